From an optimization exercise on the open Yosys and OpenROAD flow, aimed at small area; shortcuts taken in it are not production practice.
In this exercise RTL edits were held to simulation tests only and were not proved equivalent to the original.
Order is by start time. A run may have started before the one above it ended, and the first run may already hold edits.
Not every run is shown, and edits may drop behaviour that the tests do not exercise.
Power figures rest on the tool's default switching activity, not on a simulated workload.

File: flow/design.v
`timescale 1ns/1ps
`default_nettype none
module dma_rx_csr (
   input  logic                        clk,
   input  logic                        rst,
   input  logic [8-1:0]      avmm_address,
   input  logic                        avmm_read,
   input  logic                        avmm_write,
   input  logic [32-1:0]      avmm_writedata,
   input  logic [32/8-1:0]    avmm_byteenable,
   output logic [32-1:0]      avmm_readdata,
   output logic                        avmm_readdatavalid,
   output logic [3-1:0]          cfg_drop_en,
   output logic [8*3-1:0]        cfg_threshold
);
   localparam logic [8-1:0] EN_OFS = 8'(0);
   logic [8-1:0] ofs;
   logic [32-1:0] rd_word;
   logic [32-1:0] rd_data_q;
   logic                   rd_valid_q;
   function automatic logic [8-1:0] thresh_ofs(input integer c);
      thresh_ofs = 8'(4 + c * 4);
   endfunction
   assign ofs = avmm_address - 8'('h60);
   always_ff @(posedge clk) begin
      if (rst) begin
         for (int c = 0; c < 3; c++) begin
            cfg_drop_en[c]         <= 1'b0;
            cfg_threshold[8*c +: 8] <= 8'hFF;
         end
      end else if (avmm_write && avmm_byteenable[0]) begin
         for (int c = 0; c < 3; c++) begin
            if (ofs == EN_OFS)
               cfg_drop_en[c] <= avmm_writedata[c];
            if (ofs == thresh_ofs(c))
               cfg_threshold[8*c +: 8] <= avmm_writedata[7:0];
         end
      end
   end
   always_comb begin
      rd_word = '0;
      for (int c = 0; c < 3; c++) begin
         if (ofs == EN_OFS)
            rd_word[c] = cfg_drop_en[c];
         if (ofs == thresh_ofs(c))
            rd_word = 32'(cfg_threshold[8*c +: 8]);
      end
   end
   always_ff @(posedge clk) begin
      if (avmm_read)
         rd_data_q <= rd_word;
   end
   always_ff @(posedge clk) begin
      if (rst)
         rd_valid_q <= 1'b0;
      else
         rd_valid_q <= avmm_read;
   end
   assign avmm_readdata      = rd_data_q;
   assign avmm_readdatavalid = rd_valid_q;
endmodule
`default_nettype wire
`timescale 1ns/1ps
`default_nettype none
module dma_rx_chan_admit #(
   parameter int CHAN = 0
) (
   input  logic                       clk,
   input  logic                       rst,
   input  logic                       accept,
   input  logic [64-1:0]        in_tdata,
   input  logic [64/8-1:0]      in_tkeep,
   input  logic                       in_tlast,
   input  logic [2:0]                 in_egr_port,
   input  logic                       in_mcast_en,
   input  logic [3-1:0]         in_mcast_port,
   input  logic                       cfg_drop_en,
   input  logic [7:0]                 cfg_threshold,
   input  logic [$clog2(16+1)-1:0] occ,
   output logic                       wr,
   output logic [64-1:0]        wr_tdata,
   output logic [64/8-1:0]      wr_tkeep,
   output logic                       wr_tlast,
   output logic                       drop_event
);
   localparam logic [2:0] MY_PORT = 3'(2 + CHAN);
   localparam logic PASS  = 1'b0;
   localparam logic TRUNC = 1'b1;
   logic match;
   logic hit;
   logic over;
   logic trunc_end;
   logic state_q;
   logic state_d;
   always_comb begin
      if (in_mcast_en)
         match = in_mcast_port[CHAN];
      else
         match = (in_egr_port == MY_PORT);
   end
   assign hit = accept & match;
   assign over = cfg_drop_en & ~in_tlast & (8'(occ) > cfg_threshold);
   assign wr_tdata = in_tdata;
   assign wr_tkeep = in_tkeep;
   always_comb begin
      state_d   = state_q;
      wr        = 1'b0;
      wr_tlast  = in_tlast;
      trunc_end = 1'b0;
      if (hit) begin
         if (state_q == TRUNC) begin
            if (in_tlast) begin
               state_d   = PASS;
               trunc_end = 1'b1;
            end
         end else if (over) begin
            wr       = 1'b1;
            wr_tlast = 1'b1;
            state_d  = TRUNC;
         end else begin
            wr = 1'b1;
         end
      end
   end
   always_ff @(posedge clk) begin
      if (rst) begin
         state_q    <= PASS;
         drop_event <= 1'b0;
      end else begin
         state_q    <= state_d;
         drop_event <= trunc_end;
      end
   end
endmodule
`default_nettype wire
`timescale 1ns/1ps
`default_nettype none
module dma_rx_chan_fifo (
   input  logic                       clk,
   input  logic                       rst,
   input  logic                       wr,
   input  logic [64-1:0]        wr_tdata,
   input  logic [64/8-1:0]      wr_tkeep,
   input  logic                       wr_tlast,
   output logic                       out_valid,
   output logic [64-1:0]        out_tdata,
   output logic [64/8-1:0]      out_tkeep,
   output logic                       out_tlast,
   input  logic                       out_ready,
   output logic [$clog2(16+1)-1:0] occ,
   output logic                       room
);
   localparam int OW         = $clog2(16+1);
   localparam int AW         = $clog2(16);
   localparam int BW         = 64 + 64/8 + 1;
   localparam logic [OW-1:0] ROOM_LIMIT = OW'(16 - 4);
   logic [BW-1:0]  mem [16];
   logic [AW-1:0]  wr_ptr;
   logic [AW-1:0]  rd_ptr;
   logic           rd;
   assign out_valid = (occ != '0);
   assign {out_tdata, out_tkeep, out_tlast} = mem[rd_ptr];
   assign rd        = out_valid & out_ready;
   always_ff @(posedge clk) begin
      if (wr)
         mem[wr_ptr] <= {wr_tdata, wr_tkeep, wr_tlast};
   end
   always_ff @(posedge clk) begin
      if (rst) begin
         wr_ptr <= '0;
         rd_ptr <= '0;
         occ    <= '0;
         room   <= 1'b1;
      end else begin
         if (wr)
            wr_ptr <= wr_ptr + 1'b1;
         if (rd)
            rd_ptr <= rd_ptr + 1'b1;
         case ({wr, rd})
            2'b10:   occ <= occ + 1'b1;
            2'b01:   occ <= occ - 1'b1;
            default: occ <= occ;
         endcase
         room <= (occ < ROOM_LIMIT);
      end
   end
endmodule
`default_nettype wire
`timescale 1ns/1ps
`default_nettype none
module dma_rx_dmux (
   input  logic                        clk,
   input  logic                        rst,
   input  logic                        in_valid,
   output logic                        in_ready,
   input  logic [64-1:0]         in_tdata,
   input  logic [64/8-1:0]       in_tkeep,
   input  logic                        in_tlast,
   input  logic [2:0]                  in_egr_port,
   input  logic                        in_mcast_en,
   input  logic [3-1:0]          in_mcast_port,
   output logic [3-1:0]          dma_valid,
   output logic [3*64-1:0] dma_tdata,
   output logic [3*64/8-1:0] dma_tkeep,
   output logic [3-1:0]          dma_tlast,
   input  logic [3-1:0]          dma_ready,
   input  logic [8-1:0]      avmm_address,
   input  logic                        avmm_read,
   input  logic                        avmm_write,
   input  logic [32-1:0]      avmm_writedata,
   input  logic [32/8-1:0]    avmm_byteenable,
   output logic [32-1:0]      avmm_readdata,
   output logic                        avmm_readdatavalid,
   output logic [3-1:0]          drop_event
);
   localparam int OW = $clog2(16+1);
   logic [3-1:0]   cfg_drop_en;
   logic [8*3-1:0] cfg_threshold;
   logic [3-1:0]   room;
   logic                 accept;
   assign in_ready = &room;
   assign accept   = in_valid & in_ready;
   dma_rx_csr u_csr (
      .clk                (clk),
      .rst                (rst),
      .avmm_address       (avmm_address),
      .avmm_read          (avmm_read),
      .avmm_write         (avmm_write),
      .avmm_writedata     (avmm_writedata),
      .avmm_byteenable    (avmm_byteenable),
      .avmm_readdata      (avmm_readdata),
      .avmm_readdatavalid (avmm_readdatavalid),
      .cfg_drop_en        (cfg_drop_en),
      .cfg_threshold      (cfg_threshold)
   );
   for (genvar c = 0; c < 3; c++) begin : gen_chan
      logic                  wr;
      logic [64-1:0]   wr_tdata;
      logic [64/8-1:0] wr_tkeep;
      logic                  wr_tlast;
      logic [OW-1:0]         occ;
      dma_rx_chan_admit #(.CHAN(c)) u_admit (
         .clk           (clk),
         .rst           (rst),
         .accept        (accept),
         .in_tdata      (in_tdata),
         .in_tkeep      (in_tkeep),
         .in_tlast      (in_tlast),
         .in_egr_port   (in_egr_port),
         .in_mcast_en   (in_mcast_en),
         .in_mcast_port (in_mcast_port),
         .cfg_drop_en   (cfg_drop_en[c]),
         .cfg_threshold (cfg_threshold[8*c +: 8]),
         .occ           (occ),
         .wr            (wr),
         .wr_tdata      (wr_tdata),
         .wr_tkeep      (wr_tkeep),
         .wr_tlast      (wr_tlast),
         .drop_event    (drop_event[c])
      );
      dma_rx_chan_fifo u_fifo (
         .clk       (clk),
         .rst       (rst),
         .wr        (wr),
         .wr_tdata  (wr_tdata),
         .wr_tkeep  (wr_tkeep),
         .wr_tlast  (wr_tlast),
         .out_valid (dma_valid[c]),
         .out_tdata (dma_tdata[c*64 +: 64]),
         .out_tkeep (dma_tkeep[c*64/8 +: 64/8]),
         .out_tlast (dma_tlast[c]),
         .out_ready (dma_ready[c]),
         .occ       (occ),
         .room      (room[c])
      );
   end
endmodule
`default_nettype wire
File: flow/run.sh
#!/bin/bash
# synth_recipe.tcl (not shown) runs the flow's synth.tcl, then flattens the netlist and writes it again
# the make line also repeats each setting of config.mk as NAME=value (left out here)
make -C /OpenROAD-flow-scripts/flow DESIGN_CONFIG=/design/flow/config.mk WORK_HOME=/design/flow/orfs CLKGATE_MAP_FILE= SYNTH_SCRIPT=/design/flow/synth_recipe.tcl finish
File: flow/config.mk
export PLATFORM = sky130hd
export DESIGN_NAME = dma_rx_dmux
export DESIGN_NICKNAME = dma_rx_dmux
export VERILOG_FILES = /design/flow/design.v
export SDC_FILE = /design/flow/constraint.sdc
export NUM_CORES = 4
export LEC_CHECK = 0
export CAP_MARGIN = 20
export CORE_MARGIN = 2
export CORE_UTILIZATION = 40
export SLEW_MARGIN = 20
File: flow/constraint.sdc
create_clock -name core_clock -period 6.0 [get_ports {clk}]
set_input_delay 1.2000 -clock core_clock [delete_from_list [all_inputs] [get_ports {clk}]]
set_output_delay 1.2000 -clock core_clock [all_outputs]
set_load 0.01 [all_outputs]
==> results_dict.tcl, run 1 <==
set metrics [dict create \
    outcome "complete, no violations" \
    synthCells 5973 \
    synth_cell_type_count 61 \
    slew_violations 0 \
    yosys_warnings 5 \
    initial_core_util_pct 40.1 \
    required_ns 4.80 \
    critPathKind "reg -> out" \
    drc 0 \
    finalCriticalPeriod_ns 5.27 \
    peakVddDrop_mv 0.247 \
    cts_resized 0 \
    worstSetupEndpointType "primary output" \
    grt_remaining_overflow 0 \
    first_pass_iters 5 \
    numCtsBuffers 370 \
    fin_nets 6790 \
    synth_edf_count 3512 \
    hold_class "reg -> reg" \
    port_buffers 339 \
    cts-root-buf "clkbuf_16" \
    wirelength_um 344000 \
    grt_max_degree 141 \
    n_fill_cell 27711 \
    dp_hpwl_um 196000 \
    gp_congestion 0.739 \
    rsz0062_at_grt "false" \
    design.core.area_um2 339000 \
    cp_slowest_cell "dfxtp_4" \
    final_cell_mix "edfxtp_1 (3512), mux4_2 (879), a22oi_1 (443)" \
    antenna_found_initial 25 \
    worst_slew_pin_slew_ns 1.18 \
    grt_pass1_vias 67208 \
    ios 391 \
    clk_pin_slew_ns 0.06 \
    htree_levels 5 \
    critPathMaxFanout 24 \
    setup_viol 0 \
    cts_num_sinks 3600 \
    dr.first_iter.drc_count 7071 \
    worst_hold_slack_ns 0.484 \
    power.density_nw_per_um2 389 \
    ys_ff_latch 3600 \
    cts_setup_buffers 0 \
    worstPathCellList "buf_4 -> mux4_2 -> a22oi_1 -> nand2_1 -> clkdlybuf4s50_1" \
    num_vias 64697 \
    setup_tns_ns 0 \
    yosysSeqAreaShare_pct 78.8 \
    min_period_over_period_pct 87.8 \
    cts_tree "done" \
    cp.arrival_ns 4.07 \
    ctsHoldBuffers 0 \
    fmax_ghz 0.190 \
    rows 214 \
    async_flop_share_pct 0 \
    clk_latency_ns 0.95 \
    final_common_cell "edfxtp_1" \
    wire_per_inst_um 30.0 \
    synth_top_flop_cell "edfxtp_1" \
    slew_headroom_pct 21.1 \
    clk_path_buf_depth 4 \
    p_leak_uw 0.0493 \
    drive_above_1_share_pct 25.2 \
    slowest_delay_ns 0.82 \
    dieArea_um2 345000 \
    die_x_um 587 \
    fin_skew_ns 0.0652 \
    track_usage_pct 19.6 \
    setup_ws_ns 0.730 \
    syn_area_um2 136000 \
    rrSetupSlack_ns 2.52 \
    synth.avg_cell_area_um2 22.8 \
    hold_violations 0 \
    ant_nets 0 \
    viasPerCell 5.65 \
    grt_pass1_wl_um 488000 \
    syn_to_final_growth_pct 16.8 \
    dieHeight_um 587 \
    critPathLaunchType "flip-flop" \
    post-place-ws_ns 1.27 \
    drv_cap 0 \
]
## per-stage QoR
step	utilization, %	total power (uW)	cell area, um2	cells
floorplan	-	35800	136000	5996
detailed placement	43.3	40100	147000	10780
CTS	46.8	62700	159000	11449
global route	46.8	64200	159000	11452
finish	46.8	61900	159000	11458
global placement	43.3	40000	147000	10779
## critical path: cells and delay by family, from the launching register on
family,cells,cell delay (ns)
AOI/OAI and AO/OA,1,0.23
and+or+nand+nor,1,0.50
buffers and inverters,2,1.05
muxes,1,0.54
DFF,1,0.82
## cell type report
| type | count | area (um2) | share of cell area (%) |
|---|---|---|---|
| clock buffer | 447 | 9650 | 6.08 |
| tap | 4536 | 5680 | 3.57 |
| inverter | 47 | 176 | 0.111 |
| sequential | 3600 | 107000 | 67.5 |
| multi-input combinational | 2000 | 27500 | 17.3 |
| antenna | 9 | 22.5 | 0.0142 |
| clock inverter | 222 | 2250 | 1.42 |
| timing repair buffer | 597 | 6340 | 3.99 |
## flip-flops by register name, indices dropped and copies added (netlist names), 8 cells and up, named ones only
register                cells
u_csr.rd_data_q             8
u_csr.cfg_threshold        24
gen_chan.u_fifo.mem      3504
gen_chan.u_fifo.rd_ptr     12
gen_chan.u_fifo.occ        15
gen_chan.u_fifo.wr_ptr     12
## Yosys cell counts, drive strengths merged (3+ instances only)
cell,count,area share [%]
or4,4,0.022
a31o,4,0.026
a2111oi,3,0.042
nand3,16,0.059
dfxtp,88,1.3
o211ai,10,0.055
buf,155,0.60
nor4,15,0.069
a2111o,4,0.033
o21ai,16,0.059
a21oi,22,0.081
nor4b,4,0.026
nor3,8,0.029
nor2b,21,0.097
a21o,8,0.044
xnor2,5,0.032
nand2b,9,0.041
nand4,10,0.060
mux4,879,15
nand4b,4,0.026
o21a,6,0.033
xor2,15,0.097
a32oi,3,0.019
ha,42,0.39
and3,18,0.083
or3,5,0.023
a22oi,443,2.4
o2111ai,3,0.019
mux2,4,0.033
inv,47,0.13
nor2,45,0.12
and2,20,0.092
o31a,3,0.019
nand2,264,0.73
clkbuf,194,0.54
edfxtp,3512,78
mux2i,32,0.24
and4,7,0.045
## where the power goes
part           total [uW]  internal [uW]  switching (uW)
clock network       22600          12900            9620
logic               11100           5560            5550
registers           28200          27800             357
## worst paths after layout
kind,end,cells past startpoint,start
setup reg to reg,gen_chan[0].u_fifo.mem[6][28],5,gen_chan[0].u_fifo.room
setup / recovery,dma_tdata[152],5,flip-flop
hold reg to reg,u_csr.cfg_threshold[11],2,u_csr.cfg_threshold[11]
hold / removal,u_csr.cfg_threshold[11],2,u_csr.cfg_threshold[11]
## logic make-up (layout without fill, tap and decap cells)
| kind of cell | count (synthesis) | after routing | share of synthesized area [%] |
|---|---|---|---|
| flops | 3600 | 3600 | 78.8 |
| compound gates | 538 | 538 | 2.96 |
| fa+ha+maj | 42 | 42 | 0.386 |
| simple gates | 461 | 461 | 1.60 |
| buf+inv | 396 | 1313 | 1.27 |
| xor+xnor | 20 | 20 | 0.129 |
| other cells | 1 | 33 | 0.00276 |
| mux | 915 | 915 | 14.8 |
## per-layer routing
| layer | wire length, um | global-route usage [%] | share of wire [%] | vias up |
|---|---|---|---|---|
| li1 | - | - | - | 26710 |
| met4 | 11200 | 6.57 | 3.3 | 20 |
| met3 | 23300 | 3.53 | 6.8 | 524 |
| met2 | 168000 | 32.2 | 49 | 2340 |
| met1 | 141000 | 26.6 | 41 | 35103 |
| met5 | 113 | 0 | 0.033 | - |
==> run 2, diff against run 1 <==
--- a/flow/design.v
+++ b/flow/design.v
@@ -18,3 +18,3 @@
    logic [32-1:0] rd_word;
-   logic [32-1:0] rd_data_q;
+   logic [7:0]             rd_data_q;
    logic                   rd_valid_q;
@@ -50,3 +50,3 @@
       if (avmm_read)
-         rd_data_q <= rd_word;
+         rd_data_q <= rd_word[7:0];
    end
@@ -58,3 +58,3 @@
    end
-   assign avmm_readdata      = rd_data_q;
+   assign avmm_readdata      = 32'(rd_data_q);
    assign avmm_readdatavalid = rd_valid_q;
@@ -78,3 +78,3 @@
    input  logic [7:0]                 cfg_threshold,
-   input  logic [$clog2(16+1)-1:0] occ,
+   input  logic [4-1:0]          occ,
    output logic                       wr,
@@ -149,20 +149,34 @@
    input  logic                       out_ready,
-   output logic [$clog2(16+1)-1:0] occ,
+   output logic [4-1:0]          occ,
    output logic                       room
 );
-   localparam int OW         = $clog2(16+1);
-   localparam int AW         = $clog2(16);
+   localparam int DEPTH      = (16 - 4 + 1);
+   localparam int AW         = $clog2(DEPTH);
+   localparam int OW         = 4;
    localparam int BW         = 64 + 64/8 + 1;
    localparam logic [OW-1:0] ROOM_LIMIT = OW'(16 - 4);
-   logic [BW-1:0]  mem [16];
-   logic [AW-1:0]  wr_ptr;
-   logic [AW-1:0]  rd_ptr;
-   logic           rd;
+   logic [BW-1:0]    wdata;
+   logic [BW-1:0]    slot_q [DEPTH];
+   logic [DEPTH-1:0] we;
+   logic [DEPTH-1:0] rsel;
+   logic [AW-1:0]    wr_ptr;
+   logic [AW-1:0]    rd_ptr;
+   logic             rd;
+   assign wdata = {wr_tdata, wr_tkeep, wr_tlast};
+   for (genvar i = 0; i < DEPTH; i++) begin : gen_slot
+      assign we[i]   = wr & (wr_ptr == AW'(i));
+      assign rsel[i] = (rd_ptr == AW'(i));
+      always_ff @(posedge clk) begin
+         slot_q[i] <= (wdata & {BW{we[i]}}) | (slot_q[i] & {BW{~we[i]}});
+      end
+   end
+   always_comb begin
+      logic [BW-1:0] head;
+      head = '0;
+      for (int i = 0; i < DEPTH; i++)
+         head = head | (slot_q[i] & {BW{rsel[i]}});
+      {out_tdata, out_tkeep, out_tlast} = head;
+   end
    assign out_valid = (occ != '0);
-   assign {out_tdata, out_tkeep, out_tlast} = mem[rd_ptr];
    assign rd        = out_valid & out_ready;
-   always_ff @(posedge clk) begin
-      if (wr)
-         mem[wr_ptr] <= {wr_tdata, wr_tkeep, wr_tlast};
-   end
    always_ff @(posedge clk) begin
@@ -175,5 +189,5 @@
          if (wr)
-            wr_ptr <= wr_ptr + 1'b1;
+            wr_ptr <= (wr_ptr == AW'(DEPTH-1)) ? '0 : wr_ptr + 1'b1;
          if (rd)
-            rd_ptr <= rd_ptr + 1'b1;
+            rd_ptr <= (rd_ptr == AW'(DEPTH-1)) ? '0 : rd_ptr + 1'b1;
          case ({wr, rd})
@@ -215,3 +229,3 @@
 );
-   localparam int OW = $clog2(16+1);
+   localparam int OW = 4;
    logic [3-1:0]   cfg_drop_en;
--- a/flow/config.mk
+++ b/flow/config.mk
@@ -9,3 +9,4 @@
 export CORE_MARGIN = 2
-export CORE_UTILIZATION = 40
+export CORE_UTILIZATION = 60
+export PLACE_DENSITY = 0.72
 export SLEW_MARGIN = 20
==> results_dict.tcl, run 2 <==
set metrics [dict create \
    power.density_nw_per_um2 372 \
    grt_max_degree 74 \
    final_cell_mix "edfxtp_1 (2855), a22oi_1 (980), clkbuf_16 (302)" \
    power.share.switching_pct 23.7 \
    setup_viol 0 \
    track_usage_pct 33.2 \
    initial_core_util_pct 60.3 \
    cellInternalPower_uw 34700 \
    syn_area_um2 106000 \
    cts-root-buf "clkbuf_16" \
    p_leak_uw 0.0380 \
    clock_power_share_pct 38.2 \
    dieArea_um2 180000 \
    clk_latency_ns 0.94 \
    synth_top_area_cell "edfxtp_1" \
    ff2ff_path_depth 5 \
    grt_remaining_overflow 0 \
    required_ns 4.80 \
    slew_violations 0 \
    dr.first_iter.drc_count 9822 \
    fmax_ghz 0.176 \
    worstSetupEndpointType "primary output" \
    min_path_cells 1 \
    wire_per_inst_um 34.6 \
    p_sw_uw 10800 \
    grt_pass1_wl_um 424000 \
    hold_class "reg -> reg" \
    cts_resized 0 \
    cts_setup_buffers 0 \
    cts_num_sinks 2928 \
    seqPwrFrac_pct 49.7 \
    synth.most_common_cell "edfxtp_1" \
    num_vias 60909 \
    drive_above_1_share_pct 11.9 \
    yosys_warnings 6 \
    cts_tree "done" \
    drc 0 \
    synth_edf_count 2855 \
    total_power_uw 45500 \
    yosysSeqAreaShare_pct 82.1 \
    die_x_um 425 \
    gp_congestion 0.798 \
    clk_pin_slew_ns 0.07 \
    combPwrFrac_pct 12.1 \
    dp_hpwl_um 159000 \
    ys_ff_latch 2928 \
    cp.arrival_ns 4.50 \
    critPathKind "reg -> out" \
    port_buffers 339 \
    synth_cell_type_count 64 \
    peakVddDrop_mv 0.362 \
    clk_path_buf_depth 4 \
    setup_tns_ns 0 \
    synth.avg_cell_area_um2 18.7 \
    hold_violations 0 \
    setup_ws_ns 0.302 \
    dp_cells 8200 \
    min_period_over_period_pct 95.0 \
    post-route-util_pct 69.5 \
    synth_common_cells "edfxtp_1 (2855), a22oi_1 (980), and3_1 (224), clkbuf_1 (178), a222oi_1 (170)" \
    viasPerCell 7.00 \
    post-place-ws_ns 1.31 \
    grt_pass1_vias 59485 \
    synth_top_flop_cell "edfxtp_1" \
    ctsHoldBuffers 0 \
    slew_headroom_pct 17.2 \
    rsz0062_at_grt "false" \
    outcome "complete, no violations" \
    critPathLaunchType "flip-flop" \
    ant_nets 0 \
    ios 391 \
    fin_skew_ns 0.0632 \
    final_cell_count_no_fill 8704 \
    worst_slew_pin_slew_ns 1.24 \
    drv_cap 0 \
    wirelength_um 301000 \
    async_flop_share_pct 0 \
    first_pass_iters 9 \
    critPathMaxFanout 42 \
    finalCriticalPeriod_ns 5.70 \
    final_common_cell "edfxtp_1" \
    numCtsBuffers 296 \
    htree_levels 5 \
    design.core.area_um2 176000 \
    synth_area_leaders "edfxtp_1 (81%), a22oi_1 (6.9%), a222oi_1 (1.6%)" \
    rrSetupSlack_ns 2.66 \
    dieHeight_um 425 \
    antenna_found_initial 9 \
    syn_to_final_growth_pct 15.3 \
    synth_top_area_share_pct 80.7 \
    fin_nets 6340 \
    synthCells 5667 \
    rows 154 \
]
[run 2: cell types whose count changed after synthesis, sizes merged, moves of 70 or more]
cell    previous run  this run
a22oi            443       980
and3              18       224
nand2            264        50
nand4             10       169
edfxtp          3512      2855
mux4             879         3
a22o               0        70
a222oi             0       170
[run 2: area by class of cell]
type | count | area [um2]
flip-flops and latches | 2928 | 87200
well taps | 2340 | 2930
clock buffers | 352 | 7760
fillers | 10884 | 53600
repair buffers | 550 | 5610
clock inverters | 144 | 1180
diodes | 7 | 17.5
inverters | 40 | 150
multi-input cells | 2343 | 17600
[run 2: kinds of logic after synthesis]
group                      share of synthesized area, %
AOI/OAI and AO/OA                                  10.4
xor gates and xnor gates                         0.0577
adders and majority gates                         0.598
buffers and inverters                              1.74
DFF                                                82.1
muxes                                             0.801
other                                           0.00353
and+or+nand+nor                                    4.34
[run 2: final timing paths]
| path | start | end |
|---|---|---|
| max | gen_chan[2].u_fifo.rd_ptr[0] | dma_tdata[191] |
| min | gen_chan[0].u_fifo.occ[3] | gen_chan[0].u_fifo.room |
| max reg2reg | gen_chan[0].u_fifo.room | flip-flop |
| min reg2reg | gen_chan[0].u_fifo.occ[3] | gen_chan[0].u_fifo.room |
[run 2: layer usage]
metal / vias to the layer above / global-route usage [%] / routed length, um
li1: 24797 / - / -
met1: 31068 / 45.9 / 107000
met2: 4497 / 52.1 / 141000
met3: 543 / 7.12 / 40500
met4: 4 / 13.3 / 12500
met5: - / 0 / 26
[run 2: stage by stage]
stage                     hold WS [ns]  area (um2)
after floorplan                  0.412      106000
after global placement           0.449      113000
after detailed placement         0.466      113000
after CTS                        0.478      122000
after global routing             0.510      122000
final                            0.480      122000
[run 2: worst max-delay path, cell delays in order (launching register included)]
cell and delay (ns):
dfxtp_1 0.37, inv_1 0.10, ha_1 0.44, and3b_4 0.98
buf_4 0.49, a222oi_1 0.16, and3_1 0.20, nand4_1 0.22
clkdlybuf4s50_1 0.60
[run 2: power by group through the flow]
stage                     registers, uW  logic, uW  clock network, uW
after floorplan                   23100       2240                  0
after global placement            23100       5390                  0
after detailed placement          23100       5430                  0
after CTS                         22700       5470              17500
after global routing              22700       5720              18300
final                             22700       5500              17400
==> run 3, diff against run 2 <==
--- a/flow/design.v
+++ b/flow/design.v
@@ -153,3 +153,2 @@
    localparam int DEPTH      = (16 - 4 + 1);
-   localparam int AW         = $clog2(DEPTH);
    localparam int OW         = 4;
@@ -157,15 +156,9 @@
    localparam logic [OW-1:0] ROOM_LIMIT = OW'(16 - 4);
-   logic [BW-1:0]    wdata;
    logic [BW-1:0]    slot_q [DEPTH];
-   logic [DEPTH-1:0] we;
-   logic [DEPTH-1:0] rsel;
-   logic [AW-1:0]    wr_ptr;
-   logic [AW-1:0]    rd_ptr;
    logic             rd;
-   assign wdata = {wr_tdata, wr_tkeep, wr_tlast};
-   for (genvar i = 0; i < DEPTH; i++) begin : gen_slot
-      assign we[i]   = wr & (wr_ptr == AW'(i));
-      assign rsel[i] = (rd_ptr == AW'(i));
-      always_ff @(posedge clk) begin
-         slot_q[i] <= (wdata & {BW{we[i]}}) | (slot_q[i] & {BW{~we[i]}});
+   always_ff @(posedge clk) begin
+      if (wr) begin
+         slot_q[0] <= {wr_tdata, wr_tkeep, wr_tlast};
+         for (int i = 1; i < DEPTH; i++)
+            slot_q[i] <= slot_q[i-1];
       end
@@ -176,3 +169,4 @@
       for (int i = 0; i < DEPTH; i++)
-         head = head | (slot_q[i] & {BW{rsel[i]}});
+         if (occ == OW'(i + 1))
+            head = head | slot_q[i];
       {out_tdata, out_tkeep, out_tlast} = head;
@@ -183,4 +177,2 @@
       if (rst) begin
-         wr_ptr <= '0;
-         rd_ptr <= '0;
          occ    <= '0;
@@ -188,6 +180,2 @@
       end else begin
-         if (wr)
-            wr_ptr <= (wr_ptr == AW'(DEPTH-1)) ? '0 : wr_ptr + 1'b1;
-         if (rd)
-            rd_ptr <= (rd_ptr == AW'(DEPTH-1)) ? '0 : rd_ptr + 1'b1;
          case ({wr, rd})
==> flow/flow/run.sh (new file) <==
#!/bin/bash
# Standard ORFS layout (standard.sh) with two changes:
#  - port buffers use the smallest buffer cell instead of ORFS's default pick
#  - CTS uses small clock buffers and no dummy loads
set -euo pipefail
export BUFFER_PORTS_ARGS="-buffer_cell sky130_fd_sc_hd__buf_1"
export CTS_ARGS="-sink_clustering_enable -repair_clock_nets -dont_use_dummy_load -buf_list sky130_fd_sc_hd__clkbuf_4"
bash standard.sh finish > flow_make.log 2>&1
==> flow/standard.sh (new file) <==
#!/bin/bash
# synth_recipe.tcl (not shown) runs the flow's synth.tcl, then flattens the netlist and writes it again
# the make line also repeats each setting of config.mk as NAME=value (left out here)
make -C /OpenROAD-flow-scripts/flow DESIGN_CONFIG=/design/flow/config.mk WORK_HOME=/design/flow/orfs CLKGATE_MAP_FILE= SYNTH_SCRIPT=/design/flow/synth_recipe.tcl "${@:-finish}"
removed: flow/run.sh
==> results_dict.tcl, run 3 <==
set metrics [dict create \
    outcome "complete, no violations" \
    viasPerCell 6.85 \
    critPathLaunchType "flip-flop" \
    hold_violations 0 \
    cts_tree "done" \
    largest_register_ffs 2847 \
    numCtsBuffers 718 \
    hp-start "avmm_writedata[5]" \
    track_usage_pct 29.9 \
    final_cell_mix "edfxtp_1 (2855), a22oi_1 (968), clkbuf_4 (718)" \
    grt_pass1_vias 59460 \
    grt_pass1_wl_um 390000 \
    die_x_um 422 \
    rows 153 \
    rrSetupSlack_ns 2.70 \
    worst_slew_pin_slew_ns 1.17 \
    slowest_delay_ns 0.99 \
    synth_top_flop_cell "edfxtp_1" \
    worstPathCellList "buf_4 -> and3b_4 -> buf_4 -> a222oi_1 -> and3_1 -> nand4_1 -> buf_1" \
    setup_tns_ns 0 \
    hold_class "in -> reg" \
    cp_slowest_cell "dfxtp_1" \
    num_vias 59646 \
    initial_core_util_pct 60.3 \
    critPathLaunch "gen_chan[2].u_fifo.occ[3]" \
    crit_end "dma_tdata[180]" \
    worst_hold_slack_ns 0.200 \
    synth_area_leaders "edfxtp_1 (82%), a22oi_1 (6.9%), a222oi_1 (1.5%)" \
    synth.most_common_cell "edfxtp_1" \
    peakVddDrop_mv 0.234 \
    synth_top_area_share_pct 81.9 \
    power.density_nw_per_um2 365 \
    ios 391 \
    ys_ff_latch 2904 \
    port_buffers 339 \
    wire_per_inst_um 30.9 \
    critPathKind "reg -> out" \
    yosysSeqAreaShare_pct 82.9 \
    synth_comb_area_leader "compound AO/OA/AOI/OAI gates" \
    htree_levels 6 \
    synth_edf_count 2855 \
    dp_hpwl_um 160000 \
    first_pass_iters 7 \
    cts_num_sinks 2904 \
    synthAdderAreaFrac_pct 0.371 \
    fmax_ghz 0.173 \
    syn_to_final_growth_pct 9.74 \
    crit_cells 7 \
    cp_common_cell "buf_4" \
    drive_above_1_share_pct 15.6 \
    syn_area_um2 105000 \
    crit_buf_inv 3 \
    synth_top_area_cell "edfxtp_1" \
    wirelength_um 269000 \
    gp_congestion 0.861 \
    total_power_uw 41900 \
    synth-compound-area-share_pct 10.3 \
    drv_cap 0 \
    r2r_end "gen_chan[1].u_fifo.occ[3]" \
    dieHeight_um 422 \
    slew_headroom_pct 22.3 \
    antenna_found_initial 34 \
    min_period_over_period_pct 96.1 \
    slew_violations 0 \
    clk_pin_slew_ns 0.07 \
    design.core.area_um2 174000 \
    cp.arrival_ns 4.57 \
    ff2ff_path_depth 9 \
    dp_cells 7943 \
    synth_common_cells "edfxtp_1 (2855), a22oi_1 (968), and3_1 (219), clkbuf_1 (174), nand4_1 (168)" \
    synthCells 5456 \
    fin_nets 6508 \
    synth_cell_type_count 46 \
    final_common_cell "edfxtp_1" \
    yosys.area_share.simple_pct 3.80 \
    clk_latency_ns 1.41 \
    rsz0062_at_grt "false" \
    grt_remaining_overflow 0 \
    r2r-start "gen_chan[1].u_fifo.occ[2]" \
    grt_max_degree 138 \
    ant_nets 0 \
    setup_viol 0 \
    required_ns 4.80 \
    dr.first_iter.drc_count 10035 \
    yosys_warnings 6 \
    drc 0 \
    synth_xor_area_share_pct 0.0837 \
    async_flop_share_pct 0 \
    fin_skew_ns 0.128 \
    largestRegisters "gen_chan.u_fifo.slot_q: 2847 flops, u_csr.cfg_threshold: 24 flops, gen_chan.u_fifo.occ: 12 flops" \
    dieArea_um2 178000 \
    top_register "gen_chan.u_fifo.slot_q" \
    worstSetupEndpointType "primary output" \
    p_leak_uw 0.0357 \
    clk_path_buf_depth 4 \
    critPathMaxFanout 32 \
    final_cell_count_no_fill 8707 \
    post-route-util_pct 66.1 \
    crit_family "simple AND/OR/NAND/NOR gates" \
    synth.avg_cell_area_um2 19.2 \
    synthMuxAreaShare_pct 0.935 \
    finalCriticalPeriod_ns 5.77 \
    cts-root-buf "clkbuf_4" \
]
[run 3: cell types whose count changed in the layout (fill, tap and decap cells not counted), sizes merged, moves of 24 or more]
cell,before,now
buf,258,512
nor2,78,49
dfxtp,73,49
and2,67,31
a22o,70,104
clkbuf,352,719
clkdlybuf4s50,292,0
inv,45,19
clkinv,112,0
diode,7,39
[run 3: cell families (layout without fill, tap and decap cells)]
logic type               count (synthesis)  count (layout)
AND/OR/NAND/NOR                        662             662
flip-flops                            2904            2904
adder cells (fa/ha/maj)                 31              31
XOR/XNOR                                10              10
other                                    1              63
buffers and inverters                  389            1253
AO/OA/AOI/OAI                         1369            1369
multiplexers                            90              90
[run 3: how the worst min path moves through the flow]
stage,to,slack (ns),cells past startpoint
2_1_floorplan,gen_chan[0].u_fifo.slot_q[10][52],0.42,0
3_3_place_gp,gen_chan[2].u_fifo.slot_q[11][0],0.42,0
3_5_place_dp,gen_chan[2].u_fifo.slot_q[11][32],0.43,0
4_1_cts,u_csr.cfg_threshold[13],0.01,3
5_1_grt,u_csr.cfg_threshold[13],0.07,3
6_report,u_csr.cfg_threshold[13],0.20,3
[run 3: worst register-to-register path: stages (launching register included)]
cell     delay, ns
dfxtp_2       0.83
buf_4         0.41
nor2_1        0.07
nand2_1       0.24
and2_1        0.38
ha_2          0.29
or4b_2        0.59
a21oi_1       0.19
xnor2_1       0.13
nor2_1        0.05
[run 3: per-stage QoR]
stage	cell area [um2]	worst slack, ns
detailed placement	109000	1.39
finish	115000	0.232
CTS	115000	0.105
global route	115000	0.0793
floorplan	105000	-11.66
global placement	109000	1.42
[run 3: report_power, final]
group / switching [uW] / total (uW) / internal (uW)
clock network: 6930 / 12400 / 5440
registers: 444 / 23400 / 23000
logic: 4230 / 6080 / 1840
total: 11600 / 41900 / 30300
[run 3: metal layers]
| layer | share of wire, % | global-route usage [%] | vias up |
|---|---|---|---|
| li1 | - | - | 24878 |
| met1 | 37 | 41.0 | 29920 |
| met2 | 46 | 44.5 | 4297 |
| met3 | 13 | 8.99 | 531 |
| met4 | 4.2 | 14.1 | 20 |
| met5 | 0.053 | 0 | - |
[run 3: timing repair]
item / CTS / global route
endpoints found under the setup margin: 17 / 1
setup buffers: 4 / 0
cloned: 0 / 0
gates resized for setup: 2 / 1
endpoints found under the hold margin: 5 / 0
hold buffers: 3 / 0
[run 3: area by class of cell]
type,count,area [um2]
tap,2325,2910
antenna,39,97.6
sequential,2904,86700
inverter,19,71.3
multi-input combinational,2186,16500
fill,11691,58800
timing repair buffer,516,3210
clock buffer,718,5390
==> run 4, diff against run 3 <==
--- a/flow/design.v
+++ b/flow/design.v
@@ -70,4 +70,3 @@
    input  logic                       accept,
-   input  logic [64-1:0]        in_tdata,
-   input  logic [64/8-1:0]      in_tkeep,
+   input  logic                       accept_n,
    input  logic                       in_tlast,
@@ -80,4 +79,3 @@
    output logic                       wr,
-   output logic [64-1:0]        wr_tdata,
-   output logic [64/8-1:0]      wr_tkeep,
+   output logic                       wr_n,
    output logic                       wr_tlast,
@@ -102,7 +100,6 @@
    assign over = cfg_drop_en & ~in_tlast & (8'(occ) > cfg_threshold);
-   assign wr_tdata = in_tdata;
-   assign wr_tkeep = in_tkeep;
+   assign wr   = hit & (state_q == PASS);
+   assign wr_n = accept_n | ~match | (state_q == TRUNC);
    always_comb begin
       state_d   = state_q;
-      wr        = 1'b0;
       wr_tlast  = in_tlast;
@@ -116,7 +113,4 @@
          end else if (over) begin
-            wr       = 1'b1;
             wr_tlast = 1'b1;
             state_d  = TRUNC;
-         end else begin
-            wr = 1'b1;
          end
@@ -137,2 +131,11 @@
 `default_nettype none
+module dma_rx_phase_dec #(
+   parameter int W = 1
+) (
+   input  logic         phase,
+   input  logic [W-1:0] din,
+   output logic [W-1:0] dout
+);
+   assign dout = din ^ {W{phase}};
+endmodule
 module dma_rx_chan_fifo (
@@ -140,5 +143,7 @@
    input  logic                       rst,
+   input  logic                       phase,
    input  logic                       wr,
-   input  logic [64-1:0]        wr_tdata,
-   input  logic [64/8-1:0]      wr_tkeep,
+   input  logic                       wr_n,
+   input  logic [64-1:0]        wr_tdata_enc,
+   input  logic [64/8-1:0]      wr_tkeep_enc,
    input  logic                       wr_tlast,
@@ -150,3 +155,4 @@
    output logic [4-1:0]          occ,
-   output logic                       room
+   output logic                       room,
+   output logic                       room_n
 );
@@ -157,18 +163,27 @@
    logic [BW-1:0]    slot_q [DEPTH];
+   logic [BW-1:0]    wr_w;
+   logic [BW-1:0]    wr_nw;
+   logic [BW-1:0]    head;
    logic             rd;
-   always_ff @(posedge clk) begin
-      if (wr) begin
-         slot_q[0] <= {wr_tdata, wr_tkeep, wr_tlast};
-         for (int i = 1; i < DEPTH; i++)
-            slot_q[i] <= slot_q[i-1];
-      end
+   assign wr_w  = {BW{wr}};
+   assign wr_nw = {BW{wr_n}};
+   always_ff @(posedge clk) begin
+      slot_q[0] <= ~((wr_nw | {wr_tdata_enc, wr_tkeep_enc, wr_tlast ^ phase}) & (wr_w | slot_q[0]));
+      for (int i = 1; i < DEPTH; i++)
+         slot_q[i] <= ~((wr_nw | slot_q[i-1]) & (wr_w | slot_q[i]));
+   end
+   logic [DEPTH-1:0] rsel;
+   for (genvar i = 0; i < DEPTH; i++) begin : gen_rsel
+      assign rsel[i] = (occ == OW'(i + 1));
    end
    always_comb begin
-      logic [BW-1:0] head;
       head = '0;
       for (int i = 0; i < DEPTH; i++)
-         if (occ == OW'(i + 1))
-            head = head | slot_q[i];
-      {out_tdata, out_tkeep, out_tlast} = head;
-   end
+         head = head | (slot_q[i] & {BW{rsel[i]}});
+   end
+   dma_rx_phase_dec #(.W(BW)) u_dec (
+      .phase (phase),
+      .din   (head),
+      .dout  ({out_tdata, out_tkeep, out_tlast})
+   );
    assign out_valid = (occ != '0);
@@ -179,2 +194,3 @@
          room   <= 1'b1;
+         room_n <= 1'b0;
       end else begin
@@ -185,3 +201,4 @@
          endcase
-         room <= (occ < ROOM_LIMIT);
+         room   <= (occ < ROOM_LIMIT);
+         room_n <= ~(occ < ROOM_LIMIT);
       end
@@ -221,5 +238,19 @@
    logic [3-1:0]   room;
+   logic [3-1:0]   room_n;
    logic                 accept;
+   logic                 accept_n;
+   logic                 phase;
+   logic [64-1:0]  in_tdata_enc;
+   logic [64/8-1:0] in_tkeep_enc;
    assign in_ready = &room;
    assign accept   = in_valid & in_ready;
+   assign accept_n = ~in_valid | (|room_n);
+   always_ff @(posedge clk) begin
+      if (rst)
+         phase <= 1'b0;
+      else
+         phase <= ~phase;
+   end
+   assign in_tdata_enc = in_tdata ^ {64{phase}};
+   assign in_tkeep_enc = in_tkeep ^ {(64/8){phase}};
    dma_rx_csr u_csr (
@@ -239,4 +270,3 @@
       logic                  wr;
-      logic [64-1:0]   wr_tdata;
-      logic [64/8-1:0] wr_tkeep;
+      logic                  wr_n;
       logic                  wr_tlast;
@@ -247,4 +277,3 @@
          .accept        (accept),
-         .in_tdata      (in_tdata),
-         .in_tkeep      (in_tkeep),
+         .accept_n      (accept_n),
          .in_tlast      (in_tlast),
@@ -257,4 +286,3 @@
          .wr            (wr),
-         .wr_tdata      (wr_tdata),
-         .wr_tkeep      (wr_tkeep),
+         .wr_n          (wr_n),
          .wr_tlast      (wr_tlast),
@@ -263,15 +291,18 @@
       dma_rx_chan_fifo u_fifo (
-         .clk       (clk),
-         .rst       (rst),
-         .wr        (wr),
-         .wr_tdata  (wr_tdata),
-         .wr_tkeep  (wr_tkeep),
-         .wr_tlast  (wr_tlast),
-         .out_valid (dma_valid[c]),
-         .out_tdata (dma_tdata[c*64 +: 64]),
-         .out_tkeep (dma_tkeep[c*64/8 +: 64/8]),
-         .out_tlast (dma_tlast[c]),
-         .out_ready (dma_ready[c]),
-         .occ       (occ),
-         .room      (room[c])
+         .clk          (clk),
+         .rst          (rst),
+         .phase        (phase),
+         .wr           (wr),
+         .wr_n         (wr_n),
+         .wr_tdata_enc (in_tdata_enc),
+         .wr_tkeep_enc (in_tkeep_enc),
+         .wr_tlast     (wr_tlast),
+         .out_valid    (dma_valid[c]),
+         .out_tdata    (dma_tdata[c*64 +: 64]),
+         .out_tkeep    (dma_tkeep[c*64/8 +: 64/8]),
+         .out_tlast    (dma_tlast[c]),
+         .out_ready    (dma_ready[c]),
+         .occ          (occ),
+         .room         (room[c]),
+         .room_n       (room_n[c])
       );
--- a/flow/config.mk
+++ b/flow/config.mk
@@ -12 +12,2 @@
 export SLEW_MARGIN = 20
+export SYNTH_HIERARCHICAL = 1
==> results_dict.tcl, run 4 <==
set metrics [dict create \
    outcome "complete, no violations" \
    fin_nets 9900 \
    clk_pin_slew_ns 0.06 \
    clk_latency_ns 1.36 \
    hp-start "avmm_writedata[1]" \
    grt_remaining_overflow 0 \
    drive_above_1_share_pct 10.5 \
    synth_top_area_share_pct 57.4 \
    ant_nets 0 \
    min_period_over_period_pct 98.5 \
    setup_ws_ns 0.0917 \
    wirelength_um 313000 \
    gp_congestion 0.905 \
    top_usage_layer "met2" \
    grt_max_degree 227 \
    critPathKind "reg -> out" \
    cp_common_cell "buf_4" \
    final_cell_mix "dfxtp_1 (2893), o22ai_1 (2856), a22oi_1 (1034)" \
    cts_num_sinks 2908 \
    numCtsBuffers 707 \
    fin_skew_ns 0.0837 \
    synth_edf_count 8 \
    grt_use_met3_pct 7.42 \
    synth.avg_cell_area_um2 10.6 \
    cp_slowest_cell "dfxtp_2" \
    critPathMaxFanout 34 \
    syn_to_final_growth_pct 7.15 \
    grt_pass1_vias 78986 \
    cp.arrival_ns 4.71 \
    n_fill_cell 13440 \
    hold_class "in -> reg" \
    viasPerCell 6.99 \
    r2r_end "gen_chan[1].u_fifo.occ[3]" \
    crit_cells 8 \
    ff2ff_path_depth 8 \
    htree_levels 6 \
    die_x_um 415 \
    synth_top_flop_cell "dfxtp_1" \
    dieHeight_um 415 \
    power.density_nw_per_um2 506 \
    slew_headroom_pct 7.56 \
    required_ns 4.80 \
    final_common_cell "dfxtp_1" \
    drv_cap 0 \
    drc 0 \
    dr.first_iter.drc_count 10007 \
    synth.most_common_cell "dfxtp_1" \
    synth_area_leaders "dfxtp_1 (57%), o22ai_1 (18%), a22oi_1 (7.7%)" \
    dp_hpwl_um 183000 \
    grt_util_met1_pct 44.5 \
    fmax_ghz 0.169 \
    clk_path_buf_depth 4 \
    first_pass_iters 8 \
    p_leak_uw 0.0399 \
    track_usage_pct 34.5 \
    crit_buf_inv 3 \
    syn_area_um2 101000 \
    async_flop_share_pct 0 \
    post-place-ws_ns 1.36 \
    dieArea_um2 172000 \
    ios 391 \
    rows 150 \
    grtUsageMet2_pct 51.5 \
    cts-root-buf "clkbuf_4" \
    wire_per_inst_um 26.2 \
    peakVddDrop_mv 0.250 \
    finalCriticalPeriod_ns 5.91 \
    synthCells 9511 \
    grt_pass1_wl_um 466000 \
    critPathLaunchType "flip-flop" \
    port_buffers 339 \
    cts_setup_buffers 0 \
    largest_register_ffs 2847 \
    slew_violations 0 \
    worstPathCellList "buf_4 -> and3b_4 -> buf_4 -> a22oi_1 -> nand2_1 -> or3_1 -> xor2_1 -> buf_1" \
    worst_slew_pin_slew_ns 1.39 \
    min_to "u_csr.cfg_drop_en[1]" \
    r2r-start "gen_chan[1].u_fifo.occ[2]" \
    num_vias 83678 \
    synth_cell_type_count 62 \
    synth_common_cells "dfxtp_1 (2900), o22ai_1 (2856), a22oi_1 (1034), clkbuf_1 (613), xor2_1 (300)" \
    synth_top_area_cell "dfxtp_1" \
    setup_viol 0 \
    initial_core_util_pct 60.5 \
    hold_violations 0 \
    setup_tns_ns 0 \
    min_path_cells 3 \
    yosys_warnings 13 \
    rrSetupSlack_ns 2.78 \
    yosysSeqAreaShare_pct 57.6 \
    cts_tree "done" \
    ys_ff_latch 2908 \
    top_register "gen_chan.u_fifo.slot_q" \
    worstSetupEndpointType "primary output" \
    largestRegisters "gen_chan.u_fifo.slot_q: 2847 flops, u_csr.cfg_threshold: 24 flops, gen_chan.u_fifo.occ: 12 flops" \
    crit_family "buffers and inverters" \
    design.core.area_um2 167000 \
    antenna_found_initial 34 \
    slowest_delay_ns 0.82 \
]
==> run 4: worst max-delay path by stage <==
stage | startpoint | end | slack [ns]
after floorplan | in_egr_port[2] | gen_chan[0].u_fifo.occ[2] | 2.10
after global placement | gen_chan[2].u_fifo.occ[1] | dma_tdata[185] | 1.39
after detailed placement | gen_chan[2].u_fifo.occ[1] | dma_tdata[182] | 1.36
after CTS | gen_chan[1].u_fifo.occ[3] | dma_tdata[114] | 0.003
after global routing | gen_chan[1].u_fifo.occ[3] | dma_tdata[102] | -0.009
final | gen_chan[1].u_fifo.occ[3] | dma_tdata[115] | 0.09
==> run 4: final cells by class <==
cell class	count	area [um2]	share of cell area, %
multi-input combinational	5554	38300	35.3
inverter	36	135	0.125
tap	2204	2760	2.54
antenna	37	92.6	0.0854
timing repair buffer	530	3500	3.23
clock buffer	707	5310	4.90
sequential	2908	58300	53.8
==> run 4: layer usage <==
metal	up-vias	wire length, um
li1	38198	-
met1	40394	124000
met3	799	29400
met5	-	69
met2	4279	139000
met4	8	21200
==> run 4: cells by family (layout without fill, tap and decap cells) <==
| kind of cell | count (synthesis) | after routing | synth area share, % |
|---|---|---|---|
| other | 1 | 61 | 0.00371 |
| adder cells (fa/ha/maj) | 31 | 31 | 0.383 |
| XOR/XNOR | 304 | 304 | 2.64 |
| flip-flops | 2908 | 2908 | 57.6 |
| multiplexers | 107 | 107 | 1.10 |
| AND/OR/NAND/NOR | 846 | 847 | 4.99 |
| buffers and inverters | 1073 | 1273 | 5.23 |
| AO/OA/AOI/OAI | 4241 | 4241 | 28.0 |
==> run 4: worst min-delay path, cell delays in order <==
cell and delay (ns):
buf_1 0.08, nand2b_1 0.06, mux2i_1 0.06
==> run 4: where the power goes <==
part	internal [uW]	switching, uW	total, uW
Clock	5360	6790	12100
Sequential	25000	4630	29700
Combinational	5450	7550	13000
==> run 4: Yosys stat by module, one instance, submodules excluded, a selection <==
module | flip-flops and latches | area [um2]
dma_rx_csr | 36 | 1780
dma_rx_chan_fifo | 955 | 31800
dma_rx_dmux | 1 | 840
==> run 4: what timing repair did <==
action	CTS	global route
hold endpoints to repair	1	0
hold buffers	1	0
gates cloned	0	1
endpoints found under the setup margin	35	26
gates resized for setup	3	8
==> run 4: metrics by stage <==
| step | hold WS [ns] | util (%) | std cells | area (um2) | total power [uW] |
|---|---|---|---|---|---|
| after floorplan | 0.420 | - | 9534 | 101000 | 37100 |
| after global placement | 0.429 | 61.5 | 11229 | 103000 | 42100 |
| after detailed placement | 0.437 | 61.5 | 11230 | 103000 | 42600 |
| after CTS | 0.0171 | 64.7 | 11938 | 108000 | 54700 |
| after global routing | 0.0878 | 64.8 | 11957 | 108000 | 57400 |
| final | 0.143 | 64.8 | 11976 | 108000 | 54800 |
==> run 5, diff against run 4 <==
--- a/flow/design.v
+++ b/flow/design.v
@@ -49,4 +49,3 @@
    always_ff @(posedge clk) begin
-      if (avmm_read)
-         rd_data_q <= rd_word[7:0];
+      rd_data_q <= rd_word[7:0];
    end
--- a/flow/flow/run.sh
+++ b/flow/flow/run.sh
@@ -6,3 +6,3 @@
 export BUFFER_PORTS_ARGS="-buffer_cell sky130_fd_sc_hd__buf_1"
-export CTS_ARGS="-sink_clustering_enable -repair_clock_nets -dont_use_dummy_load -buf_list sky130_fd_sc_hd__clkbuf_4"
+export CTS_ARGS="-sink_clustering_enable -repair_clock_nets -dont_use_dummy_load -buf_list sky130_fd_sc_hd__clkbuf_4 -sink_clustering_size 8 -sink_clustering_max_diameter 30"
 bash standard.sh finish > flow_make.log 2>&1
--- a/flow/config.mk
+++ b/flow/config.mk
@@ -7,7 +7,9 @@
 export LEC_CHECK = 0
-export CAP_MARGIN = 20
+export CAP_MARGIN = 10
+export CELL_PAD_IN_SITES_DETAIL_PLACEMENT = 1
+export CELL_PAD_IN_SITES_GLOBAL_PLACEMENT = 1
 export CORE_MARGIN = 2
-export CORE_UTILIZATION = 60
-export PLACE_DENSITY = 0.72
-export SLEW_MARGIN = 20
+export CORE_UTILIZATION = 55
+export PLACE_DENSITY = 0.8
+export SLEW_MARGIN = 10
 export SYNTH_HIERARCHICAL = 1
==> results_dict.tcl, run 5 <==
set metrics [dict create \
    slew_headroom_pct 10.6 \
    cts_tree "done" \
    synth_common_cells "dfxtp_1 (2908), o22ai_1 (2856), a22oi_1 (1034), clkbuf_1 (613), xor2_1 (301)" \
    grt_pass1_wl_um 511000 \
    synth_edf_count 0 \
    antenna_found_initial 38 \
    largest_register_ffs 2847 \
    p_leak_uw 0.0394 \
    r2r-start "phase" \
    numCtsBuffers 566 \
    synth.most_common_cell "dfxtp_1" \
    hold_violations 0 \
    setup_viol 0 \
    dp_hpwl_um 206000 \
    critPathMaxFanout 11 \
    setup_tns_ns 0 \
    fin_skew_ns 0.0978 \
    design.core.area_um2 183000 \
    drv_cap 0 \
    ys_ff_latch 2908 \
    dieHeight_um 433 \
    dieArea_um2 187000 \
    post-route-util_pct 59.0 \
    track_usage_pct 35.2 \
    clk_pin_slew_ns 0.09 \
    rows 157 \
    largestRegisters "gen_chan.u_fifo.slot_q: 2847 flops, u_csr.cfg_threshold: 24 flops, gen_chan.u_fifo.occ: 12 flops" \
    viasPerCell 6.93 \
    die_x_um 433 \
    required_ns 4.80 \
    top_register "gen_chan.u_fifo.slot_q" \
    power.density_nw_per_um2 503 \
    syn_to_final_growth_pct 6.80 \
    clk_path_buf_depth 4 \
    cts_num_sinks 2908 \
    rrSetupSlack_ns 2.69 \
    cts-root-buf "clkbuf_4" \
    synth.avg_cell_area_um2 10.6 \
    drc 0 \
    final_common_cell "dfxtp_1" \
    ios 391 \
    synth_top_area_share_pct 57.6 \
    first_pass_iters 8 \
    grt_pass1_vias 83974 \
    wirelength_um 344000 \
    min_path_cells 3 \
    r2r_end "gen_chan[1].u_fifo.slot_q[0][55]" \
    synth_top_area_cell "dfxtp_1" \
    rsz0062_at_grt "false" \
    peakVddDrop_mv 0.229 \
    critPathKind "reg -> out" \
    grt_remaining_overflow 0 \
    clk_latency_ns 1.42 \
    port_buffers 339 \
    synth_top_flop_cell "dfxtp_1" \
    dr.first_iter.drc_count 8359 \
    yosys_warnings 13 \
    cp.arrival_ns 4.73 \
    drive_above_1_share_pct 9.65 \
    hold_class "in -> reg" \
    wire_per_inst_um 28.3 \
    min_period_over_period_pct 98.8 \
    grt_max_degree 266 \
    syn_area_um2 101000 \
    final_cell_mix "dfxtp_1 (2900), o22ai_1 (2856), a22oi_1 (1034)" \
    synth_area_leaders "dfxtp_1 (58%), o22ai_1 (18%), a22oi_1 (7.7%)" \
    critPathLaunchType "flip-flop" \
    finalCriticalPeriod_ns 5.93 \
    htree_levels 6 \
    min_to "u_csr.cfg_threshold[11]" \
    synthCells 9515 \
    fin_nets 9814 \
    worstSetupEndpointType "primary output" \
    num_vias 84187 \
    ant_nets 0 \
    hp-start "avmm_writedata[3]" \
    outcome "complete, no violations" \
    fmax_ghz 0.169 \
    synth_cell_type_count 60 \
    async_flop_share_pct 0 \
    worst_slew_pin_slew_ns 1.34 \
    ff2ff_path_depth 4 \
    yosysSeqAreaShare_pct 57.6 \
    initial_core_util_pct 55.3 \
    slew_violations 0 \
    gp_congestion 0.863 \
]
[run 5: changes by cell type after synthesis]
cell      before   now
buf_2        221   224
xor2_1       300   301
nor4b_2        0     1
nor3b_2        7     6
or3_1         37    38
edfxtp_1       8     0
nor2_1        54    53
xor2_2         1     0
dfxtp_1     2900  2908
nand4_2        3     0
nor4_1         3     4
nand4b_1      69    72
[run 5: power breakdown]
part	total (uW)	switching, uW	internal, uW
Sequential	29800	4840	25000
Clock	11000	6680	4330
Combinational	13500	7960	5490
[run 5: repair_timing]
item / in CTS / in global routing
setup buffers: 1 / 0
endpoints found under the setup margin: 86 / 8
gates resized for setup: 7 / 3
cloned: 3 / 0
pin swaps: 1 / 0
hold buffers: 8 / 0
hold endpoints to repair: 13 / 0
[run 5: modules after synthesis (local to each module, per instance), excerpt]
module,flip-flops and latches,cells,area [um2],times used
dma_rx_dmux,1,85,840,1
dma_rx_csr,36,172,1710,1
dma_rx_chan_fifo,955,2975,31800,3
[run 5: worst max-delay path by stage]
stage / start / endpoint / slack [ns] / cells past startpoint
floorplan: in_egr_port[2] / gen_chan[0].u_fifo.occ[2] / 2.10 / 11
global placement: gen_chan[0].u_fifo.occ[1] / dma_tdata[32] / 1.27 / 9
detailed placement: gen_chan[0].u_fifo.occ[1] / dma_tkeep[6] / 1.23 / 9
CTS: gen_chan[1].u_fifo.occ[0] / dma_tdata[115] / 0.005 / 9
global route: gen_chan[1].u_fifo.occ[0] / dma_tdata[107] / 0.003 / 9
finish: gen_chan[1].u_fifo.occ[0] / dma_tdata[107] / 0.07 / 9
[run 5: final cells by class]
class	count	area, um2
clock buffers	566	4250
diodes	28	70.1
flip-flops and latches	2908	58200
well taps	2464	3080
inverters	36	135
fillers	19521	74900
repair buffers	582	3880
multi-input cells	5557	38300
[run 5: per-layer routing]
metal,global-route usage [%],vias to the layer above,wire (um)
met4,23.8,12,22800
li1,-,37878,-
met5,0,-,71
met1,44.5,42124,139000
met2,54.6,3324,157000
met3,6.65,849,24900
[run 5: cells by family (layout without fill, tap and decap cells)]
logic type                 count (synthesis)  in the layout  synth area share (%)
AOI/OAI and AO/OA                       4241           4241                  28.0
xor gates and xnor gates                 304            304                  2.63
adders and majority gates                 31             31                 0.384
buffers and inverters                   1076           1184                  5.25
DFF                                     2908           2908                  57.6
muxes                                    107            107                  1.10
other                                      1             52               0.00371
and+or+nand+nor                          847            850                  5.00
[run 5: worst max-delay path: stages, from the launching register on]
cell and delay (ns):
dfxtp_1 0.40, inv_1 0.14, ha_1 0.67, and3b_2 0.57
buf_4 0.30, a22oi_1 0.12, and3_1 0.18, nand4_1 0.13
xor2_1 0.56, buf_1 0.23
[run 5: metrics by stage]
step | hold WS (ns) | power, uW | instance area, um2 | worst slack [ns] | cells
2_1_floorplan | 0.420 | 37100 | 101000 | 2.10 | 9538
3_3_place_gp | 0.429 | 42300 | 103000 | 1.27 | 11535
3_5_place_dp | 0.437 | 43200 | 103000 | 1.23 | 11535
4_1_cts | 0.0102 | 54200 | 108000 | 0.00495 | 12113
5_1_grt | 0.101 | 56800 | 108000 | 0.00260 | 12134
6_report | 0.167 | 54300 | 108000 | 0.0746 | 12141
==> run 6, diff against run 5 <==
--- a/flow/design.v
+++ b/flow/design.v
@@ -69,3 +69,2 @@
    input  logic                       accept,
-   input  logic                       accept_n,
    input  logic                       in_tlast,
@@ -78,3 +77,2 @@
    output logic                       wr,
-   output logic                       wr_n,
    output logic                       wr_tlast,
@@ -99,4 +97,3 @@
    assign over = cfg_drop_en & ~in_tlast & (8'(occ) > cfg_threshold);
-   assign wr   = hit & (state_q == PASS);
-   assign wr_n = accept_n | ~match | (state_q == TRUNC);
+   assign wr = hit & (state_q == PASS);
    always_comb begin
@@ -139,2 +136,24 @@
 endmodule
+module dma_rx_slots #(
+   parameter int W = 1,
+   parameter int N = 1
+) (
+   input  logic         clk,
+   input  logic [N-1:0] sel_h,
+   input  logic [N-1:0] sel_s,
+   input  logic [N-1:0] sel_w,
+   input  logic [W-1:0] wdata,
+   output logic [W-1:0] head
+);
+   logic [W-1:0] slot_q [N];
+   always_ff @(posedge clk) begin
+      for (int i = 0; i < N - 1; i++)
+         slot_q[i] <= ~(({W{sel_h[i]}} & slot_q[i])
+                      | ({W{sel_s[i]}} & slot_q[i+1])
+                      | ({W{sel_w[i]}} & wdata));
+      slot_q[N-1] <= ~(({W{sel_h[N-1]}} & slot_q[N-1])
+                     | ({W{sel_w[N-1]}} & wdata));
+   end
+   assign head = slot_q[0];
+endmodule
 module dma_rx_chan_fifo (
@@ -144,3 +163,2 @@
    input  logic                       wr,
-   input  logic                       wr_n,
    input  logic [64-1:0]        wr_tdata_enc,
@@ -154,4 +172,3 @@
    output logic [4-1:0]          occ,
-   output logic                       room,
-   output logic                       room_n
+   output logic                       room
 );
@@ -161,23 +178,27 @@
    localparam logic [OW-1:0] ROOM_LIMIT = OW'(16 - 4);
-   logic [BW-1:0]    slot_q [DEPTH];
-   logic [BW-1:0]    wr_w;
-   logic [BW-1:0]    wr_nw;
    logic [BW-1:0]    head;
+   logic [BW-1:0]    wdata;
+   logic [DEPTH-1:0] sel_w;      
+   logic [DEPTH-1:0] sel_s;      
+   logic [DEPTH-1:0] sel_h;      
    logic             rd;
-   assign wr_w  = {BW{wr}};
-   assign wr_nw = {BW{wr_n}};
-   always_ff @(posedge clk) begin
-      slot_q[0] <= ~((wr_nw | {wr_tdata_enc, wr_tkeep_enc, wr_tlast ^ phase}) & (wr_w | slot_q[0]));
-      for (int i = 1; i < DEPTH; i++)
-         slot_q[i] <= ~((wr_nw | slot_q[i-1]) & (wr_w | slot_q[i]));
-   end
-   logic [DEPTH-1:0] rsel;
-   for (genvar i = 0; i < DEPTH; i++) begin : gen_rsel
-      assign rsel[i] = (occ == OW'(i + 1));
-   end
-   always_comb begin
-      head = '0;
-      for (int i = 0; i < DEPTH; i++)
-         head = head | (slot_q[i] & {BW{rsel[i]}});
+   assign wdata = {wr_tdata_enc, wr_tkeep_enc, wr_tlast ^ phase};
+   for (genvar i = 0; i < DEPTH; i++) begin : gen_sel
+      assign sel_w[i] = wr & (occ - OW'(rd) == OW'(i));
+      if (i < DEPTH - 1) begin : g_shift
+         assign sel_s[i] = rd & ~sel_w[i];
+         assign sel_h[i] = ~rd & ~sel_w[i];
+      end else begin : g_top
+         assign sel_s[i] = 1'b0;
+         assign sel_h[i] = ~sel_w[i];
+      end
    end
+   dma_rx_slots #(.W(BW), .N(DEPTH)) u_slots (
+      .clk   (clk),
+      .sel_h (sel_h),
+      .sel_s (sel_s),
+      .sel_w (sel_w),
+      .wdata (wdata),
+      .head  (head)
+   );
    dma_rx_phase_dec #(.W(BW)) u_dec (
@@ -193,3 +214,2 @@
          room   <= 1'b1;
-         room_n <= 1'b0;
       end else begin
@@ -201,3 +221,2 @@
          room   <= (occ < ROOM_LIMIT);
-         room_n <= ~(occ < ROOM_LIMIT);
       end
@@ -237,5 +256,3 @@
    logic [3-1:0]   room;
-   logic [3-1:0]   room_n;
    logic                 accept;
-   logic                 accept_n;
    logic                 phase;
@@ -245,3 +262,2 @@
    assign accept   = in_valid & in_ready;
-   assign accept_n = ~in_valid | (|room_n);
    always_ff @(posedge clk) begin
@@ -269,3 +285,2 @@
       logic                  wr;
-      logic                  wr_n;
       logic                  wr_tlast;
@@ -276,3 +291,2 @@
          .accept        (accept),
-         .accept_n      (accept_n),
          .in_tlast      (in_tlast),
@@ -285,3 +299,2 @@
          .wr            (wr),
-         .wr_n          (wr_n),
          .wr_tlast      (wr_tlast),
@@ -294,3 +307,2 @@
          .wr           (wr),
-         .wr_n         (wr_n),
          .wr_tdata_enc (in_tdata_enc),
@@ -304,4 +316,3 @@
          .occ          (occ),
-         .room         (room[c]),
-         .room_n       (room_n[c])
+         .room         (room[c])
       );
--- a/flow/flow/run.sh
+++ b/flow/flow/run.sh
@@ -3,3 +3,3 @@
 #  - port buffers use the smallest buffer cell instead of ORFS's default pick
-#  - CTS uses small clock buffers and no dummy loads
+#  - CTS uses small clock buffers, small sink clusters and no dummy loads
 set -euo pipefail
==> results_dict.tcl, run 6 <==
set metrics [dict create \
    cts-root-buf "clkbuf_4" \
    combPwrFrac_pct 35.5 \
    initial_core_util_pct 55.4 \
    fin_nets 7819 \
    worst_hold_slack_ns 0.150 \
    grt_pass1_vias 84547 \
    design.core.area_um2 183000 \
    r2r-start "gen_chan[0].u_fifo.occ[1]" \
    synthCells 7711 \
    ios 391 \
    clk_pin_slew_ns 0.07 \
    clk_path_buf_depth 4 \
    worstSetupEndpointType "flip-flop" \
    drv_cap 0 \
    slew_headroom_pct 8.66 \
    final_cell_mix "dfxtp_1 (2904), a222oi_1 (2628), clkbuf_4 (530)" \
    ant_nets 0 \
    cts_setup_buffers 0 \
    grt_remaining_overflow 0 \
    final_common_cell "dfxtp_1" \
    synth.avg_cell_area_um2 13.2 \
    crit_end "gen_chan[0].u_fifo.u_slots.slot_q[1][68]" \
    power.share.switching_pct 37.8 \
    numCtsBuffers 530 \
    largest_register_ffs 2847 \
    cp_common_cell "ha_1" \
    dieHeight_um 434 \
    critPathMaxFanout 45 \
    syn_area_um2 102000 \
    largestRegisters "gen_chan.u_fifo.u_slots.slot_q: 2847 flops, u_csr.cfg_threshold: 24 flops, gen_chan.u_fifo.occ: 12 flops" \
    required_ns 7.17 \
    htree_levels 6 \
    syn_to_final_growth_pct 3.58 \
    dp_hpwl_um 195000 \
    placed_area_um2 101000 \
    die_x_um 434 \
    fin_area_um2 105000 \
    ctsHoldBuffers 8 \
    rrSetupSlack_ns 0.71 \
    grt_max_degree 86 \
    dr.first_iter.drc_count 19642 \
    drive_above_1_share_pct 13.4 \
    clock_power_share_pct 14.4 \
    grt_pass1_wl_um 512000 \
    worstPathCellList "or4_4 -> nand2_4 -> inv_2 -> ha_1 -> ha_1 -> nand2_1 -> o2bb2ai_2 -> and2_2 -> buf_12 -> a222oi_1" \
    rows 157 \
    wire_per_inst_um 33.8 \
    cts_resized 0 \
    setup_viol 0 \
    peakVddDrop_mv 0.607 \
    ff2ff_path_depth 10 \
    gp_congestion 0.837 \
    cts_tree "done" \
    antenna_found_initial 6 \
    yosys_warnings 14 \
    critPathLaunch "gen_chan[0].u_fifo.occ[1]" \
    outcome "complete, no violations" \
    power.density_nw_per_um2 702 \
    top_register "gen_chan.u_fifo.u_slots.slot_q" \
    fmax_ghz 0.189 \
    rsz0062_at_grt "false" \
    setup_tns_ns 0 \
    hold_violations 0 \
    dieArea_um2 188000 \
    critPathKind "reg -> reg" \
    hold_class "in -> reg" \
    p_sw_uw 28000 \
    p_leak_uw 0.0377 \
    fin_skew_ns 0.122 \
    port_buffers 339 \
    seqPwrFrac_pct 50.1 \
    wirelength_um 343000 \
    post-route-util_pct 57.4 \
    finalCriticalPeriod_ns 5.29 \
    critPathLaunchType "flip-flop" \
    cts_num_sinks 2905 \
    drc 0 \
    track_usage_pct 34.9 \
    slew_violations 0 \
    cp.arrival_ns 6.46 \
    r2r_end "gen_chan[0].u_fifo.u_slots.slot_q[1][68]" \
    num_vias 81522 \
    clk_latency_ns 1.40 \
    first_pass_iters 15 \
    cp_slowest_cell "and2_2" \
    cellInternalPower_uw 45900 \
    viasPerCell 8.05 \
    slowest_delay_ns 0.93 \
    worst_slew_pin_slew_ns 1.37 \
    min_period_over_period_pct 88.2 \
]
run 6: routing by layer:
layer	vias to the layer above	wire length [um]	GRT usage (%)
met1	41200	120000	41.4
met2	5753	156000	55.2
li1	33425	-	-
met3	1144	42300	9.27
met4	0	23900	24.4
met5	-	0	0
run 6: power groups by stage:
stage	logic, uW	clock network (uW)	registers (uW)
4_1_cts	25800	10800	36600
5_1_grt	28000	11700	37800
6_report	26200	10600	37000
3_5_place_dp	25700	0	37000
3_3_place_gp	24100	0	36300
2_1_floorplan	21600	0	34300
run 6: through the flow:
stage | power, uW | std cells | setup slack, ns
global placement | 60400 | 9579 | 0.844
detailed placement | 62700 | 9579 | 0.579
CTS | 73200 | 10117 | 0.854
floorplan | 55900 | 7734 | 2.43
global route | 77500 | 10122 | 0.650
finish | 73900 | 10124 | 0.707
run 6: final cells by class:
class | instances | area (um2)
Timing Repair Buffer | 607 | 4060
Clock buffer | 530 | 3980
Antenna cell | 6 | 15.0
Fill cell | 17735 | 78100
Inverter | 33 | 124
Multi-Input combinational cell | 3579 | 35800
Tap cell | 2464 | 3080
Sequential cell | 2905 | 58200
run 6: worst min path at each step:
stage	depth (start not counted)	slack [ns]	from	endpoint
floorplan	1	0.41	gen_chan[0].u_fifo.u_slots.slot_q[12][72]	gen_chan[0].u_fifo.u_slots.slot_q[12][72]
global placement	1	0.43	gen_chan[1].u_fifo.u_slots.slot_q[11][45]	gen_chan[1].u_fifo.u_slots.slot_q[11][45]
detailed placement	1	0.43	gen_chan[1].u_fifo.u_slots.slot_q[11][42]	gen_chan[1].u_fifo.u_slots.slot_q[11][42]
CTS	3	0.03	avmm_writedata[3]	u_csr.cfg_threshold[11]
global route	3	0.16	avmm_writedata[3]	u_csr.cfg_threshold[11]
finish	3	0.15	avmm_writedata[3]	u_csr.cfg_threshold[11]
run 6: worst max-delay path, delay by kind of cell, from the launching register on:
family / cells / cell delay (ns)
flops: 1 / 0.78
fa+ha+maj: 2 / 0.67
buf+inv: 2 / 0.97
simple gates: 4 / 1.68
compound gates: 2 / 0.95
==> run 7, diff against run 6 <==
--- a/flow/design.v
+++ b/flow/design.v
@@ -153,4 +153,4 @@
                       | ({W{sel_w[i]}} & wdata));
-      slot_q[N-1] <= ~(({W{sel_h[N-1]}} & slot_q[N-1])
-                     | ({W{sel_w[N-1]}} & wdata));
+      slot_q[N-1] <= ~(({W{sel_w[N-1]}} | slot_q[N-1])
+                     & ({W{sel_h[N-1]}} | wdata));
    end
==> flow/flow/run.sh (replaced) <==
#!/bin/bash
# Standard ORFS layout (standard.sh) with two changes:
#  - port buffers use the smallest buffer cell instead of ORFS's default pick
#  - CTS uses small clock buffers, small sink clusters and no dummy loads
set -euo pipefail
export BUFFER_PORTS_ARGS="-buffer_cell sky130_fd_sc_hd__buf_1"
export CTS_ARGS="-sink_clustering_enable -repair_clock_nets -dont_use_dummy_load -buf_list sky130_fd_sc_hd__clkbuf_4 -sink_clustering_size 9 -sink_clustering_max_diameter 30"
bash standard.sh finish > flow_make.log 2>&1
==> results_dict.tcl, run 7 <==
set metrics [dict create \
    outcome "complete, no violations" \
    required_ns 7.22 \
    drive_above_1_share_pct 12.7 \
    fin_nets 7759 \
    worstPathCellList "or4_4 -> nand2_4 -> inv_2 -> ha_1 -> ha_1 -> nor2b_1 -> a22o_1 -> a21oi_4 -> buf_4 -> a222oi_1" \
    synth.avg_cell_area_um2 13.1 \
    r2r_end "gen_chan[1].u_fifo.u_slots.slot_q[4][56]" \
    initial_core_util_pct 55.3 \
    post-route-util_pct 57.0 \
    final_common_cell "dfxtp_1" \
    largestRegisters "gen_chan.u_fifo.u_slots.slot_q: 2847 flops, u_csr.cfg_threshold: 24 flops, gen_chan.u_fifo.occ: 12 flops" \
    critPathLaunchType "flip-flop" \
    slew_headroom_pct 14.8 \
    antenna_found_initial 9 \
    dr.first_iter.drc_count 19135 \
    largest_register_ffs 2847 \
    final_cell_count_no_fill 10067 \
    critPathLaunch "gen_chan[1].u_fifo.occ[2]" \
    r2r-start "gen_chan[1].u_fifo.occ[2]" \
    cts_setup_buffers 0 \
    drc 0 \
    critPathMaxFanout 43 \
    dp_hpwl_um 192000 \
    grt_pass1_wl_um 507000 \
    yosys_warnings 14 \
    design.core.area_um2 183000 \
    wire_per_inst_um 33.7 \
    num_vias 81141 \
    drv_cap 0 \
    grt_max_degree 82 \
    clk_path_buf_depth 4 \
    clock_power_share_pct 13.7 \
    grt_pass1_vias 83832 \
    finalCriticalPeriod_ns 5.14 \
    setup_tns_ns 0 \
    numCtsBuffers 476 \
    track_usage_pct 34.7 \
    ff2ff_path_depth 10 \
    fin_skew_ns 0.121 \
    cts_resized 0 \
    hold_class "in -> reg" \
    final_cell_mix "dfxtp_1 (2904), a222oi_1 (2628), clkbuf_4 (476)" \
    ant_nets 0 \
    port_buffers 339 \
    htree_levels 5 \
    ios 391 \
    clk_pin_slew_ns 0.09 \
    cellInternalPower_uw 45300 \
    gp_congestion 0.834 \
    top_register "gen_chan.u_fifo.u_slots.slot_q" \
    slowest_delay_ns 0.91 \
    setup_viol 0 \
    cp_common_cell "ha_1" \
    rrSetupSlack_ns 0.86 \
    viasPerCell 8.06 \
    crit_end "gen_chan[1].u_fifo.u_slots.slot_q[4][56]" \
    syn_to_final_growth_pct 3.08 \
    grt_remaining_overflow 0 \
    cts_num_sinks 2905 \
    power.density_nw_per_um2 698 \
    syn_area_um2 101000 \
    worstSetupEndpointType "flip-flop" \
    hold_violations 0 \
    clk_latency_ns 1.49 \
    fmax_ghz 0.195 \
    p_sw_uw 27600 \
    worst_slew_pin_slew_ns 1.28 \
    slew_violations 0 \
    min_period_over_period_pct 85.6 \
    combPwrFrac_pct 35.8 \
    cp.arrival_ns 6.36 \
    synthCells 7711 \
    seqPwrFrac_pct 50.6 \
    cts-root-buf "clkbuf_4" \
    wirelength_um 340000 \
    power.share.switching_pct 37.9 \
    rows 157 \
    dieArea_um2 188000 \
    die_x_um 433 \
    dieHeight_um 433 \
    fin_area_um2 104000 \
    p_leak_uw 0.0374 \
    peakVddDrop_mv 0.434 \
    n_fill_cell 17959 \
    first_pass_iters 14 \
    placed_area_um2 101000 \
    rsz0062_at_grt "false" \
    cp_slowest_cell "a21oi_4" \
    critPathKind "reg -> reg" \
    dp_cells 9572 \
    cts_tree "done" \
]
run 7: power by group through the flow:
| stage | Clock (uW) | Combinational (uW) | Sequential [uW] |
|---|---|---|---|
| after floorplan | 0 | 21500 | 34200 |
| after global placement | 0 | 23900 | 36200 |
| after detailed placement | 0 | 25600 | 36900 |
| after CTS | 10100 | 25600 | 36500 |
| after global routing | 11000 | 27800 | 37700 |
| final | 9960 | 26100 | 36800 |
run 7: worst min path at each step:
| stage | startpoint | depth (start not counted) | end |
|---|---|---|---|
| 2_1_floorplan | gen_chan[0].u_fifo.u_slots.slot_q[11][0] | 1 | gen_chan[0].u_fifo.u_slots.slot_q[11][0] |
| 3_3_place_gp | gen_chan[2].u_fifo.u_slots.slot_q[11][33] | 1 | gen_chan[2].u_fifo.u_slots.slot_q[11][33] |
| 3_5_place_dp | gen_chan[0].u_fifo.u_slots.slot_q[11][9] | 1 | gen_chan[0].u_fifo.u_slots.slot_q[11][9] |
| 4_1_cts | in_mcast_port[1] | 5 | gen_chan[1].u_admit.drop_event |
| 5_1_grt | in_mcast_port[1] | 5 | gen_chan[1].u_admit.drop_event |
| 6_report | in_mcast_port[1] | 5 | gen_chan[1].u_admit.drop_event |
run 7: repair_timing:
item,4_1_cts,5_1_grt
hold buffers,9,0
hold endpoints to repair,16,0
endpoints found under the setup margin,0,0
run 7: per-stage QoR:
step | hold slack [ns] | setup slack, ns | power [uW]
2_1_floorplan | 0.416 | 2.43 | 55700
3_3_place_gp | 0.426 | 0.908 | 60100
3_5_place_dp | 0.431 | 0.733 | 62400
4_1_cts | 0.0344 | 0.950 | 72200
5_1_grt | 0.107 | 0.683 | 76500
6_report | 0.125 | 0.863 | 72900
run 7: layout make-up:
class / instances / area, um2 / share of cell area [%]
Multi-Input combinational cell: 3579 / 35500 / 34.0
Antenna cell: 9 / 22.5 / 0.0216
Clock buffer: 476 / 3570 / 3.42
Inverter: 33 / 124 / 0.119
Tap cell: 2464 / 3080 / 2.95
Sequential cell: 2905 / 58200 / 55.7
Timing Repair Buffer: 601 / 3930 / 3.76
run 7: worst max-delay path: cells and delay by family (launching register included):
| kind | cells | cell delay, ns |
|---|---|---|
| AO/OA/AOI/OAI | 3 | 1.70 |
| AND/OR/NAND/NOR | 3 | 1.10 |
| buffers and inverters | 2 | 0.98 |
| adder cells (fa/ha/maj) | 2 | 0.61 |
| flip-flops | 1 | 0.47 |
run 7: metal layers:
layer,wire (um),up-vias,global-route usage [%]
li1,-,33326,-
met1,119000,41116,41.4
met2,157000,5669,55.9
met3,41400,1022,8.25
met4,22900,8,22.9
met5,46,-,0
==> run 8, diff against run 7 <==
--- a/flow/config.mk
+++ b/flow/config.mk
@@ -7,3 +7,3 @@
 export LEC_CHECK = 0
-export CAP_MARGIN = 10
+export CAP_MARGIN = 5
 export CELL_PAD_IN_SITES_DETAIL_PLACEMENT = 1
@@ -13,3 +13,3 @@
 export PLACE_DENSITY = 0.8
-export SLEW_MARGIN = 10
+export SLEW_MARGIN = 5
 export SYNTH_HIERARCHICAL = 1
==> results_dict.tcl, run 8 <==
set metrics [dict create \
    outcome "complete, no violations" \
    first_pass_iters 14 \
    antenna_found_initial 9 \
    dp_hpwl_um 192000 \
    syn_area_um2 101000 \
    grt_max_degree 82 \
    viasPerCell 8.07 \
    drive_above_1_share_pct 12.7 \
    critPathMaxFanout 43 \
    peakVddDrop_mv 0.433 \
    port_buffers 339 \
    grt_remaining_overflow 0 \
    power.density_nw_per_um2 698 \
    worst_slew_pin_slew_ns 1.33 \
    required_ns 7.23 \
    largest_register_ffs 2847 \
    cp_common_cell "ha_1" \
    final_common_cell "dfxtp_1" \
    drv_cap 0 \
    cts_resized 0 \
    multiInputGateArea_um2 35500 \
    hold_class "in -> reg" \
    cp.arrival_ns 6.35 \
    track_usage_pct 34.7 \
    largestRegisters "gen_chan.u_fifo.u_slots.slot_q: 2847 flops, u_csr.cfg_threshold: 24 flops, gen_chan.u_fifo.occ: 12 flops" \
    wirelength_um 340000 \
    die_x_um 433 \
    cts-root-buf "clkbuf_4" \
    rows 157 \
    htree_levels 5 \
    slew_headroom_pct 11.4 \
    synthCells 7711 \
    cp_slowest_cell "a21oi_4" \
    hold_violations 0 \
    synth.avg_cell_area_um2 13.1 \
    num_vias 81191 \
    top_register "gen_chan.u_fifo.u_slots.slot_q" \
    fin_skew_ns 0.129 \
    dieArea_um2 188000 \
    p_leak_uw 0.0374 \
    slew_violations 0 \
    ant_nets 0 \
    worstSetupEndpointType "flip-flop" \
    clk_pin_slew_ns 0.09 \
    design.core.area_um2 183000 \
    dr.first_iter.drc_count 18809 \
    slowest_delay_ns 0.91 \
    clk_path_buf_depth 4 \
    drc 0 \
    cts_tree "done" \
    grt_pass1_vias 83832 \
    rsz0062_at_grt "false" \
    initial_core_util_pct 55.3 \
    dieHeight_um 433 \
    ios 391 \
    yosys_warnings 14 \
    wire_per_inst_um 33.8 \
    numCtsBuffers 476 \
    fin_nets 7758 \
    post-route-util_pct 57.0 \
    syn_to_final_growth_pct 3.06 \
    critPathLaunchType "flip-flop" \
    grt_pass1_wl_um 507000 \
    cts_setup_buffers 0 \
    setup_viol 0 \
    final_cell_mix "dfxtp_1 (2904), a222oi_1 (2628), clkbuf_4 (476)" \
    register_area_um2 58200 \
    critPathKind "reg -> reg" \
    setup_tns_ns 0 \
    clk_latency_ns 1.52 \
    gp_congestion 0.834 \
    fmax_ghz 0.195 \
    finalCriticalPeriod_ns 5.12 \
    worstPathCellList "or4_4 -> nand2_4 -> inv_2 -> ha_1 -> ha_1 -> nor2b_1 -> a22o_1 -> a21oi_4 -> buf_4 -> a222oi_1" \
    cts_num_sinks 2905 \
    min_period_over_period_pct 85.4 \
    n_fill_cell 17962 \
]
==> run 8: layout make-up <==
cell class / instances / area share [%]
Sequential cell: 2905 / 55.7
Multi-Input combinational cell: 3579 / 34.0
Timing Repair Buffer: 600 / 3.74
Clock buffer: 476 / 3.42
Tap cell: 2464 / 2.95
Inverter: 33 / 0.119
Antenna cell: 9 / 0.0216
==> run 8: worst paths after layout <==
check	slack, ns	startpoint	depth (start not counted)	endpoint
min reg2reg	0.35	gen_chan[0].u_fifo.u_slots.slot_q[10][60]	1	gen_chan[0].u_fifo.u_slots.slot_q[9][60]
min	0.12	in_mcast_port[1]	5	gen_chan[1].u_admit.drop_event
max	0.88	gen_chan[1].u_fifo.occ[2]	10	gen_chan[1].u_fifo.u_slots.slot_q[4][56]
max reg2reg	0.88	gen_chan[1].u_fifo.occ[2]	10	gen_chan[1].u_fifo.u_slots.slot_q[4][56]
==> run 8: power by group <==
group | switching, uW | leakage, uW | internal, uW
Clock | 6360 | 0.00219 | 3610
Sequential | 6610 | 0.0247 | 30200
Combinational | 14600 | 0.0105 | 11400
==> run 8: layer usage <==
metal	part of all wire (%)	wire, um	GRT usage, %	vias up
li1	-	-	-	33342
met1	35	119000	41.4	41113
met2	46	156000	55.9	5702
met3	12	41800	8.25	1026
met4	6.8	23100	22.9	8
met5	0.014	46	0	-
==> run 8: per-stage QoR <==
step	cells	hold slack (ns)	setup slack (ns)	power [uW]	instance area, um2
CTS	10057	0.0344	0.950	72200	104000
global route	10064	0.108	0.683	76500	104000
detailed placement	9572	0.431	0.733	62400	101000
global placement	9572	0.426	0.908	60100	101000
finish	10066	0.120	0.876	72900	104000
floorplan	7734	0.416	2.43	55700	101000
==> run 8: critical path, delay by kind of cell (launching register included) <==
kind,cells,cell delay (ns)
AOI/OAI and AO/OA,3,1.70
adders and majority gates,2,0.60
buffers and inverters,2,0.98
DFF,1,0.47
and+or+nand+nor,3,1.10
==> run 8: timing repair <==
item,4_1_cts,5_1_grt
endpoints found under the hold margin,16,0
setup endpoints to repair,0,0
hold buffers,9,0

## port drivers added, routing unchanged
The flow's constraints put no driver on any port. The routed layouts listed below were extracted and timed again, unchanged, in two steps. Step 1, drivers: a clkbuf_16 drives clk and a buf_2 each remaining input, both assumed. Step 2 adds t to the input delays and takes it off the output delays; t is the mean of the earliest and latest rising clock arrival at the registers after step 1. Input paths then give back, and output paths get back, about the clock's delay inside the block. Three values: ideal, step 1, step 2; two values: the first two.
| run | shift t [ns] | setup WS [ns] | worst register clock-pin slew, ns |
|---|---|---|---|
| run 1 | 1.013 | 0.730 / 0.630 / 1.138 | 0.07 / 0.07 |
| run 2 | 0.996 | 0.302 / 0.216 / 1.193 | 0.07 / 0.07 |
| run 3 | 1.403 | 0.232 / 0.153 / 1.556 | 0.07 / 0.07 |
| run 4 | 1.408 | 0.092 / 0.008 / 1.416 | 0.07 / 0.07 |
| run 5 | 1.466 | 0.075 / -0.020 / 1.446 | 0.10 / 0.10 |
| run 6 | 1.442 | 0.707 / 0.707 / 0.437 | 0.10 / 0.10 |
| run 7 | 1.524 | 0.863 / 0.863 / 0.570 | 0.10 / 0.10 |
| run 8 | 1.534 | 0.876 / 0.876 / 0.576 | 0.10 / 0.10 |
After both steps setup and hold are still met in every run listed. The setup slack of run 8, which loses most, moves by 0.000 ns with the drivers and by -0.300 ns with both steps.
